From an optimization exercise on the open Yosys and OpenROAD flow, aimed at a short achievable clock period and few clock cycles; shortcuts taken in it are not production practice. Only simulation tests tie the RTL to the original design; equivalence was not proved. Runs are listed by start time; runs that overlapped did not see each other's results, and the first one shown may already differ from the original design. Some runs may be left out. An edit can pass the tests and still lose a function that they never use. No activity file was given, so power comes from the tool's default toggle rates.

<file path="flow/constraint.sdc">
create_clock -name core_clock -period 6.0 [get_ports {clk}]
set_input_delay 1.2000 -clock core_clock [delete_from_list [all_inputs] [get_ports {clk}]]
set_output_delay 1.2000 -clock core_clock [all_outputs]
set_load 0.01 [all_outputs]
</file>
<file path="flow/run.sh">
#!/bin/bash
# synth_recipe.tcl (not shown) runs the flow's synth.tcl, then flattens the netlist and writes it again
# the make line also repeats each setting of config.mk as NAME=value (left out here)
make -C /OpenROAD-flow-scripts/flow DESIGN_CONFIG=/design/flow/config.mk WORK_HOME=/design/flow/orfs CLKGATE_MAP_FILE= SYNTH_SCRIPT=/design/flow/synth_recipe.tcl finish
</file>
<file path="flow/design.v">
`timescale 1ns/1ps
module cache_lines (
	input  logic         clk,
	input  logic         rst_n,
	input  logic [29:0]  addr,
	input  logic         wr_word,
	input  logic [31:0]  wdata,
	input  logic         fill,
	input  logic [127:0] fill_data,
	output logic         hit,
	output logic         dirty,
	output logic [31:0]  rdata,
	output logic [27:0]  victim_block,
	output logic [127:0] victim_data
);
	localparam int INDEX_W = 3;
	localparam int TAG_W = 25;
	localparam int LINES = 1 << INDEX_W;
	logic [127:0]       data_mem [0:LINES-1];
	logic [TAG_W-1:0]   tag_mem  [0:LINES-1];
	logic [LINES-1:0]   valid_q;
	logic [LINES-1:0]   dirty_q;
	logic [INDEX_W-1:0] idx;
	logic [TAG_W-1:0]   tag;
	logic [1:0]         word;
	assign idx = addr[4:2];
	assign tag = addr[29:5];
	assign word = addr[1:0];
	assign hit = valid_q[idx] && (tag_mem[idx] == tag);
	assign dirty = dirty_q[idx];
	assign rdata = data_mem[idx][word*32 +: 32];
	assign victim_block = {tag_mem[idx], idx};
	assign victim_data = data_mem[idx];
	always_ff @(posedge clk or negedge rst_n) begin
		if (!rst_n) begin
			valid_q <= '0;
			dirty_q <= '0;
		end else if (fill) begin
			valid_q[idx] <= 1'b1;
			dirty_q[idx] <= 1'b0;
		end else if (wr_word) begin
			dirty_q[idx] <= 1'b1;
		end
	end
	always_ff @(posedge clk) begin
		if (fill) begin
			data_mem[idx] <= fill_data;
			tag_mem[idx] <= tag;
		end else if (wr_word) begin
			data_mem[idx][word*32 +: 32] <= wdata;
		end
	end
endmodule
`timescale 1ns/1ps
module cache_ctrl (
	input  logic         clk,
	input  logic         rst_n,
	input  logic         cpu_read,
	input  logic         cpu_write,
	input  logic [29:0]  cpu_addr,
	input  logic [31:0]  cpu_wdata,
	output logic [31:0]  cpu_rdata,
	output logic         cpu_stall,
	output logic         mem_req,
	output logic         mem_write,
	output logic [27:0]  mem_block,
	output logic [127:0] mem_wdata,
	input  logic         mem_ack,
	input  logic [127:0] mem_rdata
);
	localparam logic [2:0] IDLE         = 3'd0;
	localparam logic [2:0] WB_REQ       = 3'd1;
	localparam logic [2:0] WB_RELEASE   = 3'd2;
	localparam logic [2:0] FILL_REQ     = 3'd3;
	localparam logic [2:0] FILL_RELEASE = 3'd4;
	logic [2:0]   state;
	logic [2:0]   state_next;
	logic         live;
	logic         hit;
	logic         dirty;
	logic         wr_word;
	logic         fill;
	logic [31:0]  rdata;
	logic [27:0]  victim_block;
	logic [127:0] victim_data;
	assign live = cpu_read || cpu_write;
	assign wr_word = (state == IDLE) && cpu_write && hit;
	assign fill = (state == FILL_REQ) && mem_ack;
	cache_lines u_lines (
		.clk          (clk),
		.rst_n        (rst_n),
		.addr         (cpu_addr),
		.wr_word      (wr_word),
		.wdata        (cpu_wdata),
		.fill         (fill),
		.fill_data    (mem_rdata),
		.hit          (hit),
		.dirty        (dirty),
		.rdata        (rdata),
		.victim_block (victim_block),
		.victim_data  (victim_data)
	);
	always_comb begin
		state_next = state;
		case (state)
			IDLE: begin
				if (live && !hit)
					state_next = dirty ? WB_REQ : FILL_REQ;
			end
			WB_REQ: begin
				if (mem_ack)
					state_next = WB_RELEASE;
			end
			WB_RELEASE: begin
				if (!mem_ack)
					state_next = FILL_REQ;
			end
			FILL_REQ: begin
				if (mem_ack)
					state_next = FILL_RELEASE;
			end
			FILL_RELEASE: begin
				if (!mem_ack)
					state_next = IDLE;
			end
			default: state_next = IDLE;
		endcase
	end
	always_ff @(posedge clk or negedge rst_n) begin
		if (!rst_n)
			state <= IDLE;
		else
			state <= state_next;
	end
	assign mem_req = (state == WB_REQ) || (state == FILL_REQ);
	assign mem_write = (state == WB_REQ);
	assign mem_wdata = victim_data;
	assign mem_block = (state == WB_REQ) ? victim_block : cpu_addr[29:2];
	assign cpu_rdata = rdata;
	assign cpu_stall = (state != IDLE) || (live && !hit);
endmodule
`timescale 1ns/1ps
module mem_arbiter (
	input  logic         clk,
	input  logic         rst_n,
	input  logic         p0_req,
	input  logic         p0_write,
	input  logic [27:0]  p0_block,
	input  logic [127:0] p0_wdata,
	input  logic         p1_req,
	input  logic         p1_write,
	input  logic [27:0]  p1_block,
	input  logic [127:0] p1_wdata,
	output logic         p0_ack,
	output logic         p1_ack,
	output logic [127:0] p0_rdata,
	output logic [127:0] p1_rdata,
	output logic         mem_req,
	output logic         mem_write,
	output logic [27:0]  mem_block,
	output logic [127:0] mem_wdata,
	input  logic         mem_ack,
	input  logic [127:0] mem_rdata
);
	logic [1:0] grant;
	logic       last;
	logic       pick;
	logic       sel_req;
	always_comb begin
		if (p0_req && p1_req)
			pick = ~last;
		else
			pick = p1_req;
	end
	assign sel_req = grant[1] ? p1_req : p0_req;
	always_ff @(posedge clk or negedge rst_n) begin
		if (!rst_n) begin
			grant <= 2'b00;
			last <= 1'b1;
		end else if (grant == 2'b00) begin
			if (p0_req || p1_req) begin
				grant <= pick ? 2'b10 : 2'b01;
				last <= pick;
			end
		end else if (!sel_req && !mem_ack) begin
			grant <= 2'b00;
		end
	end
	assign mem_req = sel_req && (grant != 2'b00);
	assign mem_write = grant[1] ? p1_write : p0_write;
	assign mem_block = grant[1] ? p1_block : p0_block;
	assign mem_wdata = grant[1] ? p1_wdata : p0_wdata;
	assign p0_rdata = mem_rdata;
	assign p0_ack = grant[0] && mem_ack;
	assign p1_rdata = mem_rdata;
	assign p1_ack = grant[1] && mem_ack;
endmodule
`timescale 1ns/1ps
module cache_subsystem (
	input  logic         clk,
	input  logic         rst_n,
	input  logic         port0_read,
	input  logic         port0_write,
	input  logic [29:0]  port0_addr,
	input  logic [31:0]  port0_wdata,
	output logic [31:0]  port0_rdata,
	output logic         port0_stall,
	input  logic         port1_read,
	input  logic         port1_write,
	input  logic [29:0]  port1_addr,
	input  logic [31:0]  port1_wdata,
	output logic [31:0]  port1_rdata,
	output logic         port1_stall,
	output logic         mem_req,
	output logic         mem_write,
	output logic [27:0]  mem_block,
	output logic [127:0] mem_wdata,
	input  logic         mem_ack,
	input  logic [127:0] mem_rdata
);
	logic         c0_req, c1_req;
	logic         c0_write, c1_write;
	logic [27:0]  c0_block, c1_block;
	logic [127:0] c0_wdata, c1_wdata;
	logic         c0_ack, c1_ack;
	logic [127:0] c0_rdata, c1_rdata;
	cache_ctrl u_cache0 (
		.clk       (clk),
		.rst_n     (rst_n),
		.cpu_read  (port0_read),
		.cpu_write (port0_write),
		.cpu_addr  (port0_addr),
		.cpu_wdata (port0_wdata),
		.cpu_rdata (port0_rdata),
		.cpu_stall (port0_stall),
		.mem_req   (c0_req),
		.mem_write (c0_write),
		.mem_block (c0_block),
		.mem_wdata (c0_wdata),
		.mem_ack   (c0_ack),
		.mem_rdata (c0_rdata)
	);
	cache_ctrl u_cache1 (
		.clk       (clk),
		.rst_n     (rst_n),
		.cpu_read  (port1_read),
		.cpu_write (port1_write),
		.cpu_addr  (port1_addr),
		.cpu_wdata (port1_wdata),
		.cpu_rdata (port1_rdata),
		.cpu_stall (port1_stall),
		.mem_req   (c1_req),
		.mem_write (c1_write),
		.mem_block (c1_block),
		.mem_wdata (c1_wdata),
		.mem_ack   (c1_ack),
		.mem_rdata (c1_rdata)
	);
	mem_arbiter u_arbiter (
		.clk       (clk),
		.rst_n     (rst_n),
		.p0_req    (c0_req),
		.p0_write  (c0_write),
		.p0_block  (c0_block),
		.p0_wdata  (c0_wdata),
		.p1_req    (c1_req),
		.p1_write  (c1_write),
		.p1_block  (c1_block),
		.p1_wdata  (c1_wdata),
		.p0_ack    (c0_ack),
		.p1_ack    (c1_ack),
		.p0_rdata  (c0_rdata),
		.p1_rdata  (c1_rdata),
		.mem_req   (mem_req),
		.mem_write (mem_write),
		.mem_block (mem_block),
		.mem_wdata (mem_wdata),
		.mem_ack   (mem_ack),
		.mem_rdata (mem_rdata)
	);
endmodule
</file>
<file path="flow/config.mk">
export PLATFORM = sky130hd
export DESIGN_NAME = cache_subsystem
export DESIGN_NICKNAME = cache_subsystem
export VERILOG_FILES = /design/flow/design.v
export SDC_FILE = /design/flow/constraint.sdc
export NUM_CORES = 4
export LEC_CHECK = 0
export CAP_MARGIN = 20
export CORE_MARGIN = 2
export CORE_UTILIZATION = 40
export SLEW_MARGIN = 20
</file>
==> results of run 1 <==
==> power groups by stage <==
stage / clock network, mW / registers, mW / logic [mW]
after floorplan: 0 / 20.1 / 2.76
after global placement: 0 / 20.2 / 7.10
after detailed placement: 0 / 20.2 / 7.11
after CTS: 15.1 / 19.8 / 7.15
after global routing: 15.8 / 19.9 / 7.37
final: 15.0 / 19.9 / 7.29
==> metrics by stage <==
step           area (um^2)  util [%]
6_report            120000      48.7
5_1_grt             120000      48.7
2_1_floorplan        98800         -
3_3_place_gp        112000      45.5
3_5_place_dp        112000      45.5
4_1_cts             120000      48.7
==> worst max-delay path: cells and delay by family <==
family | cells | cell delay (ps)
and+or+nand+nor | 4 | 1270
buffers and inverters | 7 | 1830
AOI/OAI and AO/OA | 1 | 210
==> cells in the mapped netlist (all sizes together), types with 43 or more instances <==
cell type / number / area share [%]
a21oi: 185 / 0.94
a221o: 43 / 0.44
a221oi: 128 / 1.1
a22o: 90 / 0.80
a22oi: 600 / 4.6
buf: 124 / 0.59
clkbuf: 265 / 1.0
edfxtp: 2448 / 74
mux2: 399 / 4.6
mux2i: 188 / 1.9
mux4: 117 / 2.7
nand2: 191 / 0.73
nand3: 79 / 0.40
nand4: 103 / 0.65
nor2: 262 / 0.99
o21ai: 129 / 0.65
==> layout make-up <==
| class | instances | area, um^2 | area share (%) |
|---|---|---|---|
| Multi-Input combinational cell | 2844 | 23500 | 19.6 |
| Timing Repair Buffer | 962 | 9860 | 8.23 |
| Antenna cell | 26 | 65.1 | 0.0543 |
| Clock inverter | 129 | 1340 | 1.12 |
| Inverter | 10 | 40.0 | 0.0334 |
| Tap cell | 3220 | 4030 | 3.36 |
| Sequential cell | 2489 | 74500 | 62.2 |
| Clock buffer | 316 | 6440 | 5.37 |
==> sequential cells by signal, indices dropped and copies added, names as in the netlist, named ones only <==
| name | flops |
|---|---|
| u_arbiter.grant | 2 |
| u_cache1.u_lines.valid_q | 8 |
| u_cache0.u_lines.valid_q | 8 |
| u_arbiter.last | 1 |
| u_cache0.u_lines.data_mem | 1024 |
| u_cache0.state | 3 |
| u_cache1.u_lines.tag_mem | 200 |
| u_cache0.u_lines.tag_mem | 200 |
| u_cache1.u_lines.data_mem | 1024 |
| u_cache1.state | 3 |
==> metal layers <==
layer | vias to the layer above | GRT usage, %
met2 | 4892 | 45.3
met4 | 16 | 23.5
met3 | 985 | 5.96
li1 | 25200 | -
met5 | - | 0
met1 | 32700 | 38.5
==> cells by family after synthesis <==
family                   after synthesis  share of synthesized area, %
AO/OA/AOI/OAI                       1336                          9.77
multiplexers                         704                          9.12
AND/OR/NAND/NOR                      754                          3.58
XOR/XNOR                              42                         0.372
buffers and inverters                399                          1.64
adder cells (fa/ha/maj)                8                         0.101
flip-flops                          2489                          75.4
==> timing repair <==
action                                  in CTS  in global routing
endpoints found under the setup margin       1                  1
pin swaps                                    1                  0
gates resized for setup                      1                  1
setup buffers                                1                  0
==> path summary, 6_finish.rpt <==
check                                                  endpoint  slack (ps)  depth (start not counted)
max in group asynchronous                    u_arbiter.grant[1]        5230                          1
worst max-delay path                             mem_wdata[118]         170                         12
worst min-delay path                 asynchronous set/reset pin         300                          1
min in group core_clock             u_cache0.u_lines.valid_q[0]         460                          1
worst max register to register  u_cache0.u_lines.data_mem[4][0]        1770                         10
worst min register to register      u_cache0.u_lines.valid_q[0]         460                          1
==> flow_results.org, run 1 <==
** Clocking
- Clock tree synthesis selected as its root buffer the cell clkbuf_16.
- Counting every sink on the clock net gives 2489.
- Clock-pin slew was measured on the worst setup and hold paths at 60 ps.
- Buffers inserted during clock tree synthesis total 241.
- At the later pin of the worst-skew pair, clock insertion delay measures 920 ps.
- TritonCTS built the clock tree.
- H-Tree Depth :: 4
- Number of hold buffers added after CTS :: 0
- Counting along the longest clock path gives a buffer depth of 3.

** Power and ir drop
- Leakage power :: 38.7 nW
- The design draws 42.2 mW.
- Pint :: 30.6 mW
- Of the total power, the share spent switching nets is 27.3%.
- Pwr/cell area :: 352 mW/mm^2
- For this design the total switching power over the nets is 11.5 mW.
- Largest voltage drop on the vdd net :: 0.252 mV
- The share of total power dissipated in the clock network is 35.6%.
- Of the total power, combinational logic draws 17.3%.
- Flop pwr share :: 47.1%

** Timing
- Worst path setup slack after routing :: 165 ps
- Setup violations remaining at the end of the flow were counted as 0.
- Min Hold Slack :: 301 ps
- Final count of pins violating max slew :: 0
- The number of failing hold endpoints at the final stage is 0.
- Actual slew at the worst max-slew pin :: 1080 ps
- Min Tclk post-route :: 5830 ps
- Skew final :: 83.6 ps
- Fmax :: 171 MHz
- After layout, the worst path uses 97.2% of the clock period.
- Unrepaired setup endpoints after global routing :: no
- For the final routed database, the setup TNS stands at 0 ps.
- Max transition margin :: 27.7%

** Logic synthesis
- Counting flops with an async set or reset pin after synthesis yields a share of 1.65%.
- Yosys printed 3 warnings.
- Synthesized area per cell :: 17.2 um^2
- Synth Cell Area :: 0.0988 mm^2
- Number of enable-type register cells in the synthesized netlist :: 2448
- Among all flip-flop cells after synthesis, the most frequent one is edfxtp_1.
- Sequential share of the synthesized area :: 75.4%
- Syn nets :: 5999
- In this run, distinct cell masters in the synthesized netlist total 66.
- Number of storage elements in the synthesis netlist :: 2489
- The cell count after synthesis came out at 5732.

** Floorplanning
- The die covers 0.251 mm^2.
- The initial utilization of the core area, before any placement, comes to 40.2%.
- Floorplan die width :: 501 um
- In this run the standard cell core region covers 0.246 mm^2.
- 483 I/O pins were placed.
- The floorplan step set the die height to 501 um.
- Cell row count :: 182

** Drt
- Detailed-routing wirelength on met1 :: 137 mm
- The final layout contains routed wiring with a total length of 388 mm.
- Summed over all nets, wire length on met3 after detailed routing comes to 42.7 mm.
- The highest layer touched by signal routing is met5.
- Per-cell routed wire length :: 38.8 um
- Number of vias in the routed layout :: 63800
- After detailed routing, the number of vias per cell comes to 6.38.
- In the routed design, unresolved DRC markers number 0.
- Antenna Nets Post-Route :: 0
- After the first detailed-routing iteration, the DRC count stood at 9633.
- For this run, the detailed router's first-pass iteration total came to 10.
- Summed over all nets, wire length on met2 after detailed routing comes to 172 mm.

** Layout
- Filler cell count :: 20400
- Cells with a size suffix above 1 make up 21.6% of the layout.
- From synthesis to final layout, the design area changed by 21.2%.
- Number of nets in the layout :: 6815
- Leading cell types in the layout, fill and taps excluded :: edfxtp_1, a22oi_1, clkdlybuf4s50_1, mux2_2, buf_4
- Most frequent standard cell in the layout excluding fill and tap cells :: edfxtp_1
- For this run, the number of standard cells in the final layout without fillers is 9996.

** GRT
- Maximum number of pins on one net before global-route repair :: 66
- The first global-routing pass estimated 516 mm of wire.
- The number of global-route vias before repair was 60200.
- Antenna violations before repair :: 28
- For this run, the total global-route usage over all layers was measured as 30.1%.
- Overflow left after global routing :: 0

** Place
- Final RePlAce weighted congestion :: 0.972
- The wire-length estimate of the detail-placed layout is 262 mm.
- Including well taps, the total number of placed cells is 9524.
- Timing analysis after detailed placement gives a worst setup slack of -203 ps.
- In this run the tool buffered the top-level ports with 482 buffer cells.

** Flow run
- Count of maximum capacitance violations :: 0

** Hold path
- The tightest min-delay check is of the in -> async type.

** Critical path
- Required time of the worst setup path :: 4800 ps
- Data arrival time of the worst path :: 4630 ps
- Largest fanout on the critical path :: 43
- The slowest stage of the critical path belongs to the cell nor2_1.
- Most frequent CP cell :: buf_12
- Setup crit end kind :: output port
- Origin of the critical flop-to-flop path :: u_cache0.u_lines.tag_mem[4][8]
- Walking the worst path, the cells encountered are buf_6 > buf_12 > nor3b_2 > buf_12 > buf_12 > buf_4 > a22oi_1 > nand3_1 > nor2_1 > nor2_1 > buf_4 > clkdlybuf4s50_1.
- Worst setup path startpoint :: port0_addr[4]
- Critical path startpoint category :: input port
- Critical path type :: in -> out
- For this run, the slowest stage of the critical path takes 860 ps.

** Status
- The flow ran to the end and the layout has no timing, DRC or antenna violations.
Testbench counts, summed over its fixed seeds: cycles 35,270.
==> run 2: changes to the inputs <==
==> flow/design.v (replaced) <==
`timescale 1ns/1ps
module cache_lines (
	input  logic         clk,
	input  logic         rst_n,
	input  logic [29:0]  addr,
	input  logic         wr_word,
	input  logic [31:0]  wdata,
	input  logic         fill,
	input  logic [127:0] fill_data,
	output logic         hit,
	output logic         dirty,
	output logic [31:0]  rdata,
	output logic [27:0]  victim_block,
	output logic [127:0] victim_data
);
	localparam int INDEX_W = 3;
	localparam int TAG_W = 25;
	localparam int LINES = 1 << INDEX_W;
	logic [127:0]       data_mem [0:LINES-1];
	logic [TAG_W-1:0]   tag_mem  [0:LINES-1];
	logic [LINES-1:0]   valid_q;
	logic [LINES-1:0]   dirty_q;
	logic [INDEX_W-1:0] idx;
	logic [TAG_W-1:0]   tag;
	logic [1:0]         word;
	logic [LINES-1:0]   line_hit;
	assign idx = addr[4:2];
	assign tag = addr[29:5];
	assign word = addr[1:0];
	always_comb begin
		for (int i = 0; i < LINES; i++)
			line_hit[i] = valid_q[i] && (tag_mem[i] == tag);
	end
	assign hit = line_hit[idx];
	assign dirty = valid_q[idx] && dirty_q[idx];
	assign rdata = data_mem[idx][word*32 +: 32];
	assign victim_block = {tag_mem[idx], idx};
	assign victim_data = data_mem[idx];
	always_ff @(posedge clk or negedge rst_n) begin
		if (!rst_n) begin
			valid_q <= '0;
			dirty_q <= '0;
		end else if (fill) begin
			valid_q[idx] <= 1'b1;
			dirty_q[idx] <= 1'b0;
		end else if (wr_word) begin
			dirty_q[idx] <= 1'b1;
		end
	end
	always_ff @(posedge clk) begin
		if (fill) begin
			data_mem[idx] <= fill_data;
			tag_mem[idx] <= tag;
		end else if (wr_word) begin
			data_mem[idx][word*32 +: 32] <= wdata;
		end
	end
endmodule
`timescale 1ns/1ps
module cache_ctrl (
	input  logic         clk,
	input  logic         rst_n,
	input  logic         cpu_read,
	input  logic         cpu_write,
	input  logic [29:0]  cpu_addr,
	input  logic [31:0]  cpu_wdata,
	output logic [31:0]  cpu_rdata,
	output logic         cpu_stall,
	output logic         nxt_req,
	output logic         nxt_sure,
	output logic         nxt_maybe,
	output logic         nxt_write,
	output logic         nxt_fill,
	output logic [27:0]  nxt_block,
	output logic [127:0] nxt_wdata,
	input  logic         mem_ack,
	input  logic [127:0] mem_rdata
);
	localparam logic [1:0] IDLE = 2'd0;
	localparam logic [1:0] DONE = 2'd1;
	localparam logic [1:0] WB   = 2'd2;
	localparam logic [1:0] FILL = 2'd3;
	logic [1:0]   state;
	logic [1:0]   state_next;
	logic         live;
	logic         hit;
	logic         dirty;
	logic         wr_word;
	logic         wr_q;
	logic         fill;
	logic [31:0]  rdata;
	logic [31:0]  rdata_q;
	logic         stall_q;
	logic [27:0]  victim_block;
	logic [127:0] victim_data;
	assign live = cpu_read || cpu_write;
	assign wr_word = (state == DONE) && wr_q;
	assign fill = (state == FILL) && mem_ack;
	cache_lines u_lines (
		.clk          (clk),
		.rst_n        (rst_n),
		.addr         (cpu_addr),
		.wr_word      (wr_word),
		.wdata        (cpu_wdata),
		.fill         (fill),
		.fill_data    (mem_rdata),
		.hit          (hit),
		.dirty        (dirty),
		.rdata        (rdata),
		.victim_block (victim_block),
		.victim_data  (victim_data)
	);
	always_comb begin
		state_next = state;
		case (state)
			IDLE: begin
				if (live)
					state_next = hit ? DONE : (dirty ? WB : FILL);
			end
			DONE: state_next = IDLE;
			WB: begin
				if (mem_ack)
					state_next = FILL;
			end
			FILL: begin
				if (mem_ack)
					state_next = DONE;
			end
			default: state_next = IDLE;
		endcase
	end
	always_ff @(posedge clk or negedge rst_n) begin
		if (!rst_n) begin
			state <= IDLE;
			stall_q <= 1'b1;
		end else begin
			state <= state_next;
			stall_q <= (state_next != DONE);
		end
	end
	always_ff @(posedge clk) begin
		wr_q <= cpu_write;
		if (fill)
			rdata_q <= mem_rdata[cpu_addr[1:0]*32 +: 32];
		else
			rdata_q <= rdata;
	end
	assign nxt_req = (state_next == WB) || (state_next == FILL);
	assign nxt_sure = (state == WB) || ((state == FILL) && !mem_ack);
	assign nxt_maybe = (state == IDLE) && live;
	assign nxt_fill = (state == WB) ? mem_ack : (state == FILL);
	assign nxt_write = (state == WB) ? !mem_ack : ((state == IDLE) && dirty);
	assign nxt_block = nxt_write ? victim_block : cpu_addr[29:2];
	assign nxt_wdata = victim_data;
	assign cpu_rdata = rdata_q;
	assign cpu_stall = stall_q;
endmodule
`timescale 1ns/1ps
module mem_arbiter (
	input  logic         clk,
	input  logic         rst_n,
	input  logic         p0_req,
	input  logic         p0_sure,
	input  logic         p0_maybe,
	input  logic         p0_write,
	input  logic         p0_fill,
	input  logic [27:0]  p0_block,
	input  logic [127:0] p0_wdata,
	input  logic         p1_req,
	input  logic         p1_sure,
	input  logic         p1_maybe,
	input  logic         p1_write,
	input  logic         p1_fill,
	input  logic [27:0]  p1_block,
	input  logic [127:0] p1_wdata,
	input  logic         p0_done,
	input  logic         p1_done,
	output logic         p0_ack,
	output logic         p1_ack,
	output logic         mem_req,
	output logic         mem_write,
	output logic [27:0]  mem_block,
	output logic [127:0] mem_wdata,
	input  logic         mem_ack
);
	logic         busy;
	logic         owner;
	logic         cand;
	logic         due;
	logic         busy_next;
	logic         owner_next;
	logic         pick;
	logic         sel;
	logic         write_q;
	logic [27:0]  block_q;
	logic [127:0] wdata_q;
	logic signed [7:0] diff;
	always_ff @(posedge clk or negedge rst_n) begin
		if (!rst_n)
			diff <= '0;
		else if (p0_done && !p1_done && diff != 8'sd127)
			diff <= diff + 8'sd1;
		else if (p1_done && !p0_done && diff != -8'sd127)
			diff <= diff - 8'sd1;
	end
	always_comb begin
		if (p0_sure && p1_sure) begin
			if (p0_fill != p1_fill)
				pick = p1_fill;
			else
				pick = (diff > 8'sd0);
		end else if (p0_sure || p1_sure) begin
			pick = p1_sure;
		end else if (p0_maybe && p1_maybe) begin
			pick = (diff > 8'sd0);
		end else begin
			pick = p1_maybe;
		end
	end
	always_comb begin
		busy_next = busy;
		owner_next = owner;
		if (busy) begin
			if (mem_ack)
				busy_next = 1'b0;
		end else if (mem_req) begin
			busy_next = 1'b1;
			owner_next = cand;
		end
	end
	assign sel = busy_next ? owner_next : pick;
	always_ff @(posedge clk or negedge rst_n) begin
		if (!rst_n) begin
			busy <= 1'b0;
			owner <= 1'b0;
			cand <= 1'b0;
			due <= 1'b0;
		end else begin
			busy <= busy_next;
			owner <= owner_next;
			cand <= sel;
			due <= busy_next || (sel ? p1_req : p0_req);
		end
	end
	always_ff @(posedge clk) begin
		write_q <= sel ? p1_write : p0_write;
		block_q <= sel ? p1_block : p0_block;
		wdata_q <= sel ? p1_wdata : p0_wdata;
	end
	assign mem_req = due && !mem_ack;
	assign mem_write = write_q;
	assign mem_block = block_q;
	assign mem_wdata = wdata_q;
	assign p0_ack = busy && !owner && mem_ack;
	assign p1_ack = busy && owner && mem_ack;
endmodule
`timescale 1ns/1ps
module cache_subsystem (
	input  logic         clk,
	input  logic         rst_n,
	input  logic         port0_read,
	input  logic         port0_write,
	input  logic [29:0]  port0_addr,
	input  logic [31:0]  port0_wdata,
	output logic [31:0]  port0_rdata,
	output logic         port0_stall,
	input  logic         port1_read,
	input  logic         port1_write,
	input  logic [29:0]  port1_addr,
	input  logic [31:0]  port1_wdata,
	output logic [31:0]  port1_rdata,
	output logic         port1_stall,
	output logic         mem_req,
	output logic         mem_write,
	output logic [27:0]  mem_block,
	output logic [127:0] mem_wdata,
	input  logic         mem_ack,
	input  logic [127:0] mem_rdata
);
	logic         c0_req, c1_req;
	logic         c0_write, c1_write;
	logic         c0_fill, c1_fill;
	logic         c0_sure, c1_sure;
	logic         c0_maybe, c1_maybe;
	logic [27:0]  c0_block, c1_block;
	logic [127:0] c0_wdata, c1_wdata;
	logic         c0_ack, c1_ack;
	cache_ctrl u_cache0 (
		.clk       (clk),
		.rst_n     (rst_n),
		.cpu_read  (port0_read),
		.cpu_write (port0_write),
		.cpu_addr  (port0_addr),
		.cpu_wdata (port0_wdata),
		.cpu_rdata (port0_rdata),
		.cpu_stall (port0_stall),
		.nxt_req   (c0_req),
		.nxt_sure  (c0_sure),
		.nxt_maybe (c0_maybe),
		.nxt_write (c0_write),
		.nxt_fill  (c0_fill),
		.nxt_block (c0_block),
		.nxt_wdata (c0_wdata),
		.mem_ack   (c0_ack),
		.mem_rdata (mem_rdata)
	);
	cache_ctrl u_cache1 (
		.clk       (clk),
		.rst_n     (rst_n),
		.cpu_read  (port1_read),
		.cpu_write (port1_write),
		.cpu_addr  (port1_addr),
		.cpu_wdata (port1_wdata),
		.cpu_rdata (port1_rdata),
		.cpu_stall (port1_stall),
		.nxt_req   (c1_req),
		.nxt_sure  (c1_sure),
		.nxt_maybe (c1_maybe),
		.nxt_write (c1_write),
		.nxt_fill  (c1_fill),
		.nxt_block (c1_block),
		.nxt_wdata (c1_wdata),
		.mem_ack   (c1_ack),
		.mem_rdata (mem_rdata)
	);
	mem_arbiter u_arbiter (
		.clk         (clk),
		.rst_n       (rst_n),
		.p0_req      (c0_req),
		.p0_sure     (c0_sure),
		.p0_maybe    (c0_maybe),
		.p0_write    (c0_write),
		.p0_fill     (c0_fill),
		.p0_block    (c0_block),
		.p0_wdata    (c0_wdata),
		.p1_req      (c1_req),
		.p1_sure     (c1_sure),
		.p1_maybe    (c1_maybe),
		.p1_write    (c1_write),
		.p1_fill     (c1_fill),
		.p1_block    (c1_block),
		.p1_wdata    (c1_wdata),
		.p0_done     (!port0_stall && (port0_read || port0_write)),
		.p1_done     (!port1_stall && (port1_read || port1_write)),
		.p0_ack      (c0_ack),
		.p1_ack      (c1_ack),
		.mem_req     (mem_req),
		.mem_write   (mem_write),
		.mem_block   (mem_block),
		.mem_wdata   (mem_wdata),
		.mem_ack     (mem_ack)
	);
endmodule
--- a/flow/config.mk
+++ b/flow/config.mk
@@ -6,6 +6,9 @@
 export NUM_CORES = 4
 export LEC_CHECK = 0
+export ABC_CLOCK_PERIOD_IN_PS = 2000
 export CAP_MARGIN = 20
 export CORE_MARGIN = 2
-export CORE_UTILIZATION = 40
+export CORE_UTILIZATION = 30
+export SETUP_SLACK_MARGIN = 3.4
 export SLEW_MARGIN = 20
+export TNS_END_PERCENT = 10
==> run 2 against run 1 <==
  * Die area grew 50%
  * Fmax is 97% higher
  * Combinational power increased by 36%
  * Critical path depth fell by 4
  * Cell area rose by 18%
  * Clock power rose by 23%
  * Sequential power increased by 14%
  * Via count rose by 22%
  * Largest cell class unchanged
  * Largest power group unchanged
  * Highest routed layer unchanged
==> flow_results.org, run 2 <==
** Logic synthesis
- After technology mapping, the gate count stands at 6884.
- For this run, the number of Yosys warnings is 3.
- Cell type with the highest aggregate area in the netlist :: edfxtp_1
- Number of storage elements in the synthesis netlist :: 2721
- Syn nets :: 7157
- For this run, the leading register cell type out of synthesis is edfxtp_1.
- Yosys instantiated no cell more often than edfxtp_1.
- Fraction of registers with async set or reset after synthesis :: 1.84%
- Dividing the synthesized area by the synthesized cell count gives 16.2 um^2.
- Number of enable-type register cells in the synthesized netlist :: 2448
- Multiplexer area fraction after synthesis :: 10.8%
- By area, the combinational part of the netlist is dominated by multiplexers.
- Most frequent cells after synthesis :: edfxtp_1, mux2_2, a21oi_1, nor2_1, a22oi_1
- The synthesized netlist devotes 3.23% of its cell area to XOR and XNOR gates.
- The synthesized netlist devotes 9.15% of its cell area to compound gates.
- Post-synthesis adder-cell area fraction :: 0.164%
- Synth Cell Area :: 0.112 mm^2
- The top cell type by area accounts for 65.9% of the synthesized area.
- Of the total synthesized cell area, the portion taken by AND, OR, NAND and NOR gates is 3.55%.
- By area the synthesized netlist is led by edfxtp_1, mux2_2, dfxtp_1, mux2i_1, mux4_2.
- For this run, the register share of the synthesized area comes to 71.0%.
- The number of different library cells used by synthesis comes to 78.

** Layout
- Filler cell count :: 34100
- Final instance area :: 0.141 mm^2
- Excluding fillers, the count of instances in the completed layout stands at 13100.
- Area delta synth->final :: 26.5%
- Sequential cell area :: 0.0794 mm^2
- In the layout the commonest cells are edfxtp_1, mux2_2, buf_4, a21oi_1, a22oi_1.
- Biggest regs :: u_cache0.u_lines.data_mem (1024), u_cache1.u_lines.data_mem (1024)
- Most frequent standard cell in the layout excluding fill and tap cells :: edfxtp_1
- The net count of the finished layout is 8113.
- Fraction of layout cells with a size suffix above 1 :: 28.3%
- The multi-input combinational cells in the finished layout cover a total of 0.0327 mm^2.

** Floorplanning
- Cell row count :: 223
- Die H :: 614 um
- In this run the count of I/O pins placed on the die edge is 483.
- Total Die Area :: 0.377 mm^2
- Measured along the x axis, the die boundary spans 614 um.
- Core footprint :: 0.369 mm^2
- For this configuration, the core starts out at a cell density of 30.2%.

** Drt
- Once detail routing completed, the nets flagged for antenna violations numbered 0.
- Dividing the detail-routed wire length by the instance count gives 38.7 um.
- Number of vias in the routed layout :: 77600
- For this run, design rule violations remaining after detail routing come to 0.
- Using the TritonRoute via totals, the vias-per-cell ratio works out to 5.93.
- Number of DRC violations after detailed-routing iteration 0 :: 13700
- Pre-antenna DRT Iters :: 6
- After detailed routing, the total wire length is 506 mm.

** Timing
- Fmax :: 338 MHz
- The final count of pins violating max slew came to 0.
- In the final timing run, aggregate negative setup slack is 0 ps.
- Skew final :: 96.0 ps
- Setup-failing EPs final :: 0
- Subtracting the final worst setup slack from the clock period gives 2960 ps.
- Measured against its own limit, the worst slew margin works out to 13.5%.
- The number of failing hold endpoints at the final stage was 0.
- Worst path setup slack after routing :: 3040 ps
- Actual slew at the worst max-slew pin :: 1280 ps
- Unrepaired setup endpoints after global routing :: yes
- The worst path uses 49.4% of the clock period.

** Critical path
- Critical path type :: reg -> reg
- Critical Path Max Stage Delay :: 770 ps
- STA classifies the critical path startpoint as a flop.
- RR Endpoint :: u_arbiter.wdata_q[94]
- Most frequent CP cell :: a21oi_1
- Of all nets on the critical path, the largest fanout is 21.
- Walking the worst path, the cells encountered are inv_1 > a21o_1 > a311oi_2 > o21ai_4 > buf_4 > buf_8 > a21oi_1 > a21oi_1.
- Grouping stages by cell kind, the critical path spends the most delay in compound AO/OA/AOI/OAI gates.
- Origin of the critical flop-to-flop path :: u_cache1.state[1]
- Required time of the worst setup path :: 6790 ps
- Standard cell with the maximum stage delay on the critical path :: a21oi_1
- Data arrival time of the worst path :: 3750 ps
- STA classifies the critical path endpoint as a flop.
- The worst register-to-register path has a depth of 8.
- Number of buffers and inverters on the critical path :: 3
- The setup check on the worst reg-to-reg path leaves a slack of 3040 ps.

** Power and ir drop
- Largest voltage drop on the vdd net :: 0.251 mV
- Summed over all cells, the static leakage comes to 47.0 nW.
- After layout, the design draws a total of 51.0 mW.
- Pwr/cell area :: 362 mW/mm^2

** Place
- Prior to clock tree synthesis, the placed netlist has a worst setup slack of 1060 ps.
- Final RePlAce weighted congestion :: 0.936
- During placement, the flow inserted port buffers numbering 482.
- After detailed placement, the total cell area comes to 0.124 mm^2.
- Total placed cells including tap cells :: 12100
- Summed over all nets, the half-perimeter wirelength after detailed placement is 319 mm.

** GRT
- The first global-routing pass estimated 664 mm of wire.
- The initial antenna violation count came to 103.
- After global routing the overflow that remains totals 0.
- Global routing consumed, over all layers together, 26.1% of the routing resources.
- Vias in the first global route :: 71900
- Entering global routing, the biggest net connects 60 pins.

** Clocking
- The clock passes through at most 4 buffers.
- The clock tree synthesis step divided the H-tree into 5 levels.
- The tree built by TritonCTS fans out to 2721 sinks.
- For the worst-skew pair, the clock arrives at the later sink with an insertion delay of 1010 ps.
- TritonCTS built the clock tree.
- Number of hold buffers added after CTS :: 0
- CTS placed an instance of clkbuf_16 at the clock tree root.
- Clock buffers created by TritonCTS :: 290
- Clock slew at the register clock pins of the worst setup and hold paths :: 60 ps

** Status
- The run finished with no timing, DRC or antenna violations.

** Flow run
- Across the run, the number of max-cap violations was 0.

** Hold path
- The min-delay analysis places its worst path in the category in -> async.
## run 2: per-layer routing
layer | routed length (um) | track usage [%]
met1 | 174000 | 32.0
met3 | 66000 | 7.56
met5 | 273 | 0
met2 | 223000 | 39.2
met4 | 43700 | 18.9
## run 2: cell families after synthesis
family	Yosys count
flops	2721
xor+xnor	411
mux	959
compound gates	1433
buf+inv	503
fa+ha+maj	14
simple gates	843
## run 2: final cells by class
| type | count | area share [%] |
|---|---|---|
| diodes | 65 | 0.115 |
| well taps | 4950 | 4.39 |
| clock buffers | 382 | 5.60 |
| repair buffers | 1130 | 9.13 |
| repair inverters | 1 | 0.00621 |
| inverters | 26 | 0.107 |
| flip-flops and latches | 2721 | 56.3 |
| multi-input cells | 3670 | 23.2 |
| clock inverters | 142 | 1.16 |
## run 2: how the worst max path moves through the flow
stage	startpoint	to	slack (ps)	cells past startpoint
finish	u_cache1.state[1]	u_arbiter.wdata_q[94]	3040	8
CTS	u_arbiter.wdata_q[32]	mem_wdata[32]	2980	1
floorplan	port1_addr[4]	u_cache1.rdata_q[15]	2780	9
global placement	port1_addr[5]	u_arbiter.due	1010	8
detailed placement	port1_addr[10]	u_arbiter.due	1060	8
global route	u_arbiter.wdata_q[89]	mem_wdata[89]	3040	1
## run 2: worst register-to-register path, delay by kind of cell, from the launching register on
kind / cells / cell delay [ps]
compound gates: 5 / 1690
flops: 1 / 570
buf+inv: 3 / 560
## run 2: through the flow
| step | hold WS, ps | util, % |
|---|---|---|
| after floorplan | 437 | - |
| after global placement | 466 | 33.6 |
| after detailed placement | 488 | 33.6 |
| after CTS | 465 | 38.0 |
| after global routing | 494 | 38.2 |
| final | 437 | 38.2 |
## run 2: power breakdown
group	internal, mW	switching [mW]	total, mW
clock	10.6	7.85	18.4
combinational	3.91	5.98	9.89
sequential	21.8	0.910	22.7
## run 2: repair_timing
item / 4_1_cts / 5_1_grt
setup buffers: 260 / 32
endpoints found under the setup margin: 4524 / 3338
cloned: 67 / 1
resized for setup: 1114 / 145
pin swaps: 89 / 16
Testbench counts for the RTL of run 2, summed over its fixed seeds: cycles 23,890.
==> run 3: changes to the inputs <==
--- a/flow/design.v
+++ b/flow/design.v
@@ -7,4 +7,5 @@
 	input  logic [31:0]  wdata,
 	input  logic         fill,
+	input  logic         fill_wr,
 	input  logic [127:0] fill_data,
 	output logic         hit,
@@ -25,4 +26,5 @@
 	logic [1:0]         word;
 	logic [LINES-1:0]   line_hit;
+	logic [127:0]       fill_line;
 	assign idx = addr[4:2];
 	assign tag = addr[29:5];
@@ -37,4 +39,9 @@
 	assign victim_block = {tag_mem[idx], idx};
 	assign victim_data = data_mem[idx];
+	always_comb begin
+		fill_line = fill_data;
+		if (fill_wr)
+			fill_line[word*32 +: 32] = wdata;
+	end
 	always_ff @(posedge clk or negedge rst_n) begin
 		if (!rst_n) begin
@@ -43,5 +50,5 @@
 		end else if (fill) begin
 			valid_q[idx] <= 1'b1;
-			dirty_q[idx] <= 1'b0;
+			dirty_q[idx] <= fill_wr;
 		end else if (wr_word) begin
 			dirty_q[idx] <= 1'b1;
@@ -50,5 +57,5 @@
 	always_ff @(posedge clk) begin
 		if (fill) begin
-			data_mem[idx] <= fill_data;
+			data_mem[idx] <= fill_line;
 			tag_mem[idx] <= tag;
 		end else if (wr_word) begin
@@ -89,12 +96,14 @@
 	logic         wr_q;
 	logic         fill;
+	logic         filled_q;
+	logic [127:0] fill_buf;
 	logic [31:0]  rdata;
 	logic [31:0]  rdata_q;
-	logic         stall_q;
+	logic         done_q;
 	logic [27:0]  victim_block;
 	logic [127:0] victim_data;
 	assign live = cpu_read || cpu_write;
 	assign wr_word = (state == DONE) && wr_q;
-	assign fill = (state == FILL) && mem_ack;
+	assign fill = (state == DONE) && filled_q;
 	cache_lines u_lines (
 		.clk          (clk),
@@ -104,5 +113,6 @@
 		.wdata        (cpu_wdata),
 		.fill         (fill),
-		.fill_data    (mem_rdata),
+		.fill_wr      (wr_q),
+		.fill_data    (fill_buf),
 		.hit          (hit),
 		.dirty        (dirty),
@@ -133,16 +143,20 @@
 		if (!rst_n) begin
 			state <= IDLE;
-			stall_q <= 1'b1;
+			done_q <= 1'b0;
+			filled_q <= 1'b0;
 		end else begin
 			state <= state_next;
-			stall_q <= (state_next != DONE);
+			done_q <= (state_next == DONE);
+			filled_q <= (state == FILL);
 		end
 	end
 	always_ff @(posedge clk) begin
 		wr_q <= cpu_write;
-		if (fill)
+		if (state == FILL) begin
+			fill_buf <= mem_rdata;
 			rdata_q <= mem_rdata[cpu_addr[1:0]*32 +: 32];
-		else
+		end else begin
 			rdata_q <= rdata;
+		end
 	end
 	assign nxt_req = (state_next == WB) || (state_next == FILL);
@@ -154,5 +168,5 @@
 	assign nxt_wdata = victim_data;
 	assign cpu_rdata = rdata_q;
-	assign cpu_stall = stall_q;
+	assign cpu_stall = !done_q;
 endmodule
 `timescale 1ns/1ps
@@ -188,4 +202,5 @@
 	logic         cand;
 	logic         due;
+	logic         ahead;
 	logic         busy_next;
 	logic         owner_next;
@@ -196,11 +211,17 @@
 	logic [127:0] wdata_q;
 	logic signed [7:0] diff;
+	logic signed [7:0] diff_next;
+	always_comb begin
+		diff_next = diff;
+		if (p0_done && !p1_done && diff != 8'sd127)
+			diff_next = diff + 8'sd1;
+		else if (p1_done && !p0_done && diff != -8'sd127)
+			diff_next = diff - 8'sd1;
+	end
 	always_ff @(posedge clk or negedge rst_n) begin
 		if (!rst_n)
 			diff <= '0;
-		else if (p0_done && !p1_done && diff != 8'sd127)
-			diff <= diff + 8'sd1;
-		else if (p1_done && !p0_done && diff != -8'sd127)
-			diff <= diff - 8'sd1;
+		else
+			diff <= diff_next;
 	end
 	always_comb begin
@@ -209,9 +230,9 @@
 				pick = p1_fill;
 			else
-				pick = (diff > 8'sd0);
+				pick = ahead;
 		end else if (p0_sure || p1_sure) begin
 			pick = p1_sure;
 		end else if (p0_maybe && p1_maybe) begin
-			pick = (diff > 8'sd0);
+			pick = ahead;
 		end else begin
 			pick = p1_maybe;
@@ -236,4 +257,5 @@
 			cand <= 1'b0;
 			due <= 1'b0;
+			ahead <= 1'b0;
 		end else begin
 			busy <= busy_next;
@@ -241,4 +263,5 @@
 			cand <= sel;
 			due <= busy_next || (sel ? p1_req : p0_req);
+			ahead <= (diff_next > 8'sd0);
 		end
 	end
==> flow/flow/run.sh (new file) <==
#!/bin/bash
# Own flow: the standard layout (standard.sh, whole), with the port
# buffers made of plain buffers (sky130_fd_sc_hd__buf_4) that the resizer
# may size, instead of the delay cells buffer_ports picks by default, and
# the pins of mem_ack and mem_req kept side by side (flow/io.tcl).
# make's full output goes to make_finish.log in the work folder; ORFS keeps
# each step's log under orfs/logs/.
set -euo pipefail
IO="$PWD/flow/io.tcl"
export BUFFER_PORTS_ARGS="-buffer_cell sky130_fd_sc_hd__buf_4"
export MATCH_CELL_FOOTPRINT=0
export IO_CONSTRAINTS="$IO"
bash standard.sh MATCH_CELL_FOOTPRINT=0 \
	"BUFFER_PORTS_ARGS=-buffer_cell sky130_fd_sc_hd__buf_4" \
	"IO_CONSTRAINTS=$IO" finish \
	> make_finish.log 2>&1
==> flow/flow/io.tcl (new file) <==
# Keep mem_ack and mem_req side by side on the die's edge: the request is
# one gate from the acknowledge.
set_io_pin_constraint -group -order -pin_names {mem_ack mem_req}
==> flow/standard.sh (new file) <==
#!/bin/bash
# synth_recipe.tcl (not shown) runs the flow's synth.tcl, then flattens the netlist and writes it again
# the make line also repeats each setting of config.mk as NAME=value (left out here)
make -C /OpenROAD-flow-scripts/flow DESIGN_CONFIG=/design/flow/config.mk WORK_HOME=/design/flow/orfs CLKGATE_MAP_FILE= SYNTH_SCRIPT=/design/flow/synth_recipe.tcl "${@:-finish}"
--- a/flow/config.mk
+++ b/flow/config.mk
@@ -12,3 +12,3 @@
 export SETUP_SLACK_MARGIN = 3.4
 export SLEW_MARGIN = 20
-export TNS_END_PERCENT = 10
+export TNS_END_PERCENT = 100
removed: flow/run.sh
==> run 3 against run 2 <==
  * Still clean on timing, DRC and antenna
  * Routed wire length rose by 9.7%
  * Global-route usage rose by 0.37 points
  * Via count rose by 9.5%
  * Cell area rose by 8.9%
  * Cell count rose by 7.3%
  * Critical endpoint is now u_cache0.rdata_q[1]
  * Largest cell class unchanged
  * Highest routed layer unchanged
==> flow_results.org, run 3 <==
** Timing
- Fmax :: 334 MHz
- Post-route setup TNS :: 0 ps
- The worst path needs 2990 ps of the cycle, external delays included.
- After layout, the worst path uses 49.9% of the clock period.
- The final count of pins violating max slew was 0.
- Setup violations remaining at the end of the flow were counted as 0.
- Unrepaired setup endpoints after global routing :: yes
- The number of failing hold endpoints at the final stage is 0.
- For the pin with the worst max-slew slack, the measured transition is 1090 ps.
- In this run the tightest slew margin relative to its limit is 27.6%.
- Clock skew on the completed layout was measured at 64.8 ps.

** Layout
- The layout has 34800 filler cells.
- Final cell utilization of the core :: 39.5%
- Number of nets in the layout :: 8811
- Sequential cell area :: 0.0873 mm^2
- In the final layout, the multi-input gates occupy 0.0345 mm^2.
- Fraction of layout cells with a size suffix above 1 :: 35.7%
- Leading cell types in the layout, fill and taps excluded :: edfxtp_1, buf_4, a22oi_1, clkbuf_16, nor2_1
- Leaving out fill and tap cells, the most frequent cell in the layout is edfxtp_1.
- Area delta synth->final :: 31.6%
- The largest registers in the layout are u_cache0.u_lines.data_mem (1024), u_cache1.u_lines.data_mem (1024).

** Clocking
- TritonCTS clock tree :: built
- Counting every sink on the clock net gives 2980.
- At the later pin of the worst-skew pair, clock insertion delay measures 890 ps.
- After clock tree synthesis, the flow added hold-fix buffers numbering 0.
- H-Tree Depth :: 5
- Clock-pin slew was measured on the worst setup and hold paths at 70 ps.
- In this run, CTS created clock tree buffers numbering 284.
- The cell sitting at the root of the clock tree is a clkbuf_16.
- Maximum buffer depth of the clock tree :: 4

** Drt
- DRC violation count after routing :: 0
- Dividing the detail-routed via count by the number of cells gives 6.05.
- In this run, the number of DRC markers left after iteration 0 of detailed routing was 16400.
- Total Wirelength :: 556 mm
- Across all layers, the routed design uses 85000 vias.
- For this run, the detailed router's first-pass iteration total came to 8.
- Antenna Nets Post-Route :: 0
- Per-cell routed wire length :: 39.6 um

** Logic synthesis
- Sequential cells were found to cover 74.6% of the synthesized design area.
- Summing the areas of all compound-gate instances in the mapped netlist gives 11.9% of the synthesized area.
- Among all cell types in the netlist, the one instantiated most often is edfxtp_1.
- For this run, the leading register cell type out of synthesis is edfxtp_1.
- For this run, asynchronously set or reset flops after synthesis account for 1.78%.
- In the synthesized netlist, mux cells make up 3.48% of the area.
- Of the post-synthesis cell area, the dominant cell type holds 69.6%.
- Syn nets :: 7551
- Share of the synthesized netlist area taken by xor and xnor gates :: 3.08%
- After synthesis, the netlist uses 77 different library cells.
- Synth Cell Area :: 0.117 mm^2
- Synthesized area per cell :: 16.0 um^2
- Most frequent cells after synthesis :: edfxtp_1, a22oi_1, nor2_1, a22o_1, clkbuf_1
- Ranking of synthesized cells by area :: edfxtp_1, a22oi_1, dfxtp_1, a22o_1, xor2_1
- Dominant combinational cell family by area after synthesis :: compound AO/OA/AOI/OAI gates
- Summed over all instances, the cell type with the most area after synthesis is edfxtp_1.
- Fraction of the mapped netlist area in simple logic gates :: 4.77%
- During synthesis, Yosys emitted a total of 3 warnings.
- Number of enable-type register cells in the synthesized netlist :: 2704
- Number of storage elements in the synthesis netlist :: 2980
- The synthesized netlist devotes 0.223% of its cell area to adder and majority cells.
- Number of instances in the synthesized netlist :: 7272

** GRT
- Global routing consumed, on the met2 layer, 39.8% of the routing resources.
- Total routing usage reported by global routing :: 26.5%
- Antenna violations before repair :: 110
- Overflow left after global routing :: 0
- GRT Max-Usage Layer :: met2
- The number of global-route vias before repair came to 76800.
- Global routing used 6.74% of the available met3 tracks.
- The first global-routing pass estimated 706 mm of wire.
- In the global route stage, met1 resource usage came out at 31.3%.
- Entering global routing, the biggest net connects 109 pins.

** Floorplanning
- The initialized floorplan defines 229 standard-cell rows.
- Die H :: 628 um
- The core region is 0.388 mm^2.
- Measured along the x axis, the die boundary spans 628 um.
- Once the floorplan was initialized, standard cells occupied 30.1% of the core.
- Pin placement for this block handled 483 I/O pins.
- The die covers 0.394 mm^2.

** Critical path
- Critical path startpoint category :: input port
- Together, buffers and inverters on the worst path number 6.
- The number of cells on the worst reg-to-reg path is 9.
- Cell class contributing the biggest share of worst-path delay :: buffers and inverters
- In this run the worst path has a maximum fanout of 7.
- Number of cells on the critical path :: 12
- The worst register-to-register path begins at u_cache0.u_lines.dirty_q[2].
- For this design, the slowest cell found on the critical path is mux4_2.
- The endpoint identified for the worst register-to-register timing path is u_arbiter.block_q[25].
- The setup path with the least slack is of type in -> reg.
- Required time of the worst setup path :: 6660 ps
- The critical path starts at port0_addr[4].
- Critical Path Max Stage Delay :: 580 ps
- The worst setup path is captured at a flop.
- Walking the worst path, the cells encountered are buf_16 > buf_4 > clkinvlp_4 > buf_12 > nor2_4 > buf_12 > buf_16 > a22oi_2 > nand4_1 > mux4_2 > nor2_4 > a21oi_4.
- At the worst endpoint, the arrival time is 3660 ps.
- Worst setup slack for register-to-register paths :: 3170 ps

** Power and ir drop
- Switching pwr :: 19.0 mW
- Largest voltage drop on the vdd net :: 0.308 mV
- In this run, flip-flops and latches consume 45.0% of the power.
- In this run the power density over the cells is 394 mW/mm^2.
- Leakage power :: 50.6 nW
- Of the total power, combinational logic draws 24.5%.
- In this run switching power makes up 31.5% of total power.
- Pint :: 41.5 mW
- Portion of total power attributed to the clock network :: 30.5%

** Place
- Final RePlAce weighted congestion :: 0.986
- The HPWL after detailed placement is 348 mm.
- Port bufs :: 482

** Status
- The flow ran to the end and the layout has no timing, DRC or antenna violations.

** Flow run
- Across the run, the number of max-cap violations was 0.

** Hold path
- In this run the worst hold path is classified as in -> async.
## run 3: changes by cell type after synthesis, sizes merged, moves of 38 or more
| cell | before | now |
|---|---|---|
| mux2i | 325 | 114 |
| mux4 | 141 | 84 |
| edfxtp | 2448 | 2704 |
| o21ai | 138 | 202 |
| a221oi | 309 | 162 |
| a22o | 79 | 310 |
| nand2 | 159 | 222 |
| nor3 | 21 | 59 |
| a22oi | 330 | 793 |
| a21oi | 368 | 229 |
| a221o | 47 | 3 |
| mux2 | 493 | 91 |
| and3 | 29 | 67 |
| nand4 | 67 | 221 |
## run 3: worst reg2reg max path: stages (launching register included)
cell      delay [ps]
dfrtp_1          390
mux2_4           280
a221o_1          320
a222oi_1         410
nor4b_2          110
buf_4            160
a21o_4           230
buf_12           160
o211ai_1         450
o21ai_1          170
## run 3: kinds of logic after synthesis
kind of cell | Yosys count
AOI/OAI and AO/OA | 1899
xor gates and xnor gates | 410
adders and majority gates | 21
buffers and inverters | 534
DFF | 2980
muxes | 289
and+or+nand+nor | 1139
## run 3: what timing repair did
| item | 4_1_cts | 5_1_grt |
|---|---|---|
| pin swaps | 222 | 246 |
| setup endpoints to repair | 4929 | 1349 |
| setup buffers | 401 | 206 |
| gates cloned | 87 | 45 |
| gates resized for setup | 935 | 475 |
| endpoints found under the hold margin | 0 | 0 |
## run 3: power groups by stage
stage	sequential (mW)	combinational (mW)	clock [mW]
floorplan	26.8	5.52	0
global placement	27.3	10.9	0
detailed placement	27.3	11.0	0
CTS	27.1	13.1	18.4
global route	27.2	14.9	19.1
finish	27.3	14.8	18.4
## run 3: layer usage
metal	share of wire, %	wire (um)
met1	32	178000
met2	43	241000
met3	13	71800
met4	12	64500
met5	0.035	192
## run 3: how the worst max path moves through the flow
stage | slack (ps) | endpoint
6_report | 3010 | u_cache0.rdata_q[1]
5_1_grt | 3060 | u_arbiter.block_q[25]
3_3_place_gp | 750 | u_cache0.rdata_q[1]
4_1_cts | 3090 | u_cache0.rdata_q[1]
3_5_place_dp | 750 | u_cache0.rdata_q[1]
2_1_floorplan | 2960 | u_arbiter.write_q
## run 3: area by class of cell
type	count	area share, %
repair buffers	1445	10.1
multi-input cells	3794	22.4
clock buffers	368	5.08
clock inverters	137	0.938
diodes	97	0.158
repair inverters	3	0.0220
inverters	24	0.147
well taps	5197	4.23
flip-flops and latches	2980	56.8
## run 3: through the flow
step / hold WS [ps] / total power [mW] / std cells / worst slack (ps) / cell area [um^2]
after floorplan: 444 / 32.3 / 7272 / 2960 / 121000
after global routing: 500 / 61.3 / 14000 / 3060 / 153000
final: 466 / 60.5 / 14000 / 3010 / 154000
after global placement: 463 / 38.2 / 12700 / 747 / 131000
after detailed placement: 477 / 38.3 / 12700 / 755 / 131000
after CTS: 449 / 58.6 / 13700 / 3090 / 149000
Testbench counts for the RTL of run 3, summed over its fixed seeds: cycles 23,890.
==> run 4: changes to the inputs <==
--- a/flow/config.mk
+++ b/flow/config.mk
@@ -9,5 +9,5 @@
 export CAP_MARGIN = 20
 export CORE_MARGIN = 2
-export CORE_UTILIZATION = 30
+export CORE_UTILIZATION = 45
 export SETUP_SLACK_MARGIN = 3.4
 export SLEW_MARGIN = 20
==> run 4 against run 3 <==
  * Combinational power decreased by 3%
  * Critical path depth shrank 3
  * Via count is 1.4% lower
  * Worst hold slack lost 88 ps
  * Register-to-register slack lost 70 ps
  * Global-route usage up 12 points
  * First-iteration DRC count up 1.0%
  * Fmax up 3.0%
  * Largest cell class unchanged
  * Largest power group unchanged
  * Highest routed layer unchanged
==> flow_results.org, run 4 <==
** Place
- Once placement completed, the tool counted placed cells totaling 10900.
- Port bufs :: 482
- At the end of routability-driven placement, the weighted congestion stood at 1.04.
- Detailed Place HPWL :: 334 mm

** Floorplanning
- Total Die Area :: 0.263 mm^2
- Starting utilization of the core area :: 45.3%
- Cell row count :: 186
- The die is 513 um wide.
- IO Count :: 483
- Die H :: 513 um
- Core footprint :: 0.257 mm^2

** Timing
- Derived from the worst setup path, the maximum achievable clock frequency is 344 MHz.
- Post-route setup TNS :: 0 ps
- For the pin with the worst max-slew slack, the measured transition is 1140 ps.
- Final count of pins violating max slew :: 0
- Min Tclk post-route :: 2910 ps
- Skew final :: 63.8 ps
- The number of failing hold endpoints at the final stage is 0.
- The final critical path takes up 48.4% of the cycle.
- Max transition margin :: 23.9%
- Setup-failing EPs final :: 0
- Unrepaired setup endpoints after global routing :: yes

** Power and ir drop
- Flop pwr share :: 44.8%
- Pint :: 42.2 mW
- Switching share of power :: 30.7%
- In this run the power density over the cells is 408 mW/mm^2.
- Combinational cell fraction of total power :: 23.5%
- For this design the static power due to leakage is 49.6 nW.
- Largest voltage drop on the vdd net :: 0.327 mV
- For this design the total switching power over the nets is 18.7 mW.
- In this run, the clock network consumes 31.7% of the power.

** Clocking
- The tree is rooted in a clkbuf_16.
- TritonCTS clock tree :: built
- Latest clock arrival within the worst-skew pair :: 990 ps
- Clock net sink count :: 2980
- Clock-pin slew was measured on the worst setup and hold paths at 60 ps.
- Counting along the longest clock path gives a buffer depth of 4.
- Clock tree synthesis inserted a total of 313 buffers.
- H-Tree Depth :: 5

** Drt
- Per-cell via count in the routed design :: 6.95
- For this block, the routed nets add up to 529 mm of wire.
- After detailed routing, the number of remaining DRC violations is 0.
- In this run the remaining antenna-violating nets after routing total 0.
- The detailed router finished its first iteration with 16600 violations.
- Number of vias in the routed layout :: 83800
- After detailed routing, the average wire length per cell comes to 43.9 um.
- Pre-antenna DRT Iters :: 10

** Logic synthesis
- Synth Cell Area :: 0.117 mm^2
- Ranking of synthesized cells by area :: edfxtp_1, a22oi_1, dfxtp_1, a22o_1, xor2_1
- Sequential share of the synthesized area :: 74.6%
- The most used flip-flop cell after synthesis is edfxtp_1.
- edfxtp_1 is the most common cell in the netlist.
- Count of cell types in the netlist :: 77
- Number of storage elements in the synthesis netlist :: 2980
- Synthesized area per cell :: 16.0 um^2
- In the synthesized netlist, the number of instances is 7272.
- Area share of the leading cell type in the synthesized netlist :: 69.6%
- Counting flops with an async set or reset pin after synthesis yields a share of 1.78%.
- Yosys mapped a number of flops with a built-in enable equal to 2704.
- edfxtp_1 takes more of the synthesized area than any other cell.
- Syn nets :: 7551
- The Yosys step of the flow raised 3 warnings.
- After synthesis, the most frequently instantiated cells are edfxtp_1, a22oi_1, nor2_1, a22o_1, clkbuf_1.

** Layout
- In the final layout, the registers with the most flip-flops are u_cache0.u_lines.data_mem (1024), u_cache1.u_lines.data_mem (1024).
- The filler cells instantiated in the layout total 19500.
- Leaving out fill and tap cells, the most frequent cells in the layout are edfxtp_1, a22oi_1, buf_4, clkbuf_16, buf_6.
- At the end of the flow, the number of nets in the layout was 8617.
- Area delta synth->final :: 28.0%
- For this run, the number of standard cells in the final layout without fillers is 12100.
- Fraction of layout cells with a size suffix above 1 :: 33.9%
- The library cell used most frequently in the layout, excluding fill and tap cells, is edfxtp_1.

** GRT
- Total routing usage reported by global routing :: 38.6%
- Maximum number of pins on one net before global-route repair :: 115
- The initial antenna violation count is 93.
- Wire length of the first global-routing pass :: 685 mm
- For this run the aggregate overflow at the end of global routing stands at 0.
- Vias in the first global route :: 75800

** Critical path
- Depth of the worst register-to-register path :: 8
- The slowest stage of the critical path belongs to the cell o211ai_1.
- Largest fanout on the critical path :: 7
- Required time of the worst setup path :: 6800 ps
- In this run the critical register-to-register path is captured at u_arbiter.block_q[3].
- The critical path ends at u_arbiter.block_q[3].
- The critical path starts at port0_addr[4].
- The worst register-to-register path has a setup slack of 3100 ps.
- Critical path startpoint category :: input port
- Critical path type :: in -> reg
- STA classifies the critical path endpoint as a flop.
- Data arrival time of the worst path :: 3700 ps
- Worst-path cell chain :: buf_16 > mux2_4 > a221o_1 > a222oi_1 > nor4b_2 > buf_4 > a21o_4 > o211ai_1 > o21ai_1
- Critical Path Max Stage Delay :: 670 ps
- Origin of the critical flop-to-flop path :: u_cache0.u_lines.dirty_q[2]

** Hold path
- The tightest min-delay check is of the in -> async type.

** Flow run
- Max-cap violations in this run came to 0.

** Status
- The run finished with no timing, DRC or antenna violations.
-- run 4: worst min-delay path by stage --
stage,start,to,slack [ps]
after floorplan,u_cache0.u_lines.valid_q[6],u_cache0.u_lines.valid_q[6],440
after global placement,u_cache0.u_lines.valid_q[3],u_cache0.u_lines.valid_q[3],480
after detailed placement,u_cache0.u_lines.valid_q[3],u_cache0.u_lines.valid_q[3],480
after CTS,rst_n,u_cache1.filled_q,340
after global routing,port1_write,u_cache1.wr_q,410
final,rst_n,u_cache1.filled_q,380
-- run 4: kinds of logic after synthesis --
kind of cell,synth area share [%]
adder cells (fa/ha/maj),0.223
XOR/XNOR,3.08
multiplexers,3.48
AND/OR/NAND/NOR,4.77
AO/OA/AOI/OAI,11.9
buffers and inverters,2.02
flip-flops,74.6
-- run 4: power by group through the flow --
stage                     Combinational [mW]  Clock, mW  Sequential (mW)
after detailed placement                11.2          0             27.2
after global placement                  11.1          0             27.2
after global routing                    14.4       20.0             27.3
after CTS                               13.1       19.2             27.2
after floorplan                         5.52          0             26.8
final                                   14.3       19.3             27.3
-- run 4: through the flow --
stage / utilization (%) / worst slack (ps) / power, mW / cell area [um^2] / hold WS [ps]
finish: 58.0 / 3090 / 60.9 / 149000 / 378
CTS: 56.8 / 3110 / 59.5 / 146000 / 337
detailed placement: 49.8 / 872 / 38.4 / 128000 / 480
global placement: 49.8 / 898 / 38.3 / 128000 / 481
global route: 58.0 / 3080 / 61.7 / 149000 / 405
floorplan: - / 2960 / 32.3 / 121000 / 444
-- run 4: metal layers --
layer | share of wire [%] | global-route usage, % | vias to the layer above
met5 | 0.041 | 0 | -
met4 | 8.2 | 26.3 | 32
met3 | 15 | 13.2 | 1527
met2 | 43 | 55.0 | 7992
met1 | 34 | 49.7 | 42600
li1 | - | - | 31700
-- run 4: area by class of cell --
class	instances	area [um^2]	share of cell area, %
multi-input combinational	3783	33600	22.5
clock inverter	116	1160	0.779
timing repair inverter	1	11.3	0.00754
timing repair buffer	1235	13600	9.11
antenna	96	240	0.161
sequential	2980	87500	58.6
tap	3384	4230	2.84
clock buffer	437	8750	5.86
inverter	24	220	0.147
-- run 4: critical path: cells and delay by family --
family                 cells  cell delay (ps)
AOI/OAI and AO/OA          5             1790
buffers and inverters      2              280
muxes                      1              310
and+or+nand+nor            1              110
-- run 4: repair_timing --
action	CTS	global route
endpoints found under the setup margin	4978	2154
pin swaps	180	145
gates cloned	56	18
setup buffers	310	137
resized for setup	1112	324
hold buffers	0	0
==> run 5: changes to the inputs <==
--- a/flow/design.v
+++ b/flow/design.v
@@ -7,4 +7,5 @@
 	input  logic [31:0]  wdata,
 	input  logic         fill,
+	input  logic         filling,
 	input  logic         fill_wr,
 	input  logic [127:0] fill_data,
@@ -56,10 +57,12 @@
 	end
 	always_ff @(posedge clk) begin
-		if (fill) begin
-			data_mem[idx] <= fill_line;
-			tag_mem[idx] <= tag;
-		end else if (wr_word) begin
-			data_mem[idx][word*32 +: 32] <= wdata;
+		if (fill || wr_word) begin
+			if (filling)
+				data_mem[idx] <= fill_line;
+			else
+				data_mem[idx][word*32 +: 32] <= wdata;
 		end
+		if (fill)
+			tag_mem[idx] <= tag;
 	end
 endmodule
@@ -79,7 +82,10 @@
 	output logic         nxt_write,
 	output logic         nxt_fill,
+	output logic         nxt_wfill,
 	output logic [27:0]  nxt_block,
 	output logic [127:0] nxt_wdata,
 	input  logic         mem_ack,
+	input  logic         own_wfill,
+	input  logic         link_ack,
 	input  logic [127:0] mem_rdata
 );
@@ -96,6 +102,4 @@
 	logic         wr_q;
 	logic         fill;
-	logic         filled_q;
-	logic [127:0] fill_buf;
 	logic [31:0]  rdata;
 	logic [31:0]  rdata_q;
@@ -105,5 +109,5 @@
 	assign live = cpu_read || cpu_write;
 	assign wr_word = (state == DONE) && wr_q;
-	assign fill = (state == DONE) && filled_q;
+	assign fill = (state == FILL) && mem_ack;
 	cache_lines u_lines (
 		.clk          (clk),
@@ -113,6 +117,7 @@
 		.wdata        (cpu_wdata),
 		.fill         (fill),
+		.filling      (state == FILL),
 		.fill_wr      (wr_q),
-		.fill_data    (fill_buf),
+		.fill_data    (mem_rdata),
 		.hit          (hit),
 		.dirty        (dirty),
@@ -135,5 +140,5 @@
 			FILL: begin
 				if (mem_ack)
-					state_next = DONE;
+					state_next = wr_q ? IDLE : DONE;
 			end
 			default: state_next = IDLE;
@@ -144,9 +149,7 @@
 			state <= IDLE;
 			done_q <= 1'b0;
-			filled_q <= 1'b0;
 		end else begin
 			state <= state_next;
 			done_q <= (state_next == DONE);
-			filled_q <= (state == FILL);
 		end
 	end
@@ -154,5 +157,4 @@
 		wr_q <= cpu_write;
 		if (state == FILL) begin
-			fill_buf <= mem_rdata;
 			rdata_q <= mem_rdata[cpu_addr[1:0]*32 +: 32];
 		end else begin
@@ -165,8 +167,9 @@
 	assign nxt_fill = (state == WB) ? mem_ack : (state == FILL);
 	assign nxt_write = (state == WB) ? !mem_ack : ((state == IDLE) && dirty);
+	assign nxt_wfill = (state_next == FILL) && cpu_write;
 	assign nxt_block = nxt_write ? victim_block : cpu_addr[29:2];
 	assign nxt_wdata = victim_data;
 	assign cpu_rdata = rdata_q;
-	assign cpu_stall = !done_q;
+	assign cpu_stall = !(done_q || (own_wfill && link_ack));
 endmodule
 `timescale 1ns/1ps
@@ -179,4 +182,5 @@
 	input  logic         p0_write,
 	input  logic         p0_fill,
+	input  logic         p0_wfill,
 	input  logic [27:0]  p0_block,
 	input  logic [127:0] p0_wdata,
@@ -186,4 +190,5 @@
 	input  logic         p1_write,
 	input  logic         p1_fill,
+	input  logic         p1_wfill,
 	input  logic [27:0]  p1_block,
 	input  logic [127:0] p1_wdata,
@@ -192,4 +197,6 @@
 	output logic         p0_ack,
 	output logic         p1_ack,
+	output logic         p0_own_wfill,
+	output logic         p1_own_wfill,
 	output logic         mem_req,
 	output logic         mem_write,
@@ -210,4 +217,5 @@
 	logic [27:0]  block_q;
 	logic [127:0] wdata_q;
+	logic [1:0]   own_wfill_q;
 	logic signed [7:0] diff;
 	logic signed [7:0] diff_next;
@@ -257,4 +265,5 @@
 			cand <= 1'b0;
 			due <= 1'b0;
+			own_wfill_q <= 2'b00;
 			ahead <= 1'b0;
 		end else begin
@@ -263,4 +272,6 @@
 			cand <= sel;
 			due <= busy_next || (sel ? p1_req : p0_req);
+			own_wfill_q[0] <= busy_next && !owner_next && p0_wfill;
+			own_wfill_q[1] <= busy_next && owner_next && p1_wfill;
 			ahead <= (diff_next > 8'sd0);
 		end
@@ -277,4 +288,6 @@
 	assign p0_ack = busy && !owner && mem_ack;
 	assign p1_ack = busy && owner && mem_ack;
+	assign p0_own_wfill = own_wfill_q[0];
+	assign p1_own_wfill = own_wfill_q[1];
 endmodule
 `timescale 1ns/1ps
@@ -305,4 +318,6 @@
 	logic         c0_fill, c1_fill;
 	logic         c0_sure, c1_sure;
+	logic         c0_wfill, c1_wfill;
+	logic         c0_own_wfill, c1_own_wfill;
 	logic         c0_maybe, c1_maybe;
 	logic [27:0]  c0_block, c1_block;
@@ -323,7 +338,10 @@
 		.nxt_write (c0_write),
 		.nxt_fill  (c0_fill),
+		.nxt_wfill (c0_wfill),
 		.nxt_block (c0_block),
 		.nxt_wdata (c0_wdata),
 		.mem_ack   (c0_ack),
+		.own_wfill (c0_own_wfill),
+		.link_ack  (mem_ack),
 		.mem_rdata (mem_rdata)
 	);
@@ -342,7 +360,10 @@
 		.nxt_write (c1_write),
 		.nxt_fill  (c1_fill),
+		.nxt_wfill (c1_wfill),
 		.nxt_block (c1_block),
 		.nxt_wdata (c1_wdata),
 		.mem_ack   (c1_ack),
+		.own_wfill (c1_own_wfill),
+		.link_ack  (mem_ack),
 		.mem_rdata (mem_rdata)
 	);
@@ -355,4 +376,5 @@
 		.p0_write    (c0_write),
 		.p0_fill     (c0_fill),
+		.p0_wfill    (c0_wfill),
 		.p0_block    (c0_block),
 		.p0_wdata    (c0_wdata),
@@ -362,4 +384,5 @@
 		.p1_write    (c1_write),
 		.p1_fill     (c1_fill),
+		.p1_wfill    (c1_wfill),
 		.p1_block    (c1_block),
 		.p1_wdata    (c1_wdata),
@@ -367,5 +390,7 @@
 		.p1_done     (!port1_stall && (port1_read || port1_write)),
 		.p0_ack      (c0_ack),
+		.p0_own_wfill (c0_own_wfill),
 		.p1_ack      (c1_ack),
+		.p1_own_wfill (c1_own_wfill),
 		.mem_req     (mem_req),
 		.mem_write   (mem_write),
==> run 5 against run 4 <==
  * Cell count rose by 0.66%
  * Fmax fell by 0.63%
  * Power fell by 9.9%
  * Synthesized cell count rose by 5.0%
  * Critical path type is now reg -> out
  * Global-route usage rose by 1.9 points
  * Die area fell by 3.9%
==> flow_results.org, run 5 <==
** Timing
- Min Tclk post-route :: 2920 ps
- At the pin with the least slew margin, the transition time is 1170 ps.
- Setup slack closes at 3080 ps.
- Measured against its own limit, the worst slew margin works out to 21.6%.
- Setup violations remaining at the end of the flow were counted as 0.
- The number of failing hold endpoints at the final stage was 0.
- Post-route setup TNS :: 0 ps
- Fmax :: 342 MHz
- After layout, the worst path uses 48.7% of the clock period.
- On the final layout, the worst clock skew is 67.5 ps.
- Final count of pins violating max slew :: 0
- Setup repair after global routing could not meet its margin everywhere.
- Final hold analysis gives a worst-case slack of 328 ps.

** Clocking
- Number of hold buffers added after CTS :: 0
- Latest clock arrival within the worst-skew pair :: 1020 ps
- The tree is rooted in a clkbuf_16.
- The clock net in this run drives a total of 2724 sinks.
- H-Tree Depth :: 5
- Clock slew at the register clock pins of the worst setup and hold paths :: 70 ps
- TritonCTS clock tree :: built
- Counting along the longest clock path gives a buffer depth of 4.
- The number of clock buffers added by TritonCTS is 301.

** Logic synthesis
- The Yosys step of the flow raised 3 warnings.
- Sorting the synthesized cells by how often they occur yields edfxtp_1, a22oi_1, nor2_1, nand2_1, clkbuf_1.
- Counting flops with an async set or reset pin after synthesis yields a share of 1.95%.
- Cell type with the highest aggregate area in the netlist :: edfxtp_1
- Synthesis instantiated 77 different standard cells from the library.
- Yosys instantiated no cell more often than edfxtp_1.
- Among all flip-flop cells after synthesis, the most frequent one is edfxtp_1.
- Synthesized area per cell :: 14.7 um^2
- Counting flops with a built-in enable in the synthesized netlist gives 2448.
- The synthesized netlist occupies a cell area of 0.112 mm^2.
- Synthesis inferred 2724 register bits.
- Syn nets :: 7921
- In this run the biggest area consumer among cell types represents 65.6% of the synthesized area.
- In the synthesized netlist, the number of instances is 7638.
- Ranked by total cell area, the synthesized netlist is headed by edfxtp_1, a22oi_1, dfxtp_1, mux4_2, nor2_1.
- Sequential cells were found to cover 70.8% of the synthesized design area.

** GRT
- The number of global-route vias before repair is 77900.
- Maximum number of pins on one net before global-route repair :: 74
- Overflow left after global routing :: 0
- The initial antenna violation count came to 41.
- Wire length of the first global-routing pass :: 690 mm
- Total routing usage reported by global routing :: 40.5%

** Layout
- Counting the fill cells in the layout gives 19200.
- Most frequent standard cell in the layout excluding fill and tap cells :: edfxtp_1
- Number of nets in the layout :: 8843
- In the final layout, the share of cells above drive strength 1 is 32.7%.
- Leading cell types in the layout, fill and taps excluded :: edfxtp_1, a22oi_1, buf_4, nor2_1, clkbuf_16
- Biggest regs :: u_cache0.u_lines.data_mem (1024), u_cache1.u_lines.data_mem (1024)
- Area delta synth->final :: 28.5%

** Place
- Final RePlAce weighted congestion :: 0.997
- Buffers placed on the I/O ports in this run total 482.
- Detailed Place HPWL :: 328 mm
- Worst-case setup slack after placement :: 1200 ps

** Drt
- Per-cell routed wire length :: 44.2 um
- Per-cell via count in the routed design :: 7.07
- Total Wirelength :: 537 mm
- Number of vias in the routed layout :: 85800
- The count of nets left with antenna violations once routing finished came out at 0.
- Number of DRC violations after detailed-routing iteration 0 :: 16200
- Pre-antenna DRT Iters :: 8
- After detailed routing, the number of remaining DRC violations is 0.

** Status
- Status :: timing/DRC/antenna clean

** Floorplanning
- Die H :: 503 um
- The die is 503 um wide.
- The die covers 0.253 mm^2.
- The initial utilization of the core area, before any placement, comes to 45.2%.
- Cell row count :: 183
- In this run the count of I/O pins placed on the die edge is 483.
- After floorplanning, the core was sized to cover 0.248 mm^2.

** Hold path
- The tightest min-delay check is of the in -> async type.

** Critical path
- Data arrival time of the worst path :: 1720 ps
- Critical path type :: reg -> out
- At the worst endpoint, the required time is 4800 ps.
- Along the worst path, the maximum fanout reaches 2.
- STA classifies the critical path endpoint as an output port.
- The critical path starts at u_arbiter.own_wfill_q[1].
- In this run the critical register-to-register path is launched from u_cache0.state[0].
- The worst setup path is launched from a flop.

** Power and ir drop
- Largest voltage drop on the vdd net :: 0.371 mV
- Pwr/cell area :: 381 mW/mm^2
- Total power draw :: 54.9 mW
- In this run the static leakage power is 47.3 nW.

** Flow run
- Count of maximum capacitance violations :: 0
[run 5: cell families after synthesis]
kind of cell | after synthesis | synth area share, %
multiplexers | 289 | 3.78
adder cells (fa/ha/maj) | 24 | 0.268
flip-flops | 2724 | 70.8
buffers and inverters | 622 | 2.55
XOR/XNOR | 408 | 3.19
AO/OA/AOI/OAI | 2077 | 13.1
AND/OR/NAND/NOR | 1494 | 6.37
[run 5: worst paths after layout]
check                                         endpoint  slack, ps  cells past startpoint
setup / recovery                           port1_stall       3080                      2
hold / removal             u_cache1.u_lines.dirty_q[0]        330                      1
setup reg to reg                 u_arbiter.wdata_q[13]       3250                      8
hold reg to reg            u_cache0.u_lines.dirty_q[7]        480                      2
max in group asynchronous            u_cache0.state[1]       5010                      1
min in group core_clock                  u_cache1.wr_q        430                      1
[run 5: where the power goes]
part	internal (mW)	leakage [nW]	total, mW	switching (mW)
Clock	10.7	4.65	18.3	7.60
Sequential	22.4	24.6	23.8	1.49
Combinational	4.52	18.0	12.8	8.25
Total	37.6	47.3	54.9	17.3
[run 5: through the flow]
stage	instance area (um^2)	util, %	instances
after floorplan	118000	-	7638
after global placement	124000	50.1	11100
after detailed placement	125000	50.2	11100
after CTS	140000	56.6	11900
after global routing	144000	58.0	12100
final	144000	58.0	12100
[run 5: critical path: stages, from the launching register on]
cell and delay (ps):
dfrtp_1 390, a21oi_4 240, buf_6 140
[run 5: repair_timing]
item / 4_1_cts / 5_1_grt
gates resized for setup: 966 / 331
setup buffers: 227 / 135
endpoints found under the setup margin: 4922 / 2475
hold endpoints to repair: 0 / 0
gates cloned: 53 / 35
pin swaps: 136 / 113
[run 5: layer usage]
metal / vias to the layer above / share of wire, % / GRT usage [%] / wire length [um]
met5: - / 0.025 / 0 / 134
met1: 42900 / 33 / 51.1 / 179000
li1: 32500 / - / - / -
met4: 20 / 11 / 34.4 / 57900
met2: 8266 / 41 / 57.4 / 222000
met3: 2004 / 14 / 11.7 / 77100
[run 5: cell type report]
| type | count | area (um^2) | share of cell area [%] |
|---|---|---|---|
| inverter | 27 | 199 | 0.138 |
| timing repair buffer | 1186 | 13600 | 9.43 |
| multi-input combinational | 4320 | 36700 | 25.5 |
| clock inverter | 99 | 986 | 0.685 |
| antenna | 25 | 62.6 | 0.0435 |
| tap | 3330 | 4170 | 2.89 |
| clock buffer | 425 | 8520 | 5.92 |
| sequential | 2724 | 79800 | 55.4 |
Testbench counts for the RTL of run 5, summed over its fixed seeds: cycles 23,653.
==> run 6: changes to the inputs <==
==> flow/run.sh (new file) <==
#!/bin/bash
# synth_recipe.tcl (not shown) runs the flow's synth.tcl, then flattens the netlist and writes it again
# the make line also repeats each setting of config.mk as NAME=value (left out here)
make -C /OpenROAD-flow-scripts/flow DESIGN_CONFIG=/design/flow/config.mk WORK_HOME=/design/flow/orfs CLKGATE_MAP_FILE= SYNTH_SCRIPT=/design/flow/synth_recipe.tcl finish
removed: flow/flow/run.sh
removed: flow/flow/io.tcl
removed: flow/standard.sh
==> run 6 against run 5 <==
  * Area after synthesis unchanged
  * Critical path depth increased by 2
  * Worst setup slack improved by 29 ps
  * Utilization increased by 1.1 points
  * Fmax increased by 1.0%
  * Largest cell class unchanged
  * Cell area increased by 1.9%
==> flow_results.org, run 6 <==
** Status
- The flow ran to the end and the layout has no timing, DRC or antenna violations.

** GRT
- The number of global-route vias before repair is 78800.
- Wire length of the first global-routing pass :: 688 mm
- After global routing the overflow that remains totals 0.
- Global routing used 40.2% of the available tracks.
- Antenna violations before repair :: 50
- Entering global routing, the biggest net connects 121 pins.

** Critical path
- Critical path startpoint category :: input port
- Data arrival time of the worst path :: 1700 ps
- Walking the worst path, the cells encountered are buf_12 > a21o_4 > inv_2 > buf_6.
- Setup crit end kind :: output port
- The slowest stage of the critical path is the a21o_4 cell.
- The kind of cell with the highest combined delay along the critical path is buffers and inverters.
- At the worst endpoint, the required time is 4800 ps.
- Largest fanout on the critical path :: 4
- Number of buffers and inverters on the critical path :: 3
- The critical path is of the in -> out type.
- On the worst path, the slowest cell contributes a delay of 230 ps.
- In this run the register-to-register setup slack is 3130 ps.

** Logic synthesis
- The most used flip-flop cell after synthesis is edfxtp_1.
- Synthesis instantiated 77 different standard cells from the library.
- The synthesized design devotes to its leading area cell type 65.6% of total area.
- Syn nets :: 7921
- Number of storage elements in the synthesis netlist :: 2724
- Cell type with the highest aggregate area in the netlist :: edfxtp_1
- Among all cell types in the netlist, the one instantiated most often is edfxtp_1.
- Number of instances in the synthesized netlist :: 7638
- Number of enable-type register cells in the synthesized netlist :: 2448
- The Yosys step of the flow raised 3 warnings.
- Ranking of synthesized cells by area :: edfxtp_1, a22oi_1, dfxtp_1, mux4_2, nor2_1
- Averaged over all synthesized cells, the footprint is 14.7 um^2.
- The synthesized netlist occupies a cell area of 0.112 mm^2.
- Sequential cells were found to cover 70.8% of the synthesized design area.
- After synthesis, the share of flip-flops with an asynchronous set or reset is 1.95%.
- After synthesis, the most frequently instantiated cells are edfxtp_1, a22oi_1, nor2_1, nand2_1, clkbuf_1.

** Floorplanning
- Starting utilization of the core area :: 45.2%
- Die H :: 503 um
- The core region is 0.248 mm^2.
- The die covers 0.253 mm^2.
- The die is 503 um wide.
- IO Count :: 483
- Cell row count :: 183

** Layout
- The area growth from synthesis to layout is 30.9%.
- The largest registers in the layout are u_cache0.u_lines.data_mem (1024), u_cache1.u_lines.data_mem (1024).
- The net count of the finished layout is 9040.
- The library cell used most frequently in the layout, excluding fill and tap cells, is edfxtp_1.
- Combined area of the multi-input logic cells :: 0.0370 mm^2
- Of the cells placed in the final design, the portion with a size suffix greater than 1 is 32.4%.
- The library cells used most frequently in the layout, excluding fill and tap cells, are edfxtp_1, a22oi_1, buf_4, nor2_1, clkbuf_16.
- Sequential cell area :: 0.0797 mm^2
- The layout has 18900 filler cells.

** Place
- Detailed placement ended at an HPWL of 321 mm.
- During placement, the flow inserted port buffers numbering 482.
- Final RePlAce weighted congestion :: 0.995

** Hold path
- The tightest min-delay check is of the in -> async type.

** Clocking
- Clock net sink count :: 2724
- The clock reaches the later pin of the worst-skew pair after 980 ps.
- Clock-pin slew was measured on the worst setup and hold paths at 60 ps.
- The clock passes through at most 4 buffers.
- H-Tree Depth :: 5
- The tree is rooted in a clkbuf_16.
- TritonCTS clock tree :: built
- Clock buffers created by TritonCTS :: 307

** Timing
- Static timing analysis puts the maximum clock frequency at 345 MHz.
- Number of failing hold endpoints at the final stage :: 0
- Adding up every negative setup slack in the final design gives 0 ps.
- Max transition margin :: 22.0%
- Setup-failing EPs final :: 0
- Unrepaired setup endpoints after global routing :: yes
- On the final layout, the worst clock skew is 57.6 ps.
- Final worst-path cycle share :: 48.3%
- At the pin with the least slew margin, the transition time is 1170 ps.
- Min Tclk post-route :: 2900 ps
- Final count of pins violating max slew :: 0

** Drt
- Total Wirelength :: 530 mm
- Number of vias in the routed layout :: 86200
- Per-cell via count in the routed design :: 6.98
- After the first detailed-routing iteration, the DRC count stood at 15900.
- After detailed routing, the average wire length per cell comes to 42.9 um.
- In this run the remaining antenna-violating nets after routing total 0.
- The pre-antenna-repair detailed-routing pass consisted of 9 iterations.
- DRC violation count after routing :: 0

** Power and ir drop
- Power comes to 56.0 mW.
- Leakage power :: 48.4 nW
- In this run the power density over the cells is 382 mW/mm^2.
- Across the VDD grid, the largest voltage drop is 0.449 mV.

** Flow run
- Across the run, the number of max-cap violations was 0.
-- run 6: cell count changes in the layout (fill, tap and decap cells not counted), moves of 19 or more --
cell | previous run | this run
o21ai_0 | 107 | 126
buf_6 | 291 | 263
clkbuf_4 | 0 | 19
dfxtp_1 | 19 | 44
buf_4 | 641 | 544
buf_2 | 0 | 61
clkbuf_16 | 365 | 341
bufbuf_16 | 0 | 19
clkdlybuf4s50_1 | 0 | 191
-- run 6: final cells by class --
type / count / share of cell area, %
repair buffers: 1379 / 10.8
clock inverters: 125 / 0.806
well taps: 3330 / 2.84
clock buffers: 411 / 5.80
repair inverters: 2 / 0.0171
flip-flops and latches: 2724 / 54.4
multi-input cells: 4316 / 25.2
inverters: 27 / 0.144
diodes: 24 / 0.0410
-- run 6: worst paths after layout --
kind	startpoint	endpoint	cells past startpoint
setup / recovery	mem_ack	port0_stall	4
hold / removal	rst_n	u_cache0.u_lines.valid_q[3]	2
setup reg to reg	u_cache0.u_lines.valid_q[1]	u_arbiter.block_q[6]	8
hold reg to reg	u_cache1.u_lines.valid_q[0]	u_cache1.u_lines.valid_q[0]	1
max in group asynchronous	rst_n	u_cache0.state[0]	2
min in group core_clock	u_cache1.u_lines.valid_q[0]	u_cache1.u_lines.valid_q[0]	1
-- run 6: logic make-up (layout without fill, tap and decap cells) --
logic type | after synthesis | after routing | synth area share (%)
AOI/OAI and AO/OA | 2077 | 2077 | 13.1
xor gates and xnor gates | 408 | 408 | 3.19
adders and majority gates | 24 | 24 | 0.268
buffers and inverters | 622 | 1944 | 2.55
DFF | 2724 | 2724 | 70.8
muxes | 289 | 289 | 3.78
other | 0 | 24 | 0
and+or+nand+nor | 1494 | 1518 | 6.37
-- run 6: metal layers --
metal | GRT usage, % | vias to the layer above | part of all wire (%)
met1 | 49.8 | 43200 | 33
met5 | 0 | - | 0.051
met3 | 11.8 | 1933 | 14
met2 | 57.3 | 8037 | 42
li1 | - | 32900 | -
met4 | 35.5 | 24 | 11
-- run 6: through the flow --
step	setup WS, ps	utilization (%)	instances	hold slack (ps)	instance area (um^2)
floorplan	2870	-	7638	435	118000
global placement	847	50.6	11200	455	126000
detailed placement	925	50.6	11200	466	126000
CTS	3100	57.6	12100	429	143000
global route	3080	59.1	12300	483	147000
finish	3100	59.1	12300	440	147000
-- run 6: power breakdown --
part / switching [mW] / total [mW] / internal [mW]
sequential: 1.25 / 23.6 / 22.3
clock: 7.68 / 18.6 / 10.9
combinational: 8.78 / 13.9 / 5.13
total: 17.7 / 56.0 / 38.3
-- run 6: timing repair --
item / CTS / global route
setup buffers: 354 / 138
pin swaps: 183 / 149
resized for setup: 2084 / 493
endpoints found under the setup margin: 4915 / 2513
hold buffers: 0 / 0
gates cloned: 69 / 26
-- run 6: worst reg2reg max path: stages, from the launching register on --
cell and delay, ps:
dfrtp_1 440, mux4_2 490, o211ai_1 100, o21a_2 210, o31ai_4 70, buf_12 160
buf_6 150, o211ai_1 900, o21ai_1 160
==> run 7: changes to the inputs <==
==> flow/flow/run.sh (new file) <==
#!/bin/bash
# Own flow: the standard layout (standard.sh, whole), with the port
# buffers made of plain buffers (sky130_fd_sc_hd__buf_4) that the resizer
# may size, instead of the delay cells buffer_ports picks by default, and
# the pins of mem_ack and mem_req kept side by side (flow/io.tcl).
# make's full output goes to make_finish.log in the work folder; ORFS keeps
# each step's log under orfs/logs/.
set -euo pipefail
IO="$PWD/flow/io.tcl"
export BUFFER_PORTS_ARGS="-buffer_cell sky130_fd_sc_hd__buf_4"
export MATCH_CELL_FOOTPRINT=0
export IO_CONSTRAINTS="$IO"
bash standard.sh MATCH_CELL_FOOTPRINT=0 \
	"BUFFER_PORTS_ARGS=-buffer_cell sky130_fd_sc_hd__buf_4" \
	"IO_CONSTRAINTS=$IO" finish \
	> make_finish.log 2>&1
==> flow/flow/io.tcl (new file) <==
# Keep mem_ack and mem_req side by side on the die's edge: the request is
# one gate from the acknowledge.
set_io_pin_constraint -group -order -pin_names {mem_ack mem_req}
==> flow/standard.sh (new file) <==
#!/bin/bash
# synth_recipe.tcl (not shown) runs the flow's synth.tcl, then flattens the netlist and writes it again
# the make line also repeats each setting of config.mk as NAME=value (left out here)
make -C /OpenROAD-flow-scripts/flow DESIGN_CONFIG=/design/flow/config.mk WORK_HOME=/design/flow/orfs CLKGATE_MAP_FILE= SYNTH_SCRIPT=/design/flow/synth_recipe.tcl "${@:-finish}"
--- a/flow/config.mk
+++ b/flow/config.mk
@@ -9,5 +9,5 @@
 export CAP_MARGIN = 20
 export CORE_MARGIN = 2
-export CORE_UTILIZATION = 45
+export CORE_UTILIZATION = 55
 export SETUP_SLACK_MARGIN = 3.4
 export SLEW_MARGIN = 20
removed: flow/run.sh
==> run 7 against run 6 <==
  * Still clean
  * Cell count down 6.0%
  * Global-route usage up 9.2 points
  * Non-clock buffer count down 94
  * Worst setup slack worse by 76 ps
  * Utilization up 13 points
  * Register-to-register slack worse by 100 ps
  * Combinational power about the same
  * Routed wire length up 1.5%
  * Critical path type is now reg -> reg
  * Largest cell class unchanged
==> flow_results.org, run 7 <==
** Logic synthesis
- After synthesis, the cell types taking the most area are edfxtp_1, a22oi_1, dfxtp_1, mux4_2, nor2_1.
- Count of cell types in the netlist :: 77
- The average instance in the mapped netlist occupies 14.7 um^2.
- edfxtp_1 is the most common cell in the netlist.
- Synth Cell Area :: 0.112 mm^2
- Ranked by instance count, the synthesized netlist is headed by edfxtp_1, a22oi_1, nor2_1, nand2_1, clkbuf_1.
- Counting flops and latches in the post-synthesis netlist gives 2724.
- In the synthesized netlist the dominant register cell turns out to be edfxtp_1.
- Of all flip-flops after synthesis, the portion carrying an async set or reset was 1.95%.
- edfxtp_1 takes more of the synthesized area than any other cell.
- Sequential elements use 70.8% of the synthesized area.
- Number of synthesis warnings :: 3
- After technology mapping, the gate count stands at 7638.
- Counting every net in the synthesized netlist gives 7921.
- In this run the biggest area consumer among cell types represents 65.6% of the synthesized area.
- Number of enable-type register cells in the synthesized netlist :: 2448

** Timing
- For the final routed database, the setup TNS stands at 0 ps.
- The worst path in the final design needs a cycle of 2970 ps, including I/O delays and setup.
- Actual slew at the worst max-slew pin :: 1070 ps
- Final count of pins violating max slew :: 0
- Final worst-path cycle share :: 49.5%
- Skew final :: 50.8 ps
- Setup violations remaining at the end of the flow were counted as 0.
- Setup repair after global routing could not meet its margin everywhere.
- Derived from the worst setup path, the maximum achievable clock frequency is 336 MHz.
- Number of failing hold endpoints at the final stage :: 0
- Measured against its own limit, the worst slew margin works out to 28.6%.
- Min Hold Slack :: 351 ps

** Layout
- In the final design database the tool counted 8945 nets.
- Biggest regs :: u_cache0.u_lines.data_mem (1024), u_cache1.u_lines.data_mem (1024)
- The count of cells in the finished layout, fillers not included, comes to 11600.
- Area delta synth->final :: 29.3%
- The library cell used most frequently in the layout, excluding fill and tap cells, is edfxtp_1.
- The post-route netlist has 34.4% of its cells at a drive strength greater than 1.
- After filler insertion, the fill cell instance count of the layout stands at 13300.
- The library cells used most frequently in the layout, excluding fill and tap cells, are edfxtp_1, buf_4, a22oi_1, nor2_1, clkbuf_16.

** Power and ir drop
- Pint :: 37.8 mW
- The completed layout was analyzed and its total power is 55.7 mW.
- Flop pwr share :: 42.2%
- The share of total power dissipated in combinational logic is 25.5%.
- In this run the power spent charging and discharging nets is 17.9 mW.
- Pwr/cell area :: 384 mW/mm^2
- Net switching is 32.1% of the power.
- Across the VDD grid, the largest voltage drop is 0.381 mV.
- Portion of total power attributed to the clock network :: 32.3%
- In this run the static leakage power is 47.8 nW.

** GRT
- The first global-routing pass estimated 692 mm of wire.
- Antenna violations before repair :: 45
- The layer flagged by global routing as most heavily used is met2.
- For met1 alone, demand over resource in global routing was 60.3%.
- Overflow left after global routing :: 0
- The number of global-route vias before repair came to 78700.
- Maximum number of pins on one net before global-route repair :: 86
- Global routing consumed, on the met3 layer, 15.8% of the routing resources.
- Global routing used 49.4% of the available tracks across all layers.
- For this run, global-route usage on met2 was measured as 69.6%.

** Drt
- Antenna Nets Post-Route :: 0
- Dividing the detail-routed wire length by the instance count gives 46.4 um.
- After detailed routing, the number of remaining DRC violations is 0.
- Pre-antenna DRT Iters :: 8
- Using the TritonRoute via totals, the vias-per-cell ratio works out to 7.49.
- After the first detailed-routing iteration, the DRC count stood at 16200.
- Number of vias in the routed layout :: 86900
- For this block, the routed nets add up to 538 mm of wire.

** Critical path
- STA puts the critical path data required time at 6790 ps.
- In this run the worst path has a maximum fanout of 7.
- Critical path type :: reg -> reg
- In this run the critical register-to-register path is launched from u_cache0.u_lines.valid_q[3].
- Worst setup path startpoint :: u_cache0.u_lines.valid_q[3]
- For the worst setup path, the data arrival time is 3760 ps.
- Critical path startpoint category :: flop
- Setup crit end kind :: flop

** Clocking
- Clock net sink count :: 2724
- Clock buffers created by TritonCTS :: 301
- Maximum buffer depth of the clock tree :: 4
- After clock tree synthesis, the clock-pin slew on the worst setup and hold paths is 60 ps.
- Number of hold buffers added after CTS :: 0
- CTS placed an instance of clkbuf_16 at the clock tree root.
- H-Tree Depth :: 5
- Latest clock arrival within the worst-skew pair :: 1000 ps
- TritonCTS built the clock tree.

** Flow run
- The tool flagged a number of max-cap violations equal to 0.

** Floorplanning
- The die covers 0.207 mm^2.
- IO Count :: 483
- Floorplan die width :: 455 um
- Die H :: 455 um
- In this run the standard cell core region covers 0.202 mm^2.
- Cell row count :: 165
- The initial utilization of the core area, before any placement, comes to 55.4%.

** Place
- Port buffering added 482 buffers.
- Detailed Place HPWL :: 324 mm
- The congestion estimate from routability-driven global placement came to 1.04.
- Once placement completed, the tool counted placed cells totaling 10500.

** Status
- Status :: timing/DRC/antenna clean

** Hold path
- Worst min-delay path category :: in -> async
-- run 7: cell types whose count changed in the layout (fill, tap and decap cells not counted), moves of 24 or more --
| cell | delta |
|---|---|
| clkdlybuf4s50_1 | -191 |
| buf_4 | +165 |
| buf_2 | -61 |
| o22ai_4 | +60 |
| o22ai_2 | -59 |
| buf_6 | +32 |
| a22oi_1 | -28 |
| a22oi_2 | +28 |
| buf_16 | -24 |
-- run 7: logic make-up (layout without fill, tap and decap cells) --
kind of cell,Yosys count,after routing,share of synthesized area (%)
DFF,2724,2724,70.8
AOI/OAI and AO/OA,2077,2080,13.1
and+or+nand+nor,1494,1521,6.37
buffers and inverters,622,1837,2.55
xor gates and xnor gates,408,408,3.19
muxes,289,289,3.78
adders and majority gates,24,24,0.268
other,0,39,0
-- run 7: power by group through the flow --
stage | Sequential [mW] | Combinational (mW) | Clock (mW)
after detailed placement | 23.5 | 10.2 | 0
after floorplan | 23.2 | 4.84 | 0
final | 23.5 | 14.2 | 18.0
after global routing | 23.5 | 14.2 | 18.6
after global placement | 23.5 | 10.1 | 0
after CTS | 23.4 | 11.8 | 17.9
-- run 7: layout make-up --
type	instances	area (um^2)	share of cell area (%)
Sequential cell	2724	79700	55.0
Multi-Input combinational cell	4322	37700	26.1
Timing Repair Buffer	1285	14400	9.97
Clock buffer	408	8380	5.78
Tap cell	2672	3340	2.31
Clock inverter	116	952	0.657
Inverter	27	194	0.134
Antenna cell	39	97.6	0.0674
Timing Repair inverter	1	11.3	0.00777
-- run 7: final timing paths --
| path | to | depth (start not counted) | slack (ps) |
|---|---|---|---|
| setup / recovery | u_arbiter.block_q[4] | 10 | 3030 |
| hold / removal | u_cache1.u_lines.dirty_q[4] | 1 | 350 |
| setup reg to reg | u_arbiter.block_q[4] | 10 | 3030 |
| hold reg to reg | u_cache1.u_lines.valid_q[0] | 1 | 490 |
| max in group asynchronous | u_arbiter.diff[1] | 1 | 4930 |
| min in group core_clock | u_cache1.wr_q | 1 | 410 |
-- run 7: per-layer routing --
layer / routed length [um] / part of all wire (%) / vias to the layer above
met5: 125 / 0.023 / -
met4: 65000 / 12 / 20
met3: 80400 / 15 / 2258
met2: 221000 / 41 / 8723
met1: 171000 / 32 / 43100
li1: - / - / 32800
-- run 7: per-stage QoR --
stage,utilization [%],instance area (um^2),setup slack (ps)
CTS,68.9,139000,3100
floorplan,-,118000,2870
global placement,61.1,124000,837
finish,71.6,145000,3030
detailed placement,61.1,124000,962
global route,71.6,145000,3060
-- run 7: repair_timing --
item                                     CTS  global route
pin swaps                                137           189
resized for setup                        943           546
endpoints found under the setup margin  4891          3290
hold endpoints to repair                   0             0
setup buffers                            224           206
gates cloned                              61            41
-- run 7: critical path, stage by stage (launching register included) --
cell	delay (ps)
dfrtp_1	460
mux4_2	490
o211ai_1	90
o21a_2	260
o31ai_4	110
buf_4	160
buf_6	120
clkbuf_16	160
buf_8	120
o211ai_1	610
o21ai_1	190
==> run 8: changes to the inputs <==
--- a/flow/flow/run.sh
+++ b/flow/flow/run.sh
@@ -3,5 +3,6 @@
 # buffers made of plain buffers (sky130_fd_sc_hd__buf_4) that the resizer
 # may size, instead of the delay cells buffer_ports picks by default, and
-# the pins of mem_ack and mem_req kept side by side (flow/io.tcl).
+# the pins of mem_ack, mem_req and the stalls kept side by side
+# (flow/io.tcl).
 # make's full output goes to make_finish.log in the work folder; ORFS keeps
 # each step's log under orfs/logs/.
==> flow/flow/io.tcl (replaced) <==
# Keep mem_ack, mem_req and the two stall outputs side by side on the die's
# edge: the request and a write miss's stall are one gate from mem_ack.
set_io_pin_constraint -group -order -pin_names {port0_stall mem_req mem_ack port1_stall}
--- a/flow/config.mk
+++ b/flow/config.mk
@@ -9,5 +9,5 @@
 export CAP_MARGIN = 20
 export CORE_MARGIN = 2
-export CORE_UTILIZATION = 55
+export CORE_UTILIZATION = 50
 export SETUP_SLACK_MARGIN = 3.4
 export SLEW_MARGIN = 20
==> run 8 against run 7 <==
  * Cell count rose by 2.8%
  * Global-route usage fell by 5.1 points
  * Area after synthesis is the same
  * Worst hold slack worse by 8.6 ps
  * Sequential power is essentially flat
  * First-iteration DRC count fell by 3.3%
  * Largest power group unchanged
  * Register-to-register slack gained 120 ps
  * Synthesized cell count did not move
  * Sequential cell count unchanged
  * Utilization is 6.2 points lower
  * Still clean on timing, DRC and antenna
  * Via count is 0.43% lower
==> flow_results.org, run 8 <==
** Status
- Status :: timing/DRC/antenna clean

** GRT
- Total routing usage reported by global routing :: 44.2%
- The total overflow left after global routing is 0.
- Maximum number of pins on one net before global-route repair :: 76
- Vias in the first global route :: 77600
- Antenna violations before repair :: 35
- The first global-routing pass estimated 684 mm of wire.

** Clocking
- Number of hold buffers added after CTS :: 0
- H-Tree Depth :: 5
- The clock reaches the later pin of the worst-skew pair after 990 ps.
- Clock slew at the register clock pins of the worst setup and hold paths :: 60 ps
- Maximum buffer depth of the clock tree :: 4
- For this design, the sink count on the clock tree is 2724.
- Clock tree root driver cell :: clkbuf_16
- TritonCTS clock tree :: built
- Counting the buffers created by CTS gives 302.

** Timing
- The final count of pins violating max slew was 0.
- Based on the critical path, the design can be clocked at up to 343 MHz.
- Measured against its own limit, the worst slew margin works out to 31.8%.
- After routing, the total negative slack on setup checks comes to 0 ps.
- The number of failing hold endpoints at the final stage is 0.
- Unrepaired setup endpoints after global routing :: yes
- Actual slew at the worst max-slew pin :: 1020 ps
- Across the routed clock network, the largest skew measured is 84.9 ps.
- Final worst-path cycle share :: 48.5%
- Setup-failing EPs final :: 0
- Min Tclk post-route :: 2910 ps

** Layout
- The sequential cells in the finished layout cover a total of 0.0797 mm^2.
- The library cell used most frequently in the layout, excluding fill and tap cells, is edfxtp_1.
- In the layout the commonest cells are edfxtp_1, a22oi_1, buf_4, nor2_1, clkbuf_16.
- Number of nets in the layout :: 8977
- Of the cells placed in the final design, the portion with a size suffix greater than 1 is 33.7%.
- The largest registers in the layout are u_cache0.u_lines.data_mem (1024), u_cache1.u_lines.data_mem (1024).
- Measured on the finished design, the core utilization comes to 65.4%.
- Filler cell count :: 16000
- Non-filler cells, final :: 11900
- The area growth from synthesis to layout is 29.8%.
- Combined area of the multi-input logic cells :: 0.0370 mm^2

** Logic synthesis
- Most frequent cells after synthesis :: edfxtp_1, a22oi_1, nor2_1, nand2_1, clkbuf_1
- Averaged over all synthesized cells, the footprint is 14.7 um^2.
- In this run, synthesis produced a sequential element count of 2724.
- For this run, the number of Yosys warnings is 3.
- In this run the biggest area consumer among cell types represents 65.6% of the synthesized area.
- Fraction of registers with async set or reset after synthesis :: 1.95%
- Dominant register cell in the synthesized netlist :: edfxtp_1
- Of all cell types, the one taking the most synthesized area is edfxtp_1.
- The share of the Yosys chip area taken by registers is 70.8%.
- In the post-synthesis netlist, the biggest area contributors are edfxtp_1, a22oi_1, dfxtp_1, mux4_2, nor2_1.
- Among all cell types in the netlist, the one instantiated most often is edfxtp_1.
- In the synthesized netlist, the number of instances is 7638.
- Syn nets :: 7921
- In this run the cell area of the synthesized design comes to 0.112 mm^2.
- Count of cell types in the netlist :: 77
- Number of enable-type register cells in the synthesized netlist :: 2448

** Drt
- Antenna Nets Post-Route :: 0
- DRC violation count after routing :: 0
- Summed over all layers, the routed wires come to 541 mm.
- Per-cell via count in the routed design :: 7.26
- Pre-antenna DRT Iters :: 9
- Per-cell routed wire length :: 45.4 um
- The first routing iteration left 15600 violations.
- Number of vias in the routed layout :: 86500

** Critical path
- Critical path type :: in -> out
- Data arrival time of the worst path :: 1710 ps
- Required time of the worst setup path :: 4800 ps
- Largest fanout on the critical path :: 7
- Setup crit end kind :: output port
- STA classifies the critical path startpoint as an input port.

** Place
- Total placed cells including tap cells :: 10800
- Detailed Place HPWL :: 322 mm
- Final RePlAce weighted congestion :: 0.990
- The count of buffers added on input and output ports is 482.

** Floorplanning
- Total Die Area :: 0.228 mm^2
- From bottom edge to top edge, the die measures 477 um.
- For this design the top-level I/O count stands at 483.
- Cell row count :: 173
- The floorplan step set the die width to 477 um.
- The floorplan step defined a core boundary enclosing 0.223 mm^2.
- Starting utilization of the core area :: 50.4%

** Power and ir drop
- Overall power consumption after layout is estimated at 55.4 mW.
- For this design the ratio of total power to cell area is 381 mW/mm^2.
- Largest voltage drop on the vdd net :: 0.404 mV
- Leakage power :: 48.1 nW

** Flow run
- Count of maximum capacitance violations :: 0

** Hold path
- Worst min-delay path category :: in -> async
run 8: final cells by class:
type | instances | area share (%)
sequential | 2724 | 54.8
multi-input combinational | 4321 | 25.4
timing repair buffer | 1315 | 10.5
clock buffer | 426 | 5.91
tap | 2975 | 2.56
clock inverter | 105 | 0.626
inverter | 27 | 0.153
antenna | 23 | 0.0396
timing repair inverter | 3 | 0.0172
run 8: stage by stage:
step	cell area [um^2]	hold WS, ps	setup WS (ps)
3_5_place_dp	124000	470	1250
5_1_grt	145000	384	3070
3_3_place_gp	124000	459	1260
4_1_cts	140000	371	3050
2_1_floorplan	118000	435	2870
6_report	146000	342	3090
run 8: routing by layer:
layer | global-route usage (%) | vias to the layer above | share of wire [%] | wire length, um
li1 | - | 32900 | - | -
met1 | 54.8 | 43200 | 33 | 176000
met2 | 64.2 | 8259 | 42 | 226000
met3 | 11.8 | 2131 | 14 | 75600
met4 | 38.7 | 32 | 12 | 62600
met5 | 0 | - | 0.077 | 418
run 8: cell families after synthesis:
kind of cell | Yosys count | synth area share, %
XOR/XNOR | 408 | 3.19
buffers and inverters | 622 | 2.55
AO/OA/AOI/OAI | 2077 | 13.1
flip-flops | 2724 | 70.8
AND/OR/NAND/NOR | 1494 | 6.37
adder cells (fa/ha/maj) | 24 | 0.268
multiplexers | 289 | 3.78
run 8: critical path, stage by stage:
cell and delay (ps):
buf_6 130, a21o_4 230, inv_2 60, buf_6 90
run 8: timing repair:
item / in CTS / in global routing
gates resized for setup: 950 / 391
pin swaps: 129 / 103
setup buffers: 244 / 206
endpoints found under the setup margin: 4904 / 2627
hold endpoints to repair: 0 / 0
gates cloned: 51 / 60
run 8: final timing paths:
path                                             startpoint                     endpoint  slack (ps)  cells past startpoint
worst max-delay path                                mem_ack                  port0_stall        3090                      4
worst min-delay path                                  rst_n  u_cache1.u_lines.valid_q[7]         340                      1
worst max register to register               u_arbiter.busy       u_arbiter.wdata_q[107]        3150                     13
worst min register to register  u_cache0.u_lines.dirty_q[7]  u_cache0.u_lines.dirty_q[7]         490                      2
max in group asynchronous                             rst_n            u_cache0.state[1]        4880                      1
min in group core_clock                         port1_write                u_cache1.wr_q         400                      1
run 8: report_power, final:
part | internal, mW | switching (mW)
clock | 10.6 | 7.63
combinational | 5.02 | 8.63
sequential | 22.3 | 1.17
total | 37.9 | 17.4

==> static timing again, ports no longer ideal <==
Ports are ideal in the flow. The routed layouts listed here were re-timed in OpenROAD.
Step 1 assumes that a clkbuf_16 drives the clock port and a buf_2 every other input.
Step 2 moves the port delays by t, midway between the first and last clock arrival at a register: inputs arrive t later, outputs are due t later. That takes back most of the time a late clock gives input paths.
a / b / c = ideal ports / drivers / drivers and shift; a / b = the first two.
run	t, ns	setup WS [ns]	worst setup path at the end	slew at the worst register clock pin (ns)	cell pins on the clock port's net
run 1	0.977	0.165 / 0.125 / 0.125	input to output	0.07 / 0.07	1
run 2	1.069	3.037 / 2.877 / 1.807	input to register	0.07 / 0.07	1
run 3	0.973	3.007 / 2.921 / 1.949	input to register	0.07 / 0.07	1
run 4	1.060	3.094 / 2.922 / 1.862	input to register	0.07 / 0.07	1
run 5	1.064	3.075 / 2.986 / 2.079	input to register	0.07 / 0.07	1
run 6	1.055	3.104 / 2.896 / 1.841	input to register	0.07 / 0.07	1
run 7	1.054	3.028 / 2.889 / 1.835	input to register	0.07 / 0.07	1
run 8	1.057	3.088 / 2.987 / 2.113	input to register	0.07 / 0.07	1
After both steps setup and hold are still met in every run listed. The setup slack of run 6, which loses most, moves by -0.208 ns with the drivers and by -1.263 ns with both steps.
